Background: an optimization exercise with open tools, aiming at small area and a short achievable clock period. Do not read the settings as production practice. The RTL was checked by simulation tests, not by an equivalence proof against the original design. Runs are listed by start time; runs that overlapped did not see each other's results, and the first one shown may already differ from the original design. The series may have gaps, and a smaller design here may also do less where the tests do not look. Power and IR drop assume default switching activity.

==> flow/design.v <==
module matmul_mac_lane #(
  parameter int DW    = 8,
  parameter int ACC_W = 32
) (
  input  logic             clk_i,
  input  logic             rst_i,
  input  logic [DW-1:0]    din,
  input  logic [DW-1:0]    win,
  input  logic             sgn,
  input  logic             acc_en,
  input  logic             close,
  output logic [ACC_W-1:0] res,
  output logic             sat
);
  logic [2*DW-1:0]  prod_s, prod_u;
  logic [ACC_W-1:0] prod_x, acc_q, res_q, sum;
  assign prod_s = $signed({{DW{din[DW-1]}}, din}) * $signed({{DW{win[DW-1]}}, win});
  assign prod_u = {{DW{1'b0}}, din} * {{DW{1'b0}}, win};
  assign prod_x = sgn ? ACC_W'($signed(prod_s)) : ACC_W'(prod_u);
  assign sum = acc_q + prod_x;
  assign sat = 1'b0;
  always_ff @(posedge clk_i) begin
    if (rst_i) begin
      acc_q <= '0;
      res_q <= '0;
    end else if (acc_en) begin
      acc_q <= close ? '0 : sum;
      if (close) res_q <= sum;
    end
  end
  assign res = res_q;
endmodule
module matmul_mac_array #(
  parameter int LANES = 16,
  parameter int DW    = 8,
  parameter int ACC_W = 32,
  parameter int KMAX  = 256
) (
  input  logic                          clk_i,
  input  logic                          rst_i,
  input  logic                          en_i,
  input  logic                          valid_i,
  input  logic                          signed_i,
  input  logic [LANES*DW-1:0]           din_i,
  input  logic [DW-1:0]                 win_i,
  output logic                          in_rdy_o,
  output logic                          vld_o,
  input  logic                          rdy_i,
  output logic [LANES*ACC_W-1:0]        matmul_o,
  output logic [$clog2(KMAX+1)-1:0]     cnt_o,
  output logic                          len_err_o,
  output logic                          ovf_o
);
  localparam int CW = $clog2(KMAX + 1);
  typedef enum logic {IDLE, ACC} state_e;
  state_e                        state_q;
  logic [CW-1:0]                 cnt_q;
  logic                          grp_signed_q, vld_q, len_err_q;
  logic                          in_rdy, accept, kmax_hit, close, cur_signed;
  logic [LANES-1:0][DW-1:0]      din_v;
  logic [LANES-1:0][ACC_W-1:0]   res_v;
  assign din_v = din_i;
  assign in_rdy   = !vld_q || rdy_i;
  assign accept   = en_i && in_rdy;
  assign kmax_hit = (cnt_q == CW'(KMAX - 1)) && !valid_i;
  assign close    = accept && (valid_i || kmax_hit);
  assign cur_signed = (state_q == IDLE) ? signed_i : grp_signed_q;
  always_ff @(posedge clk_i) begin
    if (rst_i) begin
      state_q      <= IDLE;
      cnt_q        <= '0;
      grp_signed_q <= 1'b0;
      vld_q        <= 1'b0;
      len_err_q    <= 1'b0;
    end else begin
      if (accept) begin
        if (state_q == IDLE) grp_signed_q <= signed_i;
        if (close) begin
          state_q <= IDLE;
          cnt_q   <= '0;
        end else begin
          state_q <= ACC;
          cnt_q   <= cnt_q + 1'b1;
        end
      end
      if (close) begin
        vld_q     <= 1'b1;
        len_err_q <= kmax_hit;
      end else if (rdy_i) begin
        vld_q     <= 1'b0;
      end
    end
  end
  assign ovf_o = 1'b0;
  for (genvar l = 0; l < LANES; l++) begin : g_lane
    matmul_mac_lane #(.DW(DW), .ACC_W(ACC_W)) u_lane (
      .clk_i  (clk_i),
      .rst_i  (rst_i),
      .din    (din_v[l]),
      .win    (win_i),
      .sgn    (cur_signed),
      .acc_en (accept),
      .close  (close),
      .res    (res_v[l]),
      .sat    ()
    );
  end
  assign in_rdy_o  = in_rdy;
  assign vld_o     = vld_q;
  assign matmul_o  = res_v;
  assign cnt_o     = cnt_q;
  assign len_err_o = len_err_q;
endmodule
==> flow/run.sh <==
#!/bin/bash
# synth_recipe.tcl (not shown) runs the flow's synth.tcl, then flattens the netlist and writes it again
# the make line also repeats each setting of config.mk as NAME=value (left out here)
make -C /OpenROAD-flow-scripts/flow DESIGN_CONFIG=/design/flow/config.mk WORK_HOME=/design/flow/orfs CLKGATE_MAP_FILE= SYNTH_SCRIPT=/design/flow/synth_recipe.tcl finish
==> flow/config.mk <==
export PLATFORM = sky130hd
export DESIGN_NAME = matmul_mac_array
export DESIGN_NICKNAME = matmul_mac_array
export VERILOG_FILES = /design/flow/design.v
export SDC_FILE = /design/flow/constraint.sdc
export NUM_CORES = 4
export LEC_CHECK = 0
export CAP_MARGIN = 20
export CORE_MARGIN = 2
export CORE_UTILIZATION = 40
export SLEW_MARGIN = 20
==> flow/constraint.sdc <==
create_clock -name core_clock -period 9.0 [get_ports {clk_i}]
set_input_delay 1.8000 -clock core_clock [delete_from_list [all_inputs] [get_ports {clk_i}]]
set_output_delay 1.8000 -clock core_clock [all_outputs]
set_load 0.01 [all_outputs]
==> summary.txt, run 1 <==
Critical path
  • CP Class: in2reg
  • Setup crit end kind: register
  • Worst-path fanout max: 3
  • Required time worst endpoint: between 9 and 10 ns
  • Worst path slowest cell: fa_1
  • Top delay family on crit path: compound AO/OA/AOI/OAI gates
  • Crit start category: primary input
  • CP bufs+invs: 6
  • CP Data Arrival Time: 9.34 ns
  • Crit path largest cell delay: about 0.55 ns

Synthesis
  • Post-Syn Area: between 100,000 and 150,000 sq um
  • Post-synthesis cell count: around 15,000
  • Asr flop ratio synth: 0
  • Number of synthesized flops with an enable pin: 0
  • Yosys warning count: 2
  • Top cell type's share of synthesized area: 0.221
  • Largest cells by area after synthesis: fa_1 22%, dfxtp_1 17%, ha_1 15%, inv_1 8.0%, nand2_1 5.3%
  • Flops & latches, synth: 1,037
  • Syn_area_per_cell: roughly 8 sq um
  • Area leader, netlist: fa_1
  • Main flop type after synthesis: dfxtp_1
  • Distinct cells, synth: between 80 and 90
  • Sequential area share after synthesis: 0.167

Detailed routing
  • DRT Wirelength: between 300,000 and 400,000 um
  • DR WL/cell: around 18 um
  • Post-DRT Antenna Nets: 0
  • Avg Vias per Cell: about 5.0
  • TritonRoute pass-1 iters: 6
  • Drc violations: 0
  • Via count: around 110k
  • Iter 0 DRT Violations: roughly 5,800

Floorplan
  • Row Count: 204
  • Top Ports: between 600 and 700
  • Core area: ~310,000 sq um
  • Die height: about 560 um
  • Die ar.: roughly 320,000 sq um
  • Chip width: ~560 um
  • Starting Density: 0.402

Timing
  • Max Clk Rate: ~110 MHz
  • Final hold violations: 0
  • Fin crit period: approximately 8.8 ns
  • Setup TNS: 0 ns
  • Setup ws final: roughly 0.24 ns
  • Least-Margin Pin Slew: around 1.1 ns
  • Setup repair after global routing missed its margin: true
  • Fin crit share: 0.973
  • Final setup fails: 0
  • Final Skew: 0.0525 ns
  • Slew headroom: 0.233
  • Pins Over Slew Limit: 0

Clock network
  • Worst-skew pair later-pin latency: between 0.7 and 0.8 ns
  • CTS Hold Buffers Added: 0
  • Htree depth: 3
  • Root buffer cell: clkbuf_16
  • CTS max path bufs: 3
  • Clock slew at reported path FFs: approximately 0.060 ns
  • CTS tree: done
  • Number of buffers created by CTS: between 100 and 150
  • Clock tree sinks: ~1,000

Global routing
  • Largest net degree at the start of global routing: approximately 180
  • Initial antenna violation count: 70
  • First-pass GRT wire length: roughly 630,000 um
  • Grt total ovfl: 0
  • All-Layer GR Usage: 0.253
  • Vias in the first global route: about 110k

Power
  • Net Sw Frac: 0.476
  • NetSw: between 20 and 30 mW
  • Pwr dens: approximately 360 nW/um^2
  • Comb power frac: 0.787
  • Total power: around 56 mW
  • Internal power: between 20 and 30 mW
  • Reg power frac: 0.123
  • Pleak: 77.1 nW
  • Clock Power Share: 0.090
  • Max IR drop VDD: 0.240 mV

Layout
  • Share of cells above drive strength 1: 0.134
  • Utilization after layout: 0.499
  • # fillers: 29,900
  • Area grow syn2layout: 23.9%
  • Nets: just over 20,000

Place
  • DP Worst Slack: -0.863 ns
  • RD Place Congestion: ~0.90
  • Hpwl dp: 326,000 um
  • Input/output buffers: around 670

Worst hold path
  • Hold Crit Class: reg2reg

Status
  • Status: timing/DRC/antenna clean

Flow run
  • Total of max-cap violations: 0
final timing paths:
| path | startpoint | endpoint | slack (ns) | cells past startpoint |
|---|---|---|---|---|
| worst max-delay path | din_i[101] | g_lane[12].u_lane.acc_q[31] | 0.24 | 33 |
| worst min-delay path | g_lane[7].u_lane.res_q[18] | g_lane[7].u_lane.res_q[18] | 0.45 | 2 |
| worst max register to register | state_q | g_lane[11].u_lane.res_q[29] | 3.74 | 17 |
| worst min register to register | g_lane[7].u_lane.res_q[18] | g_lane[7].u_lane.res_q[18] | 0.45 | 2 |
power groups by stage:
stage	combinational, mW	clock, mW	sequential, mW
5_1_grt	48.5	5.28	6.93
2_1_floorplan	25.4	0	6.87
4_1_cts	43.8	5.09	6.79
3_3_place_gp	43.2	0	6.86
3_5_place_dp	43.4	0	6.87
6_report	43.7	5.00	6.80
cells in the mapped netlist, types with 165 or more instances:
library cell,number
ha_1,1442
a21oi_1,1182
nor2_1,974
a21o_1,307
clkbuf_1,542
xor2_1,266
dfxtp_1,1037
fa_1,1376
nand2b_1,165
o21ai_0,385
a22oi_1,286
inv_1,2637
and2_1,585
xnor2_1,636
nand2_1,1769
layout make-up:
class                      count  area, sq um  area share
clock buffer                 157         3210      0.0208
multi-input combinational  10900        91900       0.596
antenna                       25         62.6    0.000406
inverter                    2638         9900      0.0642
tap                         4120         5150      0.0334
timing repair buffer        2663        22500       0.146
clock inverter                49          712     0.00462
sequential                  1037        20800       0.135
kinds of logic (layout without fill, tap and decap cells):
group | count (synthesis) | in the layout | share of synthesized area
buffers and inverters | 3214 | 5507 | 0.0970
xor gates and xnor gates | 902 | 902 | 0.0635
muxes | 30 | 30 | 0.00263
DFF | 1037 | 1037 | 0.167
AOI/OAI and AO/OA | 3010 | 3010 | 0.154
other | 1 | 26 | 0.0000302
adders and majority gates | 2818 | 2818 | 0.367
and+or+nand+nor | 4090 | 4090 | 0.149
layer usage:
metal,GRT usage,up-vias,wire [um]
li1,-,53200,-
met1,0.296,52400,161000
met2,0.463,2036,199000
met3,0.0336,625,18300
met4,0.103,30,19400
met5,0,-,214
placed cells by master (no fill, tap or decap), drive strengths merged, types with 636 or more instances in the layout:
master and instances:
inv 2644, buf 2007, nand2 1769, ha 1442, fa 1376, a21oi 1182
dfxtp 1037, nor2 974, clkdlybuf4s50 644, xnor2 636
per-stage QoR:
| stage | hold WS, ns | instance area (sq um) | instances |
|---|---|---|---|
| finish | 0.453 | 154000 | 21500 |
| global route | 0.467 | 154000 | 21500 |
| CTS | 0.455 | 154000 | 21500 |
| detailed placement | 0.446 | 150000 | 21300 |
| global placement | 0.440 | 150000 | 21300 |
| floorplan | 0.432 | 124000 | 15100 |
registers in the layout, summed over array words and instances (netlist names):
register / count
grp_signed_q: 1
vld_q: 1
len_err_q: 1
state_q: 1
g_lane.u_lane.acc_q: 512
cnt_q: 9
g_lane.u_lane.res_q: 512
what timing repair did:
item	4_1_cts	5_1_grt
pin swaps	0	12
endpoints found under the setup margin	2	61
setup buffers	0	1
resized for setup	1	58
endpoints found under the hold margin	0	0
worst register-to-register path, stage by stage, from the launching register on:
cell and delay [ns]:
dfxtp_1 0.45, mux2_8 0.58, buf_4 0.60, buf_4 0.37, nor2_1 0.09, a31o_2 0.29, ha_1 0.34, buf_4 0.14
and3_1 0.24, nand3_1 0.20, a31oi_1 0.52, nor3_1 0.20, o31ai_1 0.26, buf_4 0.15, a21oi_1 0.08, xnor2_1 0.30
nand2_1 0.20, a21oi_1 0.19
==> run 2: changes to the inputs <==
==> flow/design.v (replaced) <==
module matmul_mac_lane (
  input  logic        clk_i,
  input  logic [7:0]  a,
  input  logic [7:0]  b,
  input  logic        s,
  input  logic        clr,
  output logic [31:0] res
);
  logic [31:0] acc_q, acc_in, r0, r1;
  logic hs1, hc2, fs3, fc4, hs5, hc6, fs7, fc8, fs9, fc10, hs11, hc12, fs13, fc14, fs15, fc16, fs17, fc18, fs19, fc20, fs21, fc22, fs23, fc24, hs25, hc26, fs27, fc28, hs29, hc30, fs31, fc32, fs33, fc34, fs35, fc36, fs37, fc38, fs39, fc40, fs41, fc42, fs43, fc44, fs45, fc46, fs47, fc48, fs49, fc50, fs51, fc52, fs53, fc54, fs55, fc56, fs57, fc58, fs59, fc60, hs61, hc62, fs63, fc64, fs65, fc66, fs67, fc68, fs69, fc70, fs71, fc72, fs73, fc74, fs75, fc76, fs77, fc78, fs79, fc80, fs81, fc82, fs83, fc84, hs85, hc86, fs87, fc88, fs89, fc90, fs91, fc92, fs93, fc94, fs95, fc96, fs97, fc98, fs99, fc100, fs101, fc102, fs103, fc104, fs105, fc106, fs107, fc108, fs109, fc110, fs111, fc112, hs113, hc114, hs115, hc116, hs117, hc118, hs119, hc120, hs121, hc122, hs123, hc124, hs125, hc126, hs127, hc128, hs129, hc130, hs131, hc132, hs133, hc134, hs135, hc136, hs137, hc138, hs139, hc140, hs141, hc142, hs143, hc144, hs145, hc146;
  assign acc_in = clr ? 32'd0 : acc_q;
  assign hs1 = (a[0] & b[5]) ^ (a[1] & b[4]);
  assign hc2 = (a[0] & b[5]) & (a[1] & b[4]);
  assign fs3 = (a[0] & b[6]) ^ (a[1] & b[5]) ^ (a[2] & b[4]);
  assign fc4 = ((a[0] & b[6]) & (a[1] & b[5])) | ((a[0] & b[6]) & (a[2] & b[4])) | ((a[1] & b[5]) & (a[2] & b[4]));
  assign hs5 = (a[3] & b[3]) ^ (a[4] & b[2]);
  assign hc6 = (a[3] & b[3]) & (a[4] & b[2]);
  assign fs7 = ((a[0] & b[7]) ^ s) ^ (a[1] & b[6]) ^ (a[2] & b[5]);
  assign fc8 = (((a[0] & b[7]) ^ s) & (a[1] & b[6])) | (((a[0] & b[7]) ^ s) & (a[2] & b[5])) | ((a[1] & b[6]) & (a[2] & b[5]));
  assign fs9 = (a[3] & b[4]) ^ (a[4] & b[3]) ^ (a[5] & b[2]);
  assign fc10 = ((a[3] & b[4]) & (a[4] & b[3])) | ((a[3] & b[4]) & (a[5] & b[2])) | ((a[4] & b[3]) & (a[5] & b[2]));
  assign hs11 = (a[6] & b[1]) ^ ((a[7] & b[0]) ^ s);
  assign hc12 = (a[6] & b[1]) & ((a[7] & b[0]) ^ s);
  assign fs13 = ((a[1] & b[7]) ^ s) ^ (a[2] & b[6]) ^ (a[3] & b[5]);
  assign fc14 = (((a[1] & b[7]) ^ s) & (a[2] & b[6])) | (((a[1] & b[7]) ^ s) & (a[3] & b[5])) | ((a[2] & b[6]) & (a[3] & b[5]));
  assign fs15 = (a[4] & b[4]) ^ (a[5] & b[3]) ^ (a[6] & b[2]);
  assign fc16 = ((a[4] & b[4]) & (a[5] & b[3])) | ((a[4] & b[4]) & (a[6] & b[2])) | ((a[5] & b[3]) & (a[6] & b[2]));
  assign fs17 = ((a[7] & b[1]) ^ s) ^ s ^ acc_in[8];
  assign fc18 = (((a[7] & b[1]) ^ s) & s) | (((a[7] & b[1]) ^ s) & acc_in[8]) | (s & acc_in[8]);
  assign fs19 = ((a[2] & b[7]) ^ s) ^ (a[3] & b[6]) ^ (a[4] & b[5]);
  assign fc20 = (((a[2] & b[7]) ^ s) & (a[3] & b[6])) | (((a[2] & b[7]) ^ s) & (a[4] & b[5])) | ((a[3] & b[6]) & (a[4] & b[5]));
  assign fs21 = (a[5] & b[4]) ^ (a[6] & b[3]) ^ ((a[7] & b[2]) ^ s);
  assign fc22 = ((a[5] & b[4]) & (a[6] & b[3])) | ((a[5] & b[4]) & ((a[7] & b[2]) ^ s)) | ((a[6] & b[3]) & ((a[7] & b[2]) ^ s));
  assign fs23 = ((a[3] & b[7]) ^ s) ^ (a[4] & b[6]) ^ (a[5] & b[5]);
  assign fc24 = (((a[3] & b[7]) ^ s) & (a[4] & b[6])) | (((a[3] & b[7]) ^ s) & (a[5] & b[5])) | ((a[4] & b[6]) & (a[5] & b[5]));
  assign hs25 = (a[0] & b[3]) ^ (a[1] & b[2]);
  assign hc26 = (a[0] & b[3]) & (a[1] & b[2]);
  assign fs27 = (a[0] & b[4]) ^ (a[1] & b[3]) ^ (a[2] & b[2]);
  assign fc28 = ((a[0] & b[4]) & (a[1] & b[3])) | ((a[0] & b[4]) & (a[2] & b[2])) | ((a[1] & b[3]) & (a[2] & b[2]));
  assign hs29 = (a[3] & b[1]) ^ (a[4] & b[0]);
  assign hc30 = (a[3] & b[1]) & (a[4] & b[0]);
  assign fs31 = (a[2] & b[3]) ^ (a[3] & b[2]) ^ (a[4] & b[1]);
  assign fc32 = ((a[2] & b[3]) & (a[3] & b[2])) | ((a[2] & b[3]) & (a[4] & b[1])) | ((a[3] & b[2]) & (a[4] & b[1]));
  assign fs33 = (a[5] & b[0]) ^ acc_in[5] ^ hs1;
  assign fc34 = ((a[5] & b[0]) & acc_in[5]) | ((a[5] & b[0]) & hs1) | (acc_in[5] & hs1);
  assign fs35 = (a[5] & b[1]) ^ (a[6] & b[0]) ^ acc_in[6];
  assign fc36 = ((a[5] & b[1]) & (a[6] & b[0])) | ((a[5] & b[1]) & acc_in[6]) | ((a[6] & b[0]) & acc_in[6]);
  assign fs37 = fs3 ^ hs5 ^ hc2;
  assign fc38 = (fs3 & hs5) | (fs3 & hc2) | (hs5 & hc2);
  assign fs39 = acc_in[7] ^ fs7 ^ fs9;
  assign fc40 = (acc_in[7] & fs7) | (acc_in[7] & fs9) | (fs7 & fs9);
  assign fs41 = hs11 ^ fc4 ^ hc6;
  assign fc42 = (hs11 & fc4) | (hs11 & hc6) | (fc4 & hc6);
  assign fs43 = fs13 ^ fs15 ^ fs17;
  assign fc44 = (fs13 & fs15) | (fs13 & fs17) | (fs15 & fs17);
  assign fs45 = fc8 ^ fc10 ^ hc12;
  assign fc46 = (fc8 & fc10) | (fc8 & hc12) | (fc10 & hc12);
  assign fs47 = acc_in[9] ^ fs19 ^ fs21;
  assign fc48 = (acc_in[9] & fs19) | (acc_in[9] & fs21) | (fs19 & fs21);
  assign fs49 = fc14 ^ fc16 ^ fc18;
  assign fc50 = (fc14 & fc16) | (fc14 & fc18) | (fc16 & fc18);
  assign fs51 = (a[6] & b[4]) ^ ((a[7] & b[3]) ^ s) ^ acc_in[10];
  assign fc52 = ((a[6] & b[4]) & ((a[7] & b[3]) ^ s)) | ((a[6] & b[4]) & acc_in[10]) | (((a[7] & b[3]) ^ s) & acc_in[10]);
  assign fs53 = fs23 ^ fc20 ^ fc22;
  assign fc54 = (fs23 & fc20) | (fs23 & fc22) | (fc20 & fc22);
  assign fs55 = ((a[4] & b[7]) ^ s) ^ (a[5] & b[6]) ^ (a[6] & b[5]);
  assign fc56 = (((a[4] & b[7]) ^ s) & (a[5] & b[6])) | (((a[4] & b[7]) ^ s) & (a[6] & b[5])) | ((a[5] & b[6]) & (a[6] & b[5]));
  assign fs57 = ((a[7] & b[4]) ^ s) ^ acc_in[11] ^ fc24;
  assign fc58 = (((a[7] & b[4]) ^ s) & acc_in[11]) | (((a[7] & b[4]) ^ s) & fc24) | (acc_in[11] & fc24);
  assign fs59 = ((a[5] & b[7]) ^ s) ^ (a[6] & b[6]) ^ ((a[7] & b[5]) ^ s);
  assign fc60 = (((a[5] & b[7]) ^ s) & (a[6] & b[6])) | (((a[5] & b[7]) ^ s) & ((a[7] & b[5]) ^ s)) | ((a[6] & b[6]) & ((a[7] & b[5]) ^ s));
  assign hs61 = (a[0] & b[2]) ^ (a[1] & b[1]);
  assign hc62 = (a[0] & b[2]) & (a[1] & b[1]);
  assign fs63 = (a[2] & b[1]) ^ (a[3] & b[0]) ^ acc_in[3];
  assign fc64 = ((a[2] & b[1]) & (a[3] & b[0])) | ((a[2] & b[1]) & acc_in[3]) | ((a[3] & b[0]) & acc_in[3]);
  assign fs65 = acc_in[4] ^ fs27 ^ hs29;
  assign fc66 = (acc_in[4] & fs27) | (acc_in[4] & hs29) | (fs27 & hs29);
  assign fs67 = fs31 ^ fs33 ^ fc28;
  assign fc68 = (fs31 & fs33) | (fs31 & fc28) | (fs33 & fc28);
  assign fs69 = fs35 ^ fs37 ^ fc32;
  assign fc70 = (fs35 & fs37) | (fs35 & fc32) | (fs37 & fc32);
  assign fs71 = fs39 ^ fs41 ^ fc36;
  assign fc72 = (fs39 & fs41) | (fs39 & fc36) | (fs41 & fc36);
  assign fs73 = fs43 ^ fs45 ^ fc40;
  assign fc74 = (fs43 & fs45) | (fs43 & fc40) | (fs45 & fc40);
  assign fs75 = fs47 ^ fs49 ^ fc44;
  assign fc76 = (fs47 & fs49) | (fs47 & fc44) | (fs49 & fc44);
  assign fs77 = fs51 ^ fs53 ^ fc48;
  assign fc78 = (fs51 & fs53) | (fs51 & fc48) | (fs53 & fc48);
  assign fs79 = fs55 ^ fs57 ^ fc52;
  assign fc80 = (fs55 & fs57) | (fs55 & fc52) | (fs57 & fc52);
  assign fs81 = acc_in[12] ^ fs59 ^ fc56;
  assign fc82 = (acc_in[12] & fs59) | (acc_in[12] & fc56) | (fs59 & fc56);
  assign fs83 = ((a[6] & b[7]) ^ s) ^ ((a[7] & b[6]) ^ s) ^ acc_in[13];
  assign fc84 = (((a[6] & b[7]) ^ s) & ((a[7] & b[6]) ^ s)) | (((a[6] & b[7]) ^ s) & acc_in[13]) | (((a[7] & b[6]) ^ s) & acc_in[13]);
  assign hs85 = (a[0] & b[1]) ^ (a[1] & b[0]);
  assign hc86 = (a[0] & b[1]) & (a[1] & b[0]);
  assign fs87 = (a[2] & b[0]) ^ acc_in[2] ^ hs61;
  assign fc88 = ((a[2] & b[0]) & acc_in[2]) | ((a[2] & b[0]) & hs61) | (acc_in[2] & hs61);
  assign fs89 = hs25 ^ fs63 ^ hc62;
  assign fc90 = (hs25 & fs63) | (hs25 & hc62) | (fs63 & hc62);
  assign fs91 = hc26 ^ fs65 ^ fc64;
  assign fc92 = (hc26 & fs65) | (hc26 & fc64) | (fs65 & fc64);
  assign fs93 = hc30 ^ fs67 ^ fc66;
  assign fc94 = (hc30 & fs67) | (hc30 & fc66) | (fs67 & fc66);
  assign fs95 = fc34 ^ fs69 ^ fc68;
  assign fc96 = (fc34 & fs69) | (fc34 & fc68) | (fs69 & fc68);
  assign fs97 = fc38 ^ fs71 ^ fc70;
  assign fc98 = (fc38 & fs71) | (fc38 & fc70) | (fs71 & fc70);
  assign fs99 = fc42 ^ fs73 ^ fc72;
  assign fc100 = (fc42 & fs73) | (fc42 & fc72) | (fs73 & fc72);
  assign fs101 = fc46 ^ fs75 ^ fc74;
  assign fc102 = (fc46 & fs75) | (fc46 & fc74) | (fs75 & fc74);
  assign fs103 = fc50 ^ fs77 ^ fc76;
  assign fc104 = (fc50 & fs77) | (fc50 & fc76) | (fs77 & fc76);
  assign fs105 = fc54 ^ fs79 ^ fc78;
  assign fc106 = (fc54 & fs79) | (fc54 & fc78) | (fs79 & fc78);
  assign fs107 = fc58 ^ fs81 ^ fc80;
  assign fc108 = (fc58 & fs81) | (fc58 & fc80) | (fs81 & fc80);
  assign fs109 = fc60 ^ fs83 ^ fc82;
  assign fc110 = (fc60 & fs83) | (fc60 & fc82) | (fs83 & fc82);
  assign fs111 = (a[7] & b[7]) ^ acc_in[14] ^ fc84;
  assign fc112 = ((a[7] & b[7]) & acc_in[14]) | ((a[7] & b[7]) & fc84) | (acc_in[14] & fc84);
  assign hs113 = s ^ acc_in[15];
  assign hc114 = s & acc_in[15];
  assign hs115 = acc_in[16] ^ s;
  assign hc116 = acc_in[16] & s;
  assign hs117 = acc_in[17] ^ s;
  assign hc118 = acc_in[17] & s;
  assign hs119 = acc_in[18] ^ s;
  assign hc120 = acc_in[18] & s;
  assign hs121 = acc_in[19] ^ s;
  assign hc122 = acc_in[19] & s;
  assign hs123 = acc_in[20] ^ s;
  assign hc124 = acc_in[20] & s;
  assign hs125 = acc_in[21] ^ s;
  assign hc126 = acc_in[21] & s;
  assign hs127 = acc_in[22] ^ s;
  assign hc128 = acc_in[22] & s;
  assign hs129 = acc_in[23] ^ s;
  assign hc130 = acc_in[23] & s;
  assign hs131 = acc_in[24] ^ s;
  assign hc132 = acc_in[24] & s;
  assign hs133 = acc_in[25] ^ s;
  assign hc134 = acc_in[25] & s;
  assign hs135 = acc_in[26] ^ s;
  assign hc136 = acc_in[26] & s;
  assign hs137 = acc_in[27] ^ s;
  assign hc138 = acc_in[27] & s;
  assign hs139 = acc_in[28] ^ s;
  assign hc140 = acc_in[28] & s;
  assign hs141 = acc_in[29] ^ s;
  assign hc142 = acc_in[29] & s;
  assign hs143 = acc_in[30] ^ s;
  assign hc144 = acc_in[30] & s;
  assign hs145 = acc_in[31] ^ s;
  assign hc146 = acc_in[31] & s;
  assign r0 = {hs145, hs143, hs141, hs139, hs137, hs135, hs133, hs131, hs129, hs127, hs125, hs123, hs121, hs119, hs117, hs115, hs113, fs111, fs109, fs107, fs105, fs103, fs101, fs99, fs97, fs95, fs93, fs91, fs89, fs87, acc_in[1], (a[0] & b[0])};
  assign r1 = {hc144, hc142, hc140, hc138, hc136, hc134, hc132, hc130, hc128, hc126, hc124, hc122, hc120, hc118, hc116, hc114, fc112, fc110, fc108, fc106, fc104, fc102, fc100, fc98, fc96, fc94, fc92, fc90, fc88, hc86, hs85, acc_in[0]};
  always_ff @(posedge clk_i) acc_q <= r0 + r1;
  assign res = acc_q;
endmodule
module matmul_mac_array #(
  parameter int LANES = 16,
  parameter int DW    = 8,
  parameter int ACC_W = 32,
  parameter int KMAX  = 256
) (
  input  logic                          clk_i,
  input  logic                          rst_i,
  input  logic                          en_i,
  input  logic                          valid_i,
  input  logic                          signed_i,
  input  logic [LANES*DW-1:0]           din_i,
  input  logic [DW-1:0]                 win_i,
  output logic                          in_rdy_o,
  output logic                          vld_o,
  input  logic                          rdy_i,
  output logic [LANES*ACC_W-1:0]        matmul_o,
  output logic [$clog2(KMAX+1)-1:0]     cnt_o,
  output logic                          len_err_o,
  output logic                          ovf_o
);
  logic [7:0]  cnt_q;
  logic        grp_signed_q, vld_q, len_err_q;
  logic        in_rdy, accept, first, kmax_hit, close, cur_signed, clr;
  logic [7:0]  win_g;
  assign in_rdy     = !vld_q || rdy_i;
  assign accept     = en_i && in_rdy;
  assign first      = (cnt_q == 8'd0);
  assign kmax_hit   = (cnt_q == 8'd255) && !valid_i;
  assign close      = accept && (valid_i || kmax_hit);
  assign cur_signed = first ? signed_i : grp_signed_q;
  assign clr        = first && in_rdy;
  assign win_g      = accept ? win_i : 8'd0;
  always_ff @(posedge clk_i) begin
    if (rst_i) begin
      cnt_q        <= '0;
      grp_signed_q <= 1'b0;
      vld_q        <= 1'b0;
      len_err_q    <= 1'b0;
    end else begin
      if (accept) begin
        if (first) grp_signed_q <= signed_i;
        cnt_q <= close ? 8'd0 : cnt_q + 8'd1;
      end
      if (close) begin
        vld_q     <= 1'b1;
        len_err_q <= kmax_hit;
      end else if (rdy_i) begin
        vld_q     <= 1'b0;
      end
    end
  end
  for (genvar l = 0; l < LANES; l++) begin : g_lane
    matmul_mac_lane u_lane (
      .clk_i  (clk_i),
      .a      (din_i[l*DW +: DW]),
      .b      (win_g),
      .s      (cur_signed),
      .clr    (clr),
      .res    (matmul_o[l*ACC_W +: ACC_W])
    );
  end
  assign in_rdy_o  = in_rdy;
  assign vld_o     = vld_q;
  assign cnt_o     = {1'b0, cnt_q};
  assign len_err_o = len_err_q;
  assign ovf_o     = 1'b0;
endmodule
==> run 2 against run 1 <==
Net effect:
- still clean on timing, DRC and antenna
- die area fell by 45%
- power fell by 57%
- maximum frequency rose by 9.3%
- register-to-register slack got worse by 2.3 ns
- critical path type unchanged
- critical endpoint is now g_lane[9].u_lane.acc_q[28]
==> summary.txt, run 2 <==
Synthesis
  • Top cell type's share of synthesized area: 0.232
  • Most frequent cell after synthesis: nand2_1
  • Syn_area_per_cell: ~9 sq um
  • Largest cells by area after synthesis: fa_1 23%, ha_1 16%, dfxtp_1 15%, and2_1 7.9%, xnor2_1 5.9%
  • Sequential area share after synthesis: 0.155
  • Post-Syn Area: 67,600 sq um
  • Flops & latches, synth: 523
  • Yosys warning count: 2
  • Asr flop ratio synth: 0
  • Distinct cells, synth: 90
  • Top cells by count, synth: 880 x nand2_1, 866 x ha_1, 854 x and2_1
  • Area leader, netlist: fa_1
  • Main flop type after synthesis: dfxtp_1
  • Number of synthesized flops with an enable pin: 0
  • Post-synthesis cell count: 7,577

Global routing
  • All-Layer GR Usage: 0.232
  • Vias in the first global route: about 57,000
  • Grt met3 use: 0.0432
  • Largest net degree at the start of global routing: 89
  • First-pass GRT wire length: 319,000 um
  • Met2 GRT Util: 0.388
  • Grt total ovfl: 0
  • GR peak layer: met2
  • Initial antenna violation count: 21
  • Met1 usage: 0.292

Layout
  • Nets: approximately 10,000
  • Share of cells above drive strength 1: 0.0375
  • Top reg by flops: g_lane.u_lane.acc_q
  • Largest registers: g_lane.u_lane.acc_q x512, cnt_q x8
  • # fillers: approximately 16,000
  • Area grow syn2layout: 18.0%
  • Commonest non-fill, non-tap cells in the layout: 880 x nand2_1, 866 x ha_1, 854 x and2_1
  • Max reg flops: around 500
  • Commonest non-fill, non-tap cell in the layout: nand2_1
  • Finished Cell Area: between 70,000 and 80,000 sq um

Floorplan
  • Core area: 168,000 sq um
  • Row Count: 150
  • Die height: 415 um
  • Top Ports: between 600 and 700
  • Die ar.: 172,000 sq um
  • Starting Density: 0.403
  • Chip width: approximately 420 um

Critical path
  • CP Data Arrival Time: approximately 8.6 ns
  • Top delay family on crit path: adder cells
  • CP Class: in2reg
  • CP bufs+invs: 4
  • Worst path slowest cell: and3_4
  • Setup crit end kind: register
  • Crit start category: primary input
  • Worst-path fanout max: 23
  • CP most frequent cell: fa_1
  • Reg2reg start: cnt_q[0]
  • Required time worst endpoint: 9.58 ns
  • CP Cell Sequence: clkdlybuf4s50_1 -> nand2b_1 -> and3_4 -> buf_4 -> buf_4 -> nand2_1 -> fa_1 -> inv_1 -> fa_1 -> fa_1 -> fa_1 -> ha_1 -> a21o_1 -> or3_1 -> o2111ai_1 -> o21ai_1 -> nor3_2 -> o31ai_1 -> a311oi_2 -> o21ai_1 -> a41o_1 -> o41ai_2 -> xnor2_1
  • Crit path launch: rdy_i
  • Crit path largest cell delay: between 0.6 and 0.7 ns

Timing
  • Final Skew: about 0.038 ns
  • Setup repair after global routing missed its margin: false
  • Final setup fails: 0
  • Pins Over Slew Limit: 0
  • Final hold violations: 0
  • Fin crit share: 0.890
  • Slew headroom: 0.544
  • Fin crit period: roughly 8.0 ns
  • Hold WS: between 0.4 and 0.5 ns
  • Setup TNS: 0 ns
  • Least-Margin Pin Slew: just under 0.7 ns
  • Max Clk Rate: 125 MHz

Clock network
  • Number of buffers created by CTS: 77
  • Clock tree sinks: about 520
  • CTS resizes: 0
  • CTS max path bufs: 3
  • CTS Hold Buffers Added: 0
  • Htree depth: 3
  • Worst-skew pair later-pin latency: about 0.70 ns
  • Root buffer cell: clkbuf_16
  • CTS tree: done
  • Setup repair bufs after CTS: 0
  • Clock slew at reported path FFs: ~0.06 ns

Place
  • RD Place Congestion: around 0.91
  • Hpwl dp: about 160,000 um
  • Dpl cell area: about 77,000 sq um
  • Input/output buffers: between 600 and 700

Flow run
  • Total of max-cap violations: 0

Worst hold path
  • Hold Crit Class: reg2reg
  • Hold_sp: len_err_q

Power
  • Pwr dens: 302 nW/um^2
  • Pleak: between 30 and 40 nW
  • Max IR drop VDD: 0.151 mV

Detailed routing
  • Avg Vias per Cell: just over 5
  • TritonRoute pass-1 iters: 5
  • Post-DRT Antenna Nets: 0
  • DR WL/cell: approximately 19 um
  • Via count: between 50,000 and 60,000
  • DRT Wirelength: roughly 200,000 um
  • Iter 0 DRT Violations: between 2,000 and 3,000
  • Drc violations: 0

Status
  • Status: timing/DRC/antenna clean
## run 2: cell types whose count changed after synthesis, sizes merged, moves of 181 or more
| cell | delta |
|---|---|
| o21ai | -206 |
| dfxtp | -514 |
| a22oi | -285 |
| xnor2 | -181 |
| clkbuf | -328 |
| a21oi | -794 |
| and2 | +267 |
| fa | -592 |
| inv | -1829 |
| nand2 | -889 |
| nor2 | -733 |
| ha | -576 |
## run 2: logic make-up (layout without fill, tap and decap cells)
group / count (synthesis) / after routing / synth area share
multiplexers: 17 / 17 / 0.00281
XOR/XNOR: 701 / 701 / 0.0908
flip-flops: 523 / 523 / 0.155
adder cells (fa/ha/maj): 1650 / 1650 / 0.392
AND/OR/NAND/NOR: 2356 / 2356 / 0.175
AO/OA/AOI/OAI: 1267 / 1267 / 0.125
buffers and inverters: 1062 / 1715 / 0.0595
other: 1 / 11 / 0.0000555
## run 2: final timing paths
| kind | end | slack [ns] | cells after the start |
|---|---|---|---|
| worst max-delay path | g_lane[9].u_lane.acc_q[28] | 0.99 | 23 |
| worst min-delay path | len_err_q | 0.49 | 2 |
| worst max register to register | g_lane[3].u_lane.acc_q[28] | 1.47 | 24 |
| worst min register to register | len_err_q | 0.49 | 2 |
## run 2: power by group
group	switching [mW]	internal, mW
clock network	1.30	1.91
logic	8.80	7.64
registers	0.817	3.63
## run 2: layout make-up
class                   instances  area, sq um  share of cell area
multi-input cells            5993        53200               0.667
flip-flops and latches        523        10500               0.131
repair buffers                772         7720              0.0967
inverters                     808         3040              0.0381
well taps                    2204         2760              0.0346
clock buffers                 110         2200              0.0276
clock inverters                25          389             0.00488
diodes                          9         22.5            0.000282
## run 2: routing by layer
metal,routed length [um],share of wire
met1,86100,0.43
met2,94500,0.47
met3,10900,0.054
met4,8120,0.041
met5,62,0.00031
## run 2: through the flow
stage	power (mW)	util	std cells	setup slack (ns)
after global placement	20.8	0.461	10300	0.331
after detailed placement	20.9	0.461	10300	0.266
after floorplan	15.2	-	7578	0.00157
after CTS	24.4	0.476	10400	1.02
after global routing	26.4	0.476	10400	0.592
final	24.1	0.476	10400	0.989
## run 2: tightest hold or removal path, stage by stage (launching register included)
cell and delay (ns):
dfxtp_1 0.31, inv_1 0.05, a221oi_1 0.07
==> run 3: changes to the inputs <==
==> flow/design.v (replaced) <==
module matmul_mac_lane (
  input  logic        clk_i,
  input  logic [7:0]  a,       
  input  logic [3:0]  bo,      
  input  logic [3:0]  bt,      
  input  logic [3:0]  bn,      
  input  logic        u,       
  input  logic        s,       
  input  logic        clr,
  output logic [31:0] res
);
  localparam int W = 18;
  logic [31:0] acc_q, acc_in;
  logic [15:0] hi, hi_up, hi_dn;
  logic [W-1:0] r0, r1;
  logic [W-1:0] lo;
  logic        up, dn;
  logic [8:0] A;
  assign A = {s & a[7], a};
  logic hs1, hc2, hs3, hc4, hs5, hc6, hs7, hc8, fs9, fc10, hs11, hc12, fs13, fc14, hs15, hc16, fs17, fc18, fs19, fc20, fs21, fc22, fs23, fc24, fs25, fc26, fs27, fc28, fs29, fc30, fs31, fc32, fs33, fc34, hs35, hc36, fs37, fc38, hs39, hc40, hs41, hc42, hs43, hc44, fs45, fc46, fs47, fc48, fs49, fc50, fs51, fc52, fs53, fc54, fs55, fc56, fs57, fc58, fs59, fc60, fs61, fc62, fs63, fc64, fs65, fc66, fs67, fc68, hs69, hc70, hs71, hc72, fs73, fc74, fs75, fc76, fs77, fc78, fs79, fc80, fs81, fc82, fs83, fc84, fs85, fc86, fs87, fc88, fs89, fc90, fs91, fc92, fs93, fc94, fs95, fc96, fs97, fc98, fs99, fc100;
  assign acc_in = clr ? 32'd0 : acc_q;
  assign hs1 = acc_in[9] ^ 1'b1;
  assign hc2 = acc_in[9] & 1'b1;
  assign hs3 = acc_in[10] ^ 1'b1;
  assign hc4 = acc_in[10] & 1'b1;
  assign hs5 = acc_in[4] ^ bn[2];
  assign hc6 = acc_in[4] & bn[2];
  assign hs7 = acc_in[5] ^ (bn[0] ^ ((bo[0] & A[5]) | (bt[0] & A[4])));
  assign hc8 = acc_in[5] & (bn[0] ^ ((bo[0] & A[5]) | (bt[0] & A[4])));
  assign fs9 = acc_in[6] ^ bn[3] ^ (bn[0] ^ ((bo[0] & A[6]) | (bt[0] & A[5])));
  assign fc10 = (acc_in[6] & bn[3]) | (acc_in[6] & (bn[0] ^ ((bo[0] & A[6]) | (bt[0] & A[5])))) | (bn[3] & (bn[0] ^ ((bo[0] & A[6]) | (bt[0] & A[5]))));
  assign hs11 = (bn[1] ^ ((bo[1] & A[4]) | (bt[1] & A[3]))) ^ (bn[2] ^ ((bo[2] & A[2]) | (bt[2] & A[1])));
  assign hc12 = (bn[1] ^ ((bo[1] & A[4]) | (bt[1] & A[3]))) & (bn[2] ^ ((bo[2] & A[2]) | (bt[2] & A[1])));
  assign fs13 = acc_in[7] ^ (bn[0] ^ ((bo[0] & A[7]) | (bt[0] & A[6]))) ^ (bn[1] ^ ((bo[1] & A[5]) | (bt[1] & A[4])));
  assign fc14 = (acc_in[7] & (bn[0] ^ ((bo[0] & A[7]) | (bt[0] & A[6])))) | (acc_in[7] & (bn[1] ^ ((bo[1] & A[5]) | (bt[1] & A[4])))) | ((bn[0] ^ ((bo[0] & A[7]) | (bt[0] & A[6]))) & (bn[1] ^ ((bo[1] & A[5]) | (bt[1] & A[4]))));
  assign hs15 = (bn[2] ^ ((bo[2] & A[3]) | (bt[2] & A[2]))) ^ (bn[3] ^ ((bo[3] & A[1]) | (bt[3] & A[0])));
  assign hc16 = (bn[2] ^ ((bo[2] & A[3]) | (bt[2] & A[2]))) & (bn[3] ^ ((bo[3] & A[1]) | (bt[3] & A[0])));
  assign fs17 = acc_in[8] ^ (u & a[0]) ^ (bn[0] ^ ((bo[0] & A[8]) | (bt[0] & A[7])));
  assign fc18 = (acc_in[8] & (u & a[0])) | (acc_in[8] & (bn[0] ^ ((bo[0] & A[8]) | (bt[0] & A[7])))) | ((u & a[0]) & (bn[0] ^ ((bo[0] & A[8]) | (bt[0] & A[7]))));
  assign fs19 = (bn[1] ^ ((bo[1] & A[6]) | (bt[1] & A[5]))) ^ (bn[2] ^ ((bo[2] & A[4]) | (bt[2] & A[3]))) ^ (bn[3] ^ ((bo[3] & A[2]) | (bt[3] & A[1])));
  assign fc20 = ((bn[1] ^ ((bo[1] & A[6]) | (bt[1] & A[5]))) & (bn[2] ^ ((bo[2] & A[4]) | (bt[2] & A[3])))) | ((bn[1] ^ ((bo[1] & A[6]) | (bt[1] & A[5]))) & (bn[3] ^ ((bo[3] & A[2]) | (bt[3] & A[1])))) | ((bn[2] ^ ((bo[2] & A[4]) | (bt[2] & A[3]))) & (bn[3] ^ ((bo[3] & A[2]) | (bt[3] & A[1]))));
  assign fs21 = hs1 ^ (u & a[1]) ^ (~(bn[0] ^ ((bo[0] | bt[0]) & A[8])));
  assign fc22 = (hs1 & (u & a[1])) | (hs1 & (~(bn[0] ^ ((bo[0] | bt[0]) & A[8])))) | ((u & a[1]) & (~(bn[0] ^ ((bo[0] | bt[0]) & A[8]))));
  assign fs23 = (bn[1] ^ ((bo[1] & A[7]) | (bt[1] & A[6]))) ^ (bn[2] ^ ((bo[2] & A[5]) | (bt[2] & A[4]))) ^ (bn[3] ^ ((bo[3] & A[3]) | (bt[3] & A[2])));
  assign fc24 = ((bn[1] ^ ((bo[1] & A[7]) | (bt[1] & A[6]))) & (bn[2] ^ ((bo[2] & A[5]) | (bt[2] & A[4])))) | ((bn[1] ^ ((bo[1] & A[7]) | (bt[1] & A[6]))) & (bn[3] ^ ((bo[3] & A[3]) | (bt[3] & A[2])))) | ((bn[2] ^ ((bo[2] & A[5]) | (bt[2] & A[4]))) & (bn[3] ^ ((bo[3] & A[3]) | (bt[3] & A[2]))));
  assign fs25 = hc2 ^ hs3 ^ (u & a[2]);
  assign fc26 = (hc2 & hs3) | (hc2 & (u & a[2])) | (hs3 & (u & a[2]));
  assign fs27 = (bn[1] ^ ((bo[1] & A[8]) | (bt[1] & A[7]))) ^ (bn[2] ^ ((bo[2] & A[6]) | (bt[2] & A[5]))) ^ (bn[3] ^ ((bo[3] & A[4]) | (bt[3] & A[3])));
  assign fc28 = ((bn[1] ^ ((bo[1] & A[8]) | (bt[1] & A[7]))) & (bn[2] ^ ((bo[2] & A[6]) | (bt[2] & A[5])))) | ((bn[1] ^ ((bo[1] & A[8]) | (bt[1] & A[7]))) & (bn[3] ^ ((bo[3] & A[4]) | (bt[3] & A[3])))) | ((bn[2] ^ ((bo[2] & A[6]) | (bt[2] & A[5]))) & (bn[3] ^ ((bo[3] & A[4]) | (bt[3] & A[3]))));
  assign fs29 = acc_in[11] ^ hc4 ^ (u & a[3]);
  assign fc30 = (acc_in[11] & hc4) | (acc_in[11] & (u & a[3])) | (hc4 & (u & a[3]));
  assign fs31 = (~(bn[1] ^ ((bo[1] | bt[1]) & A[8]))) ^ (bn[2] ^ ((bo[2] & A[7]) | (bt[2] & A[6]))) ^ (bn[3] ^ ((bo[3] & A[5]) | (bt[3] & A[4])));
  assign fc32 = ((~(bn[1] ^ ((bo[1] | bt[1]) & A[8]))) & (bn[2] ^ ((bo[2] & A[7]) | (bt[2] & A[6])))) | ((~(bn[1] ^ ((bo[1] | bt[1]) & A[8]))) & (bn[3] ^ ((bo[3] & A[5]) | (bt[3] & A[4])))) | ((bn[2] ^ ((bo[2] & A[7]) | (bt[2] & A[6]))) & (bn[3] ^ ((bo[3] & A[5]) | (bt[3] & A[4]))));
  assign fs33 = acc_in[12] ^ 1'b1 ^ (u & a[4]);
  assign fc34 = (acc_in[12] & 1'b1) | (acc_in[12] & (u & a[4])) | (1'b1 & (u & a[4]));
  assign hs35 = (bn[2] ^ ((bo[2] & A[8]) | (bt[2] & A[7]))) ^ (bn[3] ^ ((bo[3] & A[6]) | (bt[3] & A[5])));
  assign hc36 = (bn[2] ^ ((bo[2] & A[8]) | (bt[2] & A[7]))) & (bn[3] ^ ((bo[3] & A[6]) | (bt[3] & A[5])));
  assign fs37 = acc_in[13] ^ (u & a[5]) ^ (~(bn[2] ^ ((bo[2] | bt[2]) & A[8])));
  assign fc38 = (acc_in[13] & (u & a[5])) | (acc_in[13] & (~(bn[2] ^ ((bo[2] | bt[2]) & A[8])))) | ((u & a[5]) & (~(bn[2] ^ ((bo[2] | bt[2]) & A[8]))));
  assign hs39 = acc_in[14] ^ 1'b1;
  assign hc40 = acc_in[14] & 1'b1;
  assign hs41 = acc_in[2] ^ bn[1];
  assign hc42 = acc_in[2] & bn[1];
  assign hs43 = acc_in[3] ^ (bn[0] ^ ((bo[0] & A[3]) | (bt[0] & A[2])));
  assign hc44 = acc_in[3] & (bn[0] ^ ((bo[0] & A[3]) | (bt[0] & A[2])));
  assign fs45 = hs5 ^ (bn[0] ^ ((bo[0] & A[4]) | (bt[0] & A[3]))) ^ (bn[1] ^ ((bo[1] & A[2]) | (bt[1] & A[1])));
  assign fc46 = (hs5 & (bn[0] ^ ((bo[0] & A[4]) | (bt[0] & A[3])))) | (hs5 & (bn[1] ^ ((bo[1] & A[2]) | (bt[1] & A[1])))) | ((bn[0] ^ ((bo[0] & A[4]) | (bt[0] & A[3]))) & (bn[1] ^ ((bo[1] & A[2]) | (bt[1] & A[1]))));
  assign fs47 = hc6 ^ (bn[1] ^ ((bo[1] & A[3]) | (bt[1] & A[2]))) ^ (bn[2] ^ ((bo[2] & A[1]) | (bt[2] & A[0])));
  assign fc48 = (hc6 & (bn[1] ^ ((bo[1] & A[3]) | (bt[1] & A[2])))) | (hc6 & (bn[2] ^ ((bo[2] & A[1]) | (bt[2] & A[0])))) | ((bn[1] ^ ((bo[1] & A[3]) | (bt[1] & A[2]))) & (bn[2] ^ ((bo[2] & A[1]) | (bt[2] & A[0]))));
  assign fs49 = (bn[3] ^ (bo[3] & A[0])) ^ hc8 ^ hs11;
  assign fc50 = ((bn[3] ^ (bo[3] & A[0])) & hc8) | ((bn[3] ^ (bo[3] & A[0])) & hs11) | (hc8 & hs11);
  assign fs51 = hc12 ^ hs15 ^ fc10;
  assign fc52 = (hc12 & hs15) | (hc12 & fc10) | (hs15 & fc10);
  assign fs53 = hc16 ^ fc14 ^ fs17;
  assign fc54 = (hc16 & fc14) | (hc16 & fs17) | (fc14 & fs17);
  assign fs55 = fc18 ^ fc20 ^ fs21;
  assign fc56 = (fc18 & fc20) | (fc18 & fs21) | (fc20 & fs21);
  assign fs57 = fs25 ^ fc22 ^ fc24;
  assign fc58 = (fs25 & fc22) | (fs25 & fc24) | (fc22 & fc24);
  assign fs59 = fc26 ^ fs29 ^ fc28;
  assign fc60 = (fc26 & fs29) | (fc26 & fc28) | (fs29 & fc28);
  assign fs61 = fc30 ^ fs33 ^ hs35;
  assign fc62 = (fc30 & fs33) | (fc30 & hs35) | (fs33 & hs35);
  assign fs63 = (bn[3] ^ ((bo[3] & A[7]) | (bt[3] & A[6]))) ^ fc34 ^ hc36;
  assign fc64 = ((bn[3] ^ ((bo[3] & A[7]) | (bt[3] & A[6]))) & fc34) | ((bn[3] ^ ((bo[3] & A[7]) | (bt[3] & A[6]))) & hc36) | (fc34 & hc36);
  assign fs65 = hs39 ^ (u & a[6]) ^ (bn[3] ^ ((bo[3] & A[8]) | (bt[3] & A[7])));
  assign fc66 = (hs39 & (u & a[6])) | (hs39 & (bn[3] ^ ((bo[3] & A[8]) | (bt[3] & A[7])))) | ((u & a[6]) & (bn[3] ^ ((bo[3] & A[8]) | (bt[3] & A[7]))));
  assign fs67 = acc_in[15] ^ hc40 ^ (u & a[7]);
  assign fc68 = (acc_in[15] & hc40) | (acc_in[15] & (u & a[7])) | (hc40 & (u & a[7]));
  assign hs69 = acc_in[0] ^ bn[0];
  assign hc70 = acc_in[0] & bn[0];
  assign hs71 = acc_in[1] ^ (bn[0] ^ ((bo[0] & A[1]) | (bt[0] & A[0])));
  assign hc72 = acc_in[1] & (bn[0] ^ ((bo[0] & A[1]) | (bt[0] & A[0])));
  assign fs73 = hs41 ^ (bn[0] ^ ((bo[0] & A[2]) | (bt[0] & A[1]))) ^ (bn[1] ^ (bo[1] & A[0]));
  assign fc74 = (hs41 & (bn[0] ^ ((bo[0] & A[2]) | (bt[0] & A[1])))) | (hs41 & (bn[1] ^ (bo[1] & A[0]))) | ((bn[0] ^ ((bo[0] & A[2]) | (bt[0] & A[1]))) & (bn[1] ^ (bo[1] & A[0])));
  assign fs75 = hc42 ^ (bn[1] ^ ((bo[1] & A[1]) | (bt[1] & A[0]))) ^ hs43;
  assign fc76 = (hc42 & (bn[1] ^ ((bo[1] & A[1]) | (bt[1] & A[0])))) | (hc42 & hs43) | ((bn[1] ^ ((bo[1] & A[1]) | (bt[1] & A[0]))) & hs43);
  assign fs77 = (bn[2] ^ (bo[2] & A[0])) ^ hc44 ^ fs45;
  assign fc78 = ((bn[2] ^ (bo[2] & A[0])) & hc44) | ((bn[2] ^ (bo[2] & A[0])) & fs45) | (hc44 & fs45);
  assign fs79 = hs7 ^ fc46 ^ fs47;
  assign fc80 = (hs7 & fc46) | (hs7 & fs47) | (fc46 & fs47);
  assign fs81 = fc48 ^ fs9 ^ fs49;
  assign fc82 = (fc48 & fs9) | (fc48 & fs49) | (fs9 & fs49);
  assign fs83 = fs13 ^ fc50 ^ fs51;
  assign fc84 = (fs13 & fc50) | (fs13 & fs51) | (fc50 & fs51);
  assign fs85 = fs19 ^ fc52 ^ fs53;
  assign fc86 = (fs19 & fc52) | (fs19 & fs53) | (fc52 & fs53);
  assign fs87 = fs23 ^ fc54 ^ fs55;
  assign fc88 = (fs23 & fc54) | (fs23 & fs55) | (fc54 & fs55);
  assign fs89 = fs27 ^ fc56 ^ fs57;
  assign fc90 = (fs27 & fc56) | (fs27 & fs57) | (fc56 & fs57);
  assign fs91 = fs31 ^ fc58 ^ fs59;
  assign fc92 = (fs31 & fc58) | (fs31 & fs59) | (fc58 & fs59);
  assign fs93 = fc32 ^ fc60 ^ fs61;
  assign fc94 = (fc32 & fc60) | (fc32 & fs61) | (fc60 & fs61);
  assign fs95 = fs37 ^ fs63 ^ fc62;
  assign fc96 = (fs37 & fs63) | (fs37 & fc62) | (fs63 & fc62);
  assign fs97 = fc38 ^ fs65 ^ fc64;
  assign fc98 = (fc38 & fs65) | (fc38 & fc64) | (fs65 & fc64);
  assign fs99 = (~(bn[3] ^ ((bo[3] | bt[3]) & A[8]))) ^ fs67 ^ fc66;
  assign fc100 = ((~(bn[3] ^ ((bo[3] | bt[3]) & A[8]))) & fs67) | ((~(bn[3] ^ ((bo[3] | bt[3]) & A[8]))) & fc66) | (fs67 & fc66);
  assign r0 = {1'b0, fc100, fc98, fc96, fc94, fc92, fc90, fc88, fc86, fc84, fc82, fc80, fc78, fc76, fc74, hc72, hc70, hs69};
  assign r1 = {1'b0, fc68, fs99, fs97, fs95, fs93, fs91, fs89, fs87, fs85, fs83, fs81, fs79, fs77, fs75, fs73, hs71, (bn[0] ^ (bo[0] & A[0]))};
  assign lo = r0 + r1;
  assign up = (lo[W-1:16] == 2'd2);
  assign dn = (lo[W-1:16] == 2'd0);
  assign hi_up = acc_in[31:16] + 16'd1;
  assign hi_dn = acc_in[31:16] - 16'd1;
  assign hi    = up ? hi_up : (dn ? hi_dn : acc_in[31:16]);
  always_ff @(posedge clk_i) acc_q <= {hi, lo[15:0]};
  assign res = acc_q;
endmodule
module matmul_mac_array #(
  parameter int LANES = 16,
  parameter int DW    = 8,
  parameter int ACC_W = 32,
  parameter int KMAX  = 256
) (
  input  logic                          clk_i,
  input  logic                          rst_i,
  input  logic                          en_i,
  input  logic                          valid_i,
  input  logic                          signed_i,
  input  logic [LANES*DW-1:0]           din_i,
  input  logic [DW-1:0]                 win_i,
  output logic                          in_rdy_o,
  output logic                          vld_o,
  input  logic                          rdy_i,
  output logic [LANES*ACC_W-1:0]        matmul_o,
  output logic [$clog2(KMAX+1)-1:0]     cnt_o,
  output logic                          len_err_o,
  output logic                          ovf_o
);
  logic [7:0]  cnt_q;
  logic        grp_signed_q, vld_q, len_err_q;
  logic        in_rdy, accept, first, kmax_hit, close, cur_signed, clr;
  logic [3:0]  b_one, b_two, b_neg;
  logic [9:0]  wx;
  assign in_rdy     = !vld_q || rdy_i;
  assign accept     = en_i && in_rdy;
  assign first      = (cnt_q == 8'd0);
  assign kmax_hit   = (cnt_q == 8'd255) && !valid_i;
  assign close      = accept && (valid_i || kmax_hit);
  assign cur_signed = first ? signed_i : grp_signed_q;
  assign clr        = first && in_rdy;
  assign wx = {cur_signed & win_i[7], win_i, 1'b0};
  for (genvar k = 0; k < 4; k++) begin : g_booth
    assign b_one[k] = accept & (wx[2*k+1] ^ wx[2*k]);
    assign b_two[k] = accept & ((wx[2*k+2] & !wx[2*k+1] & !wx[2*k]) | (!wx[2*k+2] & wx[2*k+1] & wx[2*k]));
    assign b_neg[k] = accept & wx[2*k+2] & !(wx[2*k+1] & wx[2*k]);
  end
  always_ff @(posedge clk_i) begin
    if (rst_i) begin
      cnt_q        <= '0;
      grp_signed_q <= 1'b0;
      vld_q        <= 1'b0;
      len_err_q    <= 1'b0;
    end else begin
      if (accept) begin
        if (first) grp_signed_q <= signed_i;
        cnt_q <= close ? 8'd0 : cnt_q + 8'd1;
      end
      if (close) begin
        vld_q     <= 1'b1;
        len_err_q <= kmax_hit;
      end else if (rdy_i) begin
        vld_q     <= 1'b0;
      end
    end
  end
  for (genvar l = 0; l < LANES; l++) begin : g_lane
    matmul_mac_lane u_lane (
      .clk_i  (clk_i),
      .a      (din_i[l*DW +: DW]),
      .bo     (b_one),
      .bt     (b_two),
      .bn     (b_neg),
      .u      (accept & win_i[7] & !cur_signed),
      .s      (cur_signed),
      .clr    (clr),
      .res    (matmul_o[l*ACC_W +: ACC_W])
    );
  end
  assign in_rdy_o  = in_rdy;
  assign vld_o     = vld_q;
  assign cnt_o     = {1'b0, cnt_q};
  assign len_err_o = len_err_q;
  assign ovf_o     = 1'b0;
endmodule
--- a/flow/config.mk
+++ b/flow/config.mk
@@ -8,4 +8,5 @@
 export CAP_MARGIN = 20
 export CORE_MARGIN = 2
 export CORE_UTILIZATION = 40
+export SETUP_SLACK_MARGIN = 2.0
 export SLEW_MARGIN = 20
==> run 3 against run 2 <==
Net effect:
- global-route usage grew 6.9 points
- via count grew 15%
- die area fell by 3.5%
- maximum frequency up 15%
- count of clock-buffer cells in the layout is 8 lower
- non-clock buffer count increased by 254
- first-iteration DRC count rose by 110%
- synthesized area fell by 3.5%
- routed wire length grew 32%
- largest power group unchanged
==> summary.txt, run 3 <==
Status
  • Status: timing/DRC/antenna clean

Detailed routing
  • Post-DRT Antenna Nets: 0
  • TritonRoute pass-1 iters: 8
  • Avg Vias per Cell: about 5.8
  • DR WL/cell: around 25 um
  • Drc violations: 0
  • Iter 0 DRT Violations: 5,367
  • DRT Wirelength: between 200,000 and 300,000 um
  • Via count: between 60,000 and 70,000

Timing
  • Fin crit share: 0.774
  • Final Skew: roughly 0.044 ns
  • Slew headroom: 0.255
  • Least-Margin Pin Slew: 1.11 ns
  • Final hold violations: 0
  • Setup repair after global routing missed its margin: true
  • Final setup fails: 0
  • Fin crit period: around 7.0 ns
  • Setup TNS: 0 ns
  • Max Clk Rate: ~140 MHz
  • Pins Over Slew Limit: 0

Synthesis
  • Syn_area_per_cell: 8.35 sq um
  • Largest cells by area after synthesis: fa_1 19%, dfxtp_1 16%, xnor2_1 9.5%, ha_1 9.0%, a22oi_1 5.1%
  • Main flop type after synthesis: dfxtp_1
  • Top cells by count, synth: 756 x nand2_1, 710 x xnor2_1, 608 x fa_1
  • Top cell type's share of synthesized area: 0.187
  • Flops & latches, synth: approximately 520
  • Post-Syn Area: 65,200 sq um
  • Most frequent cell after synthesis: nand2_1
  • Sequential area share after synthesis: 0.161
  • Number of synthesized flops with an enable pin: 0
  • Asr flop ratio synth: 0
  • Yosys warning count: 2
  • Area leader, netlist: fa_1
  • Distinct cells, synth: 93
  • Post-synthesis cell count: roughly 8,000

Layout
  • Finished Cell Area: around 81,000 sq um
  • Top reg by flops: g_lane.u_lane.acc_q
  • Nets: 9,604
  • Largest registers: g_lane.u_lane.acc_q x512, cnt_q x8
  • Commonest non-fill, non-tap cell in the layout: nand2_1
  • Max reg flops: ~500
  • Commonest non-fill, non-tap cells in the layout: 744 x nand2_1, 700 x xnor2_1, 654 x clkdlybuf4s50_1
  • Share of cells above drive strength 1: 0.0949
  • Area grow syn2layout: 24.9%
  • Non-filler instance count after layout: roughly 11,000
  • # fillers: approximately 15,000

Floorplan
  • Core area: ~160,000 sq um
  • Starting Density: 0.402
  • Die ar.: ~170,000 sq um
  • Die height: ~410 um
  • Top Ports: ~670
  • Chip width: between 400 and 500 um
  • Row Count: about 150

Critical path
  • Crit start category: primary input
  • Crit path largest cell delay: ~0.54 ns
  • Worst path slowest cell: fa_1
  • CP Cell Sequence: clkdlybuf4s50_1 -> nand2_1 -> nor2_1 -> a21oi_2 -> nor2_4 -> buf_12 -> bufbuf_16 -> a22oi_1 -> xnor2_1 -> fa_1 -> fa_1 -> fa_1 -> ha_4 -> nand3_1 -> nor2_2 -> nand2_2 -> nor3_4 -> o41ai_4 -> or3b_1 -> or4b_1 -> o21ai_0 -> nand3b_1
  • Reg2reg start: cnt_q[0]
  • Worst-path fanout max: 13
  • CP Class: in2reg
  • Setup crit end kind: register
  • Top delay family on crit path: simple AND/OR/NAND/NOR gates
  • CP Data Arrival Time: 7.61 ns
  • CP bufs+invs: 3
  • Crit path launch: win_i[4]
  • Required time worst endpoint: between 9 and 10 ns
  • CP most frequent cell: fa_1

Global routing
  • Initial antenna violation count: 38
  • Vias in the first global route: 60,300
  • Largest net degree at the start of global routing: between 100 and 150
  • All-Layer GR Usage: 0.301
  • Grt total ovfl: 0
  • First-pass GRT wire length: 385,000 um

Worst hold path
  • Hold Crit Class: reg2reg
  • Hold_sp: g_lane[14].u_lane.acc_q[31]

Clock network
  • Number of buffers created by CTS: 76
  • Worst-skew pair later-pin latency: 0.71 ns
  • Root buffer cell: clkbuf_16
  • Clock slew at reported path FFs: 0.06 ns
  • CTS Hold Buffers Added: 0
  • Clock tree sinks: between 500 and 600
  • Htree depth: 3
  • CTS max path bufs: 3
  • CTS tree: done

Power
  • Net Sw Frac: 0.490
  • NetSw: about 16 mW
  • Pwr dens: around 410 nW/um^2
  • Comb power frac: 0.739
  • Internal power: 16.9 mW
  • Reg power frac: 0.165
  • Clock Power Share: 0.097
  • Max IR drop VDD: 0.247 mV
  • Pleak: roughly 35 nW

Place
  • Dpl cell area: approximately 75,000 sq um
  • Input/output buffers: roughly 660
  • Hpwl dp: roughly 180,000 um
  • RD Place Congestion: between 0.9 and 1
  • Cell count after placement: roughly 10,000

Flow run
  • Total of max-cap violations: 0
[run 3: cell types whose count changed in the layout (fill, tap and decap cells not counted), sizes merged, moves of 176 or more]
cell / previous run / this run
fa: 784 / 608
buf: 108 / 350
ha: 866 / 469
nor2: 241 / 472
xnor2: 455 / 711
inv: 810 / 597
a22oi: 1 / 447
and2: 854 / 274
[run 3: kinds of logic (layout without fill, tap and decap cells)]
logic type | Yosys count | count (layout) | share of synthesized area
AOI/OAI and AO/OA | 1781 | 1781 | 0.188
xor gates and xnor gates | 840 | 840 | 0.113
adders and majority gates | 1077 | 1077 | 0.277
buffers and inverters | 1128 | 1756 | 0.0655
DFF | 523 | 523 | 0.161
muxes | 155 | 155 | 0.0242
other | 1 | 20 | 0.0000575
and+or+nand+nor | 2306 | 2308 | 0.172
[run 3: area by class of cell]
| cell class | count | area [sq um] | share of cell area |
|---|---|---|---|
| Clock inverter | 33 | 464 | 0.00570 |
| Multi-Input combinational cell | 6163 | 52400 | 0.643 |
| Inverter | 590 | 2280 | 0.0280 |
| Timing Repair Buffer | 1026 | 10900 | 0.134 |
| Timing Repair inverter | 5 | 70.1 | 0.000860 |
| Antenna cell | 18 | 45.0 | 0.000553 |
| Sequential cell | 523 | 10500 | 0.129 |
| Clock buffer | 102 | 2120 | 0.0260 |
| Tap cell | 2175 | 2720 | 0.0334 |
[run 3: timing repair]
item	CTS	global route
setup buffers	84	91
pin swaps	31	71
resized for setup	158	202
gates cloned	24	8
endpoints found under the setup margin	241	203
[run 3: path summary, 6_finish.rpt]
kind,to,slack (ns),depth (start not counted)
hold / removal,g_lane[14].u_lane.acc_q[31],0.48,1
setup reg to reg,g_lane[8].u_lane.acc_q[30],2.17,26
setup / recovery,g_lane[11].u_lane.acc_q[29],2.04,22
hold reg to reg,g_lane[14].u_lane.acc_q[31],0.48,1
[run 3: per-stage QoR]
step                total power, mW  hold WS (ns)   util  setup slack, ns
finish                         33.2         0.478  0.502             2.04
detailed placement             27.5         0.460  0.460            0.328
global route                   35.9         0.509  0.501             1.90
global placement               27.2         0.454  0.460            0.351
CTS                            31.9         0.477  0.490             1.91
floorplan                      20.0         0.479      -             1.98
[run 3: metal layers]
metal | routed length, um | vias to the layer above | share of wire | global-route usage
li1 | - | 28200 | - | -
met1 | 108000 | 30700 | 0.41 | 0.395
met2 | 116000 | 2693 | 0.44 | 0.462
met3 | 26300 | 534 | 0.10 | 0.0830
met4 | 13000 | 32 | 0.049 | 0.127
met5 | 195 | - | 0.00074 | 0
[run 3: power groups by stage]
stage / combinational [mW] / clock [mW] / sequential (mW)
after floorplan: 14.8 / 0 / 5.27
after global placement: 21.8 / 0 / 5.45
after detailed placement: 22.1 / 0 / 5.44
after CTS: 23.2 / 3.29 / 5.42
after global routing: 26.9 / 3.38 / 5.62
final: 24.5 / 3.21 / 5.47
==> run 4: changes to the inputs <==
==> flow/flow/run.sh (new file) <==
#!/bin/bash
# The standard layout (standard.sh: standard synthesis, then ORFS to
# finish), with one change: the port buffers that global placement inserts
# are sky130_fd_sc_hd__buf_1 instead of the cell buffer_ports picks itself.
# Each step's full output goes to a log of its own in this folder.
set -euo pipefail
export BUFFER_PORTS_ARGS="-buffer_cell sky130_fd_sc_hd__buf_1"
bash standard.sh synth > synth.log 2>&1
bash standard.sh floorplan > floorplan.log 2>&1
bash standard.sh place > place.log 2>&1
bash standard.sh cts > cts.log 2>&1
bash standard.sh route > route.log 2>&1
bash standard.sh finish > finish.log 2>&1
==> flow/standard.sh (new file) <==
#!/bin/bash
# synth_recipe.tcl (not shown) runs the flow's synth.tcl, then flattens the netlist and writes it again
# the make line also repeats each setting of config.mk as NAME=value (left out here)
make -C /OpenROAD-flow-scripts/flow DESIGN_CONFIG=/design/flow/config.mk WORK_HOME=/design/flow/orfs CLKGATE_MAP_FILE= SYNTH_SCRIPT=/design/flow/synth_recipe.tcl "${@:-finish}"
removed: flow/run.sh
==> run 4 against run 3 <==
Net effect:
- power fell by 7.9%
- routed wire length is 6.2% lower
- combinational power fell by 11%
- largest power group unchanged
- sequential share of layout area increased by 1.1 points
- worst setup slack gained 0.066 ns
- register-to-register slack improved by 0.16 ns
- synthesized cell count stayed put
- still clean
- first-iteration DRC count increased by 0.63%
- highest routed layer unchanged
- critical path depth is 2 lower
- clock power up 3%
- clock skew up 0.0090 ns
- cell count shrank 1.3%
==> summary.txt, run 4 <==
Worst hold path
  • Hold_sp: g_lane[4].u_lane.acc_q[31]
  • Hold-critical path depth: 1
  • Worst Hold End: g_lane[4].u_lane.acc_q[31]
  • Hold Crit Class: reg2reg

Synthesis
  • Area leader, netlist: fa_1
  • Top cells by count, synth: 756 x nand2_1, 710 x xnor2_1, 608 x fa_1
  • Asr flop ratio synth: 0
  • Largest cells by area after synthesis: fa_1 19%, dfxtp_1 16%, xnor2_1 9.5%, ha_1 9.0%, a22oi_1 5.1%
  • Post-Syn Area: about 65,000 sq um
  • Most frequent cell after synthesis: nand2_1
  • Distinct cells, synth: 93
  • Flops & latches, synth: between 500 and 600
  • Main flop type after synthesis: dfxtp_1
  • Sequential area share after synthesis: 0.161
  • Yosys warning count: 2
  • Top cell type's share of synthesized area: 0.187
  • Post-synthesis cell count: a little under 8,000
  • Syn_area_per_cell: between 8 and 9 sq um
  • Number of synthesized flops with an enable pin: 0

Floorplan
  • Die ar.: 166,000 sq um
  • Core area: roughly 160,000 sq um
  • Top Ports: 667
  • Die height: between 400 and 500 um
  • Starting Density: 0.402
  • Chip width: between 400 and 500 um
  • Row Count: between 100 and 150

Critical path
  • R2R depth: 23
  • CP Class: in2reg
  • Crit path launch: win_i[0]
  • CP Cell Sequence: buf_4 -> nor2b_4 -> and2_2 -> buf_8 -> a22o_1 -> nand2_1 -> fa_1 -> fa_1 -> fa_1 -> ha_4 -> a21o_1 -> a21o_1 -> a21o_1 -> a221o_1 -> a31oi_4 -> buf_12 -> xor2_2 -> o2111ai_1 -> and3_1 -> a221o_1
  • Setup crit end kind: register
  • Worst path slowest cell: fa_1
  • Worst-path fanout max: 23
  • Crit start category: primary input
  • CP Data Arrival Time: roughly 7.5 ns
  • R2r setup slk: 2.33 ns
  • Crit path largest cell delay: approximately 0.61 ns
  • Required time worst endpoint: between 9 and 10 ns
  • Reg2reg start: cnt_q[0]
  • Capture point of the worst reg-to-reg path: g_lane[3].u_lane.acc_q[28]

Timing
  • Final hold violations: 0
  • Setup TNS: 0 ns
  • Fin crit share: 0.766
  • Max Clk Rate: 145 MHz
  • Final setup fails: 0
  • Slew headroom: 0.307
  • Final Skew: 0.0534 ns
  • Pins Over Slew Limit: 0
  • Setup repair after global routing missed its margin: true
  • Fin crit period: roughly 6.9 ns
  • Least-Margin Pin Slew: around 1 ns

Place
  • RD Place Congestion: between 0.9 and 1
  • Hpwl dp: between 150,000 and 200,000 um
  • Dpl cell area: around 70,000 sq um
  • Input/output buffers: 664

Layout
  • Utilization after layout: 0.462
  • Top reg by flops: g_lane.u_lane.acc_q
  • Finished Cell Area: ~75,000 sq um
  • Area grow syn2layout: 15.0%
  • Commonest non-fill, non-tap cells in the layout: 748 x nand2_1, 701 x xnor2_1, 659 x buf_1
  • Max reg flops: between 500 and 600
  • # fillers: approximately 16,000
  • Share of cells above drive strength 1: 0.0682
  • Nets: ~9,500
  • Commonest non-fill, non-tap cell in the layout: nand2_1
  • Largest registers: g_lane.u_lane.acc_q x512, cnt_q x8

Detailed routing
  • Via count: 60,900
  • TritonRoute pass-1 iters: 8
  • Iter 0 DRT Violations: 5,401
  • Post-DRT Antenna Nets: 0
  • DRT Wirelength: between 200,000 and 250,000 um
  • DR WL/cell: approximately 24 um
  • Avg Vias per Cell: ~5.8
  • Drc violations: 0

Global routing
  • Initial antenna violation count: 37
  • Grt total ovfl: 0
  • Vias in the first global route: a little under 60,000
  • Largest net degree at the start of global routing: roughly 140
  • First-pass GRT wire length: 367,000 um
  • All-Layer GR Usage: 0.283

Clock network
  • Clock tree sinks: between 500 and 600
  • CTS tree: done
  • CTS Hold Buffers Added: 0
  • Worst-skew pair later-pin latency: approximately 0.73 ns
  • Root buffer cell: clkbuf_16
  • Number of buffers created by CTS: a little under 80
  • Htree depth: 3
  • CTS max path bufs: 3
  • Clock slew at reported path FFs: about 0.050 ns

Power
  • NetSw: around 16 mW
  • Clock Power Share: 0.108
  • Total power: ~31 mW
  • Comb power frac: 0.717
  • Internal power: 14.8 mW
  • Pwr dens: a little over 400 nW/um^2
  • Net Sw Frac: 0.514
  • Reg power frac: 0.175
  • Pleak: between 30 and 40 nW
  • Max IR drop VDD: 0.231 mV

Status
  • Status: timing/DRC/antenna clean

Flow run
  • Total of max-cap violations: 0
-- run 4: cell counts after synthesis --
Identical to the previous run, type by type.
-- run 4: power by group through the flow --
stage	Sequential [mW]	Clock (mW)	Combinational, mW
floorplan	5.27	0	14.8
global placement	5.30	0	20.3
detailed placement	5.32	0	20.6
CTS	5.29	3.38	21.1
global route	5.51	3.46	24.3
finish	5.34	3.30	21.9
-- run 4: worst max path at each step --
| stage | endpoint | cells after the start |
|---|---|---|
| after floorplan | g_lane[10].u_lane.acc_q[23] | 26 |
| after global placement | g_lane[5].u_lane.acc_q[28] | 21 |
| after detailed placement | g_lane[5].u_lane.acc_q[28] | 20 |
| after CTS | g_lane[5].u_lane.acc_q[28] | 21 |
| after global routing | g_lane[12].u_lane.acc_q[27] | 20 |
| final | g_lane[3].u_lane.acc_q[28] | 20 |
-- run 4: cell families (layout without fill, tap and decap cells) --
logic type,Yosys count,in the layout,synth area share
XOR/XNOR,840,840,0.113
AO/OA/AOI/OAI,1781,1781,0.188
multiplexers,155,155,0.0242
other,1,17,0.0000575
flip-flops,523,523,0.161
buffers and inverters,1128,1615,0.0655
AND/OR/NAND/NOR,2306,2311,0.172
adder cells (fa/ha/maj),1077,1077,0.277
-- run 4: layout make-up --
| type | count | area, sq um | area share |
|---|---|---|---|
| diodes | 15 | 37.5 | 0.000501 |
| multi-input cells | 6166 | 51700 | 0.689 |
| inverters | 590 | 2280 | 0.0305 |
| clock inverters | 31 | 457 | 0.00609 |
| repair inverters | 1 | 8.76 | 0.000117 |
| repair buffers | 887 | 5070 | 0.0676 |
| flip-flops and latches | 523 | 10500 | 0.140 |
| clock buffers | 106 | 2240 | 0.0298 |
| well taps | 2175 | 2720 | 0.0363 |
-- run 4: per-layer routing --
metal | part of all wire | global-route usage
met2 | 0.44 | 0.429
met1 | 0.42 | 0.373
met5 | 0.00099 | 0
met3 | 0.10 | 0.0883
met4 | 0.043 | 0.114
-- run 4: stage by stage --
step	instances	worst slack [ns]	hold WS (ns)
after floorplan	7812	1.98	0.479
after global placement	10300	0.726	0.458
after detailed placement	10300	0.695	0.480
after CTS	10400	1.97	0.498
after global routing	10500	1.90	0.510
final	10500	2.10	0.500
-- run 4: worst max-delay path, delay by kind of cell --
| kind | cells | cell delay (ns) |
|---|---|---|
| xor gates and xnor gates | 1 | 0.42 |
| AOI/OAI and AO/OA | 8 | 1.77 |
| adders and majority gates | 4 | 1.83 |
| buffers and inverters | 3 | 0.78 |
| and+or+nand+nor | 4 | 0.81 |
-- run 4: what timing repair did --
item	CTS	global route
resized for setup	44	132
endpoints found under the setup margin	234	186
setup buffers	34	38
pin swaps	10	22
cloned	5	11
==> run 5: changes to the inputs <==
--- a/flow/design.v
+++ b/flow/design.v
@@ -14,11 +14,12 @@
   logic [15:0] hi, hi_up, hi_dn;
   logic [W-1:0] r0, r1;
   logic [W-1:0] lo;
-  logic        up, dn;
+  logic        up, dn, up_q, dn_q;
+  logic [15:0] hi_res;
   logic [8:0] A;
   assign A = {s & a[7], a};
   logic hs1, hc2, hs3, hc4, hs5, hc6, hs7, hc8, fs9, fc10, hs11, hc12, fs13, fc14, hs15, hc16, fs17, fc18, fs19, fc20, fs21, fc22, fs23, fc24, fs25, fc26, fs27, fc28, fs29, fc30, fs31, fc32, fs33, fc34, hs35, hc36, fs37, fc38, hs39, hc40, hs41, hc42, hs43, hc44, fs45, fc46, fs47, fc48, fs49, fc50, fs51, fc52, fs53, fc54, fs55, fc56, fs57, fc58, fs59, fc60, fs61, fc62, fs63, fc64, fs65, fc66, fs67, fc68, hs69, hc70, hs71, hc72, fs73, fc74, fs75, fc76, fs77, fc78, fs79, fc80, fs81, fc82, fs83, fc84, fs85, fc86, fs87, fc88, fs89, fc90, fs91, fc92, fs93, fc94, fs95, fc96, fs97, fc98, fs99, fc100;
-  assign acc_in = clr ? 32'd0 : acc_q;
+  assign acc_in = {16'd0, clr ? 16'd0 : acc_q[15:0]};
   assign hs1 = acc_in[9] ^ 1'b1;
   assign hc2 = acc_in[9] & 1'b1;
   assign hs3 = acc_in[10] ^ 1'b1;
@@ -124,11 +125,16 @@
   assign lo = r0 + r1;
   assign up = (lo[W-1:16] == 2'd2);
   assign dn = (lo[W-1:16] == 2'd0);
-  assign hi_up = acc_in[31:16] + 16'd1;
-  assign hi_dn = acc_in[31:16] - 16'd1;
-  assign hi    = up ? hi_up : (dn ? hi_dn : acc_in[31:16]);
-  always_ff @(posedge clk_i) acc_q <= {hi, lo[15:0]};
-  assign res = acc_q;
+  assign hi_up  = acc_q[31:16] + 16'd1;
+  assign hi_dn  = acc_q[31:16] - 16'd1;
+  assign hi_res = up_q ? hi_up : (dn_q ? hi_dn : acc_q[31:16]);
+  assign hi     = clr ? 16'd0 : hi_res;
+  always_ff @(posedge clk_i) begin
+    acc_q <= {hi, lo[15:0]};
+    up_q  <= up;
+    dn_q  <= dn;
+  end
+  assign res = {hi_res, acc_q[15:0]};
 endmodule
 module matmul_mac_array #(
   parameter int LANES = 16,
--- a/flow/config.mk
+++ b/flow/config.mk
@@ -8,5 +8,5 @@
 export CAP_MARGIN = 20
 export CORE_MARGIN = 2
 export CORE_UTILIZATION = 40
-export SETUP_SLACK_MARGIN = 2.0
+export SETUP_SLACK_MARGIN = 3.0
 export SLEW_MARGIN = 20
==> run 5 against run 4 <==
Net effect:
- count of clock-buffer cells in the layout is 6 lower
- largest cell class unchanged
- combinational power is 9.6% lower
- first-iteration DRC count is 9.5% lower
- clock power is 2% lower
- critical path depth is 1 lower
- clock skew is 0.0079 ns lower
- synthesized cell count is 5.4% lower
- flip-flop and latch count is 32 higher
- highest routed layer unchanged
- design area is 3.1% lower
- global-route usage is 1.0 points lower
- die area is 1.8% lower
==> summary.txt, run 5 <==
Floorplan
  • Die height: 404 um
  • Row Count: 146
  • Top Ports: roughly 670
  • Core area: about 160,000 sq um
  • Chip width: a little over 400 um
  • Die ar.: between 150,000 and 200,000 sq um
  • Starting Density: 0.404

Clock network
  • CTS tree: done
  • CTS max path bufs: 3
  • Clock slew at reported path FFs: ~0.06 ns
  • Clock tree sinks: around 560
  • CTS Hold Buffers Added: 0
  • Root buffer cell: clkbuf_16
  • Number of buffers created by CTS: 77
  • Worst-skew pair later-pin latency: roughly 0.73 ns
  • Htree depth: 3

Layout
  • Commonest non-fill, non-tap cells in the layout: 654 x buf_1, 598 x xnor2_1, 596 x fa_1
  • Share of cells above drive strength 1: 0.0806
  • Nets: 8,893
  • Area grow syn2layout: 13.5%
  • Commonest non-fill, non-tap cell in the layout: buf_1
  • Max reg flops: ~510
  • Top reg by flops: g_lane.u_lane.acc_q
  • Largest registers: g_lane.u_lane.acc_q x512, g_lane.u_lane.dn_q x16, g_lane.u_lane.up_q x16

Power
  • Total power: between 20 and 30 mW
  • Pwr dens: about 390 nW/um^2
  • Pleak: approximately 32 nW
  • Max IR drop VDD: ~0.23 mV

Critical path
  • Worst-path fanout max: 15
  • Crit path largest cell delay: slightly above 0.6 ns
  • Required time worst endpoint: 9.63 ns
  • CP Class: in2reg
  • Worst path slowest cell: fa_1
  • Crit start category: primary input
  • Top delay family on crit path: adder cells
  • CP bufs+invs: 3
  • CP Cell Sequence: buf_1 -> nand2b_4 -> buf_4 -> and3_4 -> buf_12 -> a22oi_1 -> xor2_1 -> fa_2 -> fa_1 -> fa_1 -> ha_4 -> a21o_1 -> a21o_1 -> a21o_1 -> or3_4 -> o211ai_1 -> a21boi_2 -> or4b_4 -> a22oi_2
  • CP most frequent cell: a21o_1
  • CP Data Arrival Time: between 6 and 7 ns
  • Setup crit end kind: register

Global routing
  • Largest net degree at the start of global routing: between 100 and 150
  • All-Layer GR Usage: 0.273
  • First-pass GRT wire length: 340,000 um
  • Initial antenna violation count: 48
  • Grt total ovfl: 0
  • Vias in the first global route: approximately 54,000

Timing
  • Hold WS: ~0.47 ns
  • Setup ws final: 3.01 ns
  • Final Skew: between 0.04 and 0.05 ns
  • Least-Margin Pin Slew: slightly above 1 ns
  • Final setup fails: 0
  • Setup TNS: 0 ns
  • Fin crit period: between 5 and 6 ns
  • Slew headroom: 0.328
  • Pins Over Slew Limit: 0
  • Final hold violations: 0
  • Fin crit share: 0.666
  • Max Clk Rate: around 170 MHz
  • Setup repair after global routing missed its margin: true

Place
  • Input/output buffers: 664
  • RD Place Congestion: a little over 0.9
  • DP Worst Slack: approximately 1.4 ns
  • Hpwl dp: between 150,000 and 200,000 um

Synthesis
  • Distinct cells, synth: 87
  • Largest cells by area after synthesis: fa_1 19%, dfxtp_1 17%, ha_1 9.2%, xnor2_1 8.2%, a22oi_1 5.1%
  • Sequential area share after synthesis: 0.173
  • Top cells by count, synth: 608 x fa_1, 603 x xnor2_1, 589 x inv_1
  • Post-synthesis cell count: 7,392
  • Main flop type after synthesis: dfxtp_1
  • Most frequent cell after synthesis: fa_1
  • Number of synthesized flops with an enable pin: 0
  • Asr flop ratio synth: 0
  • Flops & latches, synth: between 500 and 600
  • Post-Syn Area: ~64,000 sq um
  • Yosys warning count: 2
  • Top cell type's share of synthesized area: 0.190
  • Syn_area_per_cell: 8.67 sq um
  • Area leader, netlist: fa_1

Detailed routing
  • TritonRoute pass-1 iters: 7
  • Post-DRT Antenna Nets: 0
  • Iter 0 DRT Violations: 4,890
  • Via count: around 55,000
  • DRT Wirelength: roughly 240,000 um
  • DR WL/cell: 24.1 um
  • Drc violations: 0
  • Avg Vias per Cell: about 5.6

Status
  • Status: timing/DRC/antenna clean

Flow run
  • Total of max-cap violations: 0

Worst hold path
  • Hold Crit Class: reg2reg
-- run 5: cells by family (layout without fill, tap and decap cells) --
family / after synthesis / after routing / share of synthesized area
AOI/OAI and AO/OA: 1266 / 1266 / 0.138
xor gates and xnor gates: 945 / 945 / 0.129
adders and majority gates: 1077 / 1077 / 0.282
buffers and inverters: 1309 / 1641 / 0.0923
DFF: 555 / 555 / 0.173
muxes: 127 / 127 / 0.0200
other: 1 / 21 / 0.0000585
and+or+nand+nor: 2112 / 2119 / 0.166
-- run 5: final timing paths --
| kind | startpoint | end | slack, ns | cells past startpoint |
|---|---|---|---|---|
| setup / recovery | rdy_i | g_lane[0].u_lane.up_q | 3.01 | 19 |
| hold / removal | len_err_q | len_err_q | 0.47 | 2 |
| setup reg to reg | cnt_q[0] | g_lane[0].u_lane.up_q | 3.11 | 21 |
| hold reg to reg | len_err_q | len_err_q | 0.47 | 2 |
-- run 5: cell type report --
type,instances,area (sq um)
timing repair inverter,6,55.1
timing repair buffer,907,5670
tap,2072,2590
inverter,591,2260
clock buffer,100,2150
multi-input combinational,5536,48300
fill,15300,86100
sequential,555,11100
antenna,19,47.5
clock inverter,37,457
-- run 5: what timing repair did --
item | CTS | global route
resized for setup | 84 | 131
cloned | 20 | 19
setup buffers | 65 | 66
pin swaps | 23 | 56
endpoints found under the setup margin | 97 | 61
-- run 5: layer usage --
layer  vias to the layer above  track usage  routed length [um]
met4                        52        0.107               10800
met2                      2296        0.431              105000
met3                       503       0.0720               22300
met5                         -            0                 324
li1                      25100            -                   -
met1                     26900        0.354               98400
-- run 5: worst reg2reg max path: stages, from the launching register on --
cell and delay (ns):
dfxtp_1 0.47, inv_1 0.09, ha_1 0.21, nor4b_4 0.13, nand2_1 0.17, mux2_4 0.39, and2_4 0.20, buf_12 0.15
a22o_1 0.22, nand2_2 0.08, fa_1 0.44, fa_1 0.52, fa_1 0.62, ha_4 0.23, a21o_1 0.16, a21o_1 0.18
a21o_1 0.20, or3_4 0.33, o211ai_1 0.24, a21boi_2 0.11, or4b_4 0.49, a22oi_2 0.16
-- run 5: power breakdown --
part | internal (mW) | switching, mW
clock network | 1.90 | 1.35
registers | 3.76 | 1.34
logic | 8.43 | 11.4
-- run 5: through the flow --
step / area (sq um) / utilization / cells
final: 72700 / 0.458 / 9823
after global routing: 72700 / 0.458 / 9816
after CTS: 71100 / 0.448 / 9719
after detailed placement: 67100 / 0.423 / 9497
after global placement: 67100 / 0.423 / 9497
after floorplan: 65300 / - / 7393
==> run 6: changes to the inputs <==
--- a/flow/design.v
+++ b/flow/design.v
@@ -10,16 +10,19 @@
   output logic [31:0] res
 );
   localparam int W = 18;
-  logic [31:0] acc_q, acc_in;
-  logic [15:0] hi, hi_up, hi_dn;
+  logic [31:0] acc_in;
+  logic [15:0] hi_up, hi_dn;
   logic [W-1:0] r0, r1;
-  logic [W-1:0] lo;
-  logic        up, dn, up_q, dn_q;
-  logic [15:0] hi_res;
+  logic        up, dn, c8_q;
+  logic [15:0] hi_res, hi_q, lo_v;
+  logic [8:0]  lo8;
+  logic [7:0]  l0_q;
+  logic [9:0]  s8_q, k8_q;
+  logic [10:0] mid;
   logic [8:0] A;
   assign A = {s & a[7], a};
   logic hs1, hc2, hs3, hc4, hs5, hc6, hs7, hc8, fs9, fc10, hs11, hc12, fs13, fc14, hs15, hc16, fs17, fc18, fs19, fc20, fs21, fc22, fs23, fc24, fs25, fc26, fs27, fc28, fs29, fc30, fs31, fc32, fs33, fc34, hs35, hc36, fs37, fc38, hs39, hc40, hs41, hc42, hs43, hc44, fs45, fc46, fs47, fc48, fs49, fc50, fs51, fc52, fs53, fc54, fs55, fc56, fs57, fc58, fs59, fc60, fs61, fc62, fs63, fc64, fs65, fc66, fs67, fc68, hs69, hc70, hs71, hc72, fs73, fc74, fs75, fc76, fs77, fc78, fs79, fc80, fs81, fc82, fs83, fc84, fs85, fc86, fs87, fc88, fs89, fc90, fs91, fc92, fs93, fc94, fs95, fc96, fs97, fc98, fs99, fc100;
-  assign acc_in = {16'd0, clr ? 16'd0 : acc_q[15:0]};
+  assign acc_in = {16'd0, clr ? 16'd0 : lo_v};
   assign hs1 = acc_in[9] ^ 1'b1;
   assign hc2 = acc_in[9] & 1'b1;
   assign hs3 = acc_in[10] ^ 1'b1;
@@ -122,19 +125,22 @@
   assign fc100 = ((~(bn[3] ^ ((bo[3] | bt[3]) & A[8]))) & fs67) | ((~(bn[3] ^ ((bo[3] | bt[3]) & A[8]))) & fc66) | (fs67 & fc66);
   assign r0 = {1'b0, fc100, fc98, fc96, fc94, fc92, fc90, fc88, fc86, fc84, fc82, fc80, fc78, fc76, fc74, hc72, hc70, hs69};
   assign r1 = {1'b0, fc68, fs99, fs97, fs95, fs93, fs91, fs89, fs87, fs85, fs83, fs81, fs79, fs77, fs75, fs73, hs71, (bn[0] ^ (bo[0] & A[0]))};
-  assign lo = r0 + r1;
-  assign up = (lo[W-1:16] == 2'd2);
-  assign dn = (lo[W-1:16] == 2'd0);
-  assign hi_up  = acc_q[31:16] + 16'd1;
-  assign hi_dn  = acc_q[31:16] - 16'd1;
-  assign hi_res = up_q ? hi_up : (dn_q ? hi_dn : acc_q[31:16]);
-  assign hi     = clr ? 16'd0 : hi_res;
+  assign lo8   = {1'b0, r0[7:0]} + {1'b0, r1[7:0]};
+  assign mid   = {1'b0, s8_q} + {1'b0, k8_q} + {10'd0, c8_q};
+  assign up    = (mid[9:8] == 2'd2);
+  assign dn    = (mid[9:8] == 2'd0);
+  assign hi_up  = hi_q + 16'd1;
+  assign hi_dn  = hi_q - 16'd1;
+  assign hi_res = up ? hi_up : (dn ? hi_dn : hi_q);
+  assign lo_v   = {mid[7:0], l0_q};
   always_ff @(posedge clk_i) begin
-    acc_q <= {hi, lo[15:0]};
-    up_q  <= up;
-    dn_q  <= dn;
-  end
-  assign res = {hi_res, acc_q[15:0]};
+    l0_q <= lo8[7:0];
+    c8_q <= lo8[8];
+    s8_q <= r0[17:8];
+    k8_q <= r1[17:8];
+    hi_q <= clr ? 16'd0 : hi_res;
+  end
+  assign res = {hi_res, lo_v};
 endmodule
 module matmul_mac_array #(
   parameter int LANES = 16,
--- a/flow/config.mk
+++ b/flow/config.mk
@@ -8,5 +8,5 @@
 export CAP_MARGIN = 20
 export CORE_MARGIN = 2
 export CORE_UTILIZATION = 40
-export SETUP_SLACK_MARGIN = 3.0
+export SETUP_SLACK_MARGIN = 3.5
 export SLEW_MARGIN = 20
==> run 6 against run 5 <==
Net effect:
- design area is 4.5% higher
- worst setup slack gained 0.54 ns
- cell count rose by 6.5%
- combinational power grew 6%
- largest cell class unchanged
- flip-flop and latch count up 144
- power grew 6.6%
- count of clock-buffer cells in the layout up 34
- sequential share of layout area grew 3.1 points
==> summary.txt, run 6 <==
Global routing
  • Initial antenna violation count: 48
  • Vias in the first global route: roughly 58,000
  • All-Layer GR Usage: 0.264
  • Largest net degree at the start of global routing: 151
  • Grt total ovfl: 0
  • First-pass GRT wire length: between 300,000 and 400,000 um

Detailed routing
  • DR WL/cell: between 20 and 25 um
  • TritonRoute pass-1 iters: 6
  • DRT Wirelength: about 240,000 um
  • Avg Vias per Cell: around 5.6
  • Iter 0 DRT Violations: a little under 5,000
  • Drc violations: 0
  • Post-DRT Antenna Nets: 0
  • Via count: approximately 58,000

Worst hold path
  • Worst Hold End: g_lane[4].u_lane.hi_q[15]
  • Hold-critical path depth: 2
  • Hold Crit Class: reg2reg
  • Hold_sp: g_lane[4].u_lane.hi_q[15]

Critical path
  • Required time worst endpoint: roughly 9.6 ns
  • R2R depth: 12
  • Worst-path fanout max: 51
  • Reg2reg start: cnt_q[0]
  • Top delay family on crit path: adder cells
  • Capture point of the worst reg-to-reg path: g_lane[13].u_lane.k8_q[1]
  • Crit path largest cell delay: 0.56 ns
  • CP Cell Sequence: buf_1 -> nand2b_4 -> and2_4 -> buf_4 -> nand3b_1 -> buf_4 -> clkbuf_16 -> buf_8 -> xnor2_1 -> fa_1 -> inv_1 -> fa_1 -> ha_1 -> or3_1 -> o21ai_0 -> a21oi_1 -> xor2_1
  • Setup crit end kind: register
  • CP bufs+invs: 6
  • Crit start category: primary input
  • CP Class: in2reg
  • CP Data Arrival Time: between 6 and 7 ns
  • R2r setup slk: just under 4 ns
  • Worst path slowest cell: fa_1

Synthesis
  • Number of synthesized flops with an enable pin: 0
  • Sequential area share after synthesis: 0.207
  • Asr flop ratio synth: 0
  • Post-synthesis cell count: slightly below 8,000
  • Yosys warning count: 2
  • Main flop type after synthesis: dfxtp_1
  • Post-Syn Area: just under 70,000 sq um
  • Syn_area_per_cell: around 8.6 sq um
  • Flops & latches, synth: ~700
  • Top cell type's share of synthesized area: 0.207
  • Area leader, netlist: dfxtp_1
  • Top cells by count, synth: 824 x inv_1, 777 x xnor2_1, 763 x nand2_1
  • Largest cells by area after synthesis: dfxtp_1 21%, fa_1 19%, xnor2_1 10%, ha_1 8.1%, a22oi_1 4.7%
  • Most frequent cell after synthesis: inv_1
  • Distinct cells, synth: 84

Floorplan
  • Die ar.: approximately 170,000 sq um
  • Core area: 168,000 sq um
  • Starting Density: 0.403
  • Die height: about 420 um
  • Row Count: 150
  • Chip width: around 420 um
  • Top Ports: around 670

Clock network
  • CTS max path bufs: 3
  • Root buffer cell: clkbuf_16
  • Clock slew at reported path FFs: about 0.06 ns
  • Worst-skew pair later-pin latency: about 0.75 ns
  • Htree depth: 3
  • Number of buffers created by CTS: 94
  • Clock tree sinks: 699
  • CTS tree: done

Flow run
  • Total of max-cap violations: 0

Power
  • Clock Power Share: 0.133
  • Comb power frac: 0.695
  • Pleak: roughly 33 nW
  • Pwr dens: a little under 400 nW/um^2
  • Reg power frac: 0.171
  • Internal power: 14.6 mW
  • NetSw: between 15 and 20 mW
  • Max IR drop VDD: between 0.3 and 0.4 mV
  • Net Sw Frac: 0.514

Layout
  • Commonest non-fill, non-tap cell in the layout: inv_1
  • Max reg flops: 256
  • Nets: around 9,400
  • Commonest non-fill, non-tap cells in the layout: 821 x inv_1, 777 x xnor2_1, 758 x nand2_1
  • Largest registers: g_lane.u_lane.hi_q x256, g_lane.u_lane.k8_q x144, g_lane.u_lane.s8_q x144
  • Share of cells above drive strength 1: 0.0540
  • Top reg by flops: g_lane.u_lane.hi_q
  • Area grow syn2layout: 12.3%

Timing
  • Final Skew: roughly 0.06 ns
  • Setup repair after global routing missed its margin: true
  • Setup TNS: 0 ns
  • Fin crit share: 0.606
  • Final setup fails: 0
  • Least-Margin Pin Slew: between 1 and 1.5 ns
  • Slew headroom: 0.264
  • Max Clk Rate: 183 MHz
  • Hold WS: between 0.4 and 0.5 ns
  • Pins Over Slew Limit: 0
  • Fin crit period: 5.45 ns
  • Final hold violations: 0

Place
  • Input/output buffers: approximately 660
  • RD Place Congestion: about 0.92
  • Hpwl dp: approximately 170,000 um

Status
  • Status: timing/DRC/antenna clean
[run 6: what timing repair did]
item                                    4_1_cts  5_1_grt
pin swaps                                    12       30
resized for setup                            68       90
setup buffers                                14       21
cloned                                        5        8
endpoints found under the setup margin      256      154
hold buffers                                  0        0
[run 6: power groups by stage]
| stage | Combinational [mW] | Clock (mW) | Sequential (mW) |
|---|---|---|---|
| 3_3_place_gp | 19.8 | 0 | 5.16 |
| 3_5_place_dp | 20.1 | 0 | 5.18 |
| 4_1_cts | 20.6 | 4.12 | 5.13 |
| 2_1_floorplan | 13.6 | 0 | 4.99 |
| 5_1_grt | 23.2 | 4.22 | 5.25 |
| 6_report | 20.9 | 4.01 | 5.14 |
[run 6: worst max path at each step]
| stage | from | end | slack [ns] | cells after the start |
|---|---|---|---|---|
| floorplan | rdy_i | g_lane[4].u_lane.l0_q[7] | 3.47 | 19 |
| global placement | rdy_i | g_lane[6].u_lane.l0_q[7] | 1.80 | 18 |
| detailed placement | rdy_i | g_lane[6].u_lane.l0_q[7] | 1.76 | 18 |
| CTS | g_lane[10].u_lane.k8_q[0] | matmul_o[338] | 3.48 | 10 |
| global route | rdy_i | g_lane[14].u_lane.l0_q[7] | 3.45 | 14 |
| finish | rdy_i | g_lane[2].u_lane.l0_q[7] | 3.55 | 17 |
[run 6: layout make-up]
class	instances	area [sq um]
tap	2204	2760
multi-input combinational	5767	49100
sequential	699	14000
antenna	22	55.1
timing repair inverter	1	8.76
inverter	825	3130
clock inverter	37	502
timing repair buffer	775	3660
fill	16400	91700
clock buffer	134	2730
[run 6: cell families (layout without fill, tap and decap cells)]
| logic type | count (synthesis) | in the layout | synth area share |
|---|---|---|---|
| simple gates | 2237 | 2243 | 0.168 |
| buf+inv | 1375 | 1772 | 0.0769 |
| compound gates | 1355 | 1357 | 0.135 |
| fa+ha+maj | 1079 | 1079 | 0.271 |
| xor+xnor | 959 | 959 | 0.124 |
| flops | 699 | 699 | 0.207 |
| mux | 127 | 127 | 0.0189 |
| other cells | 1 | 24 | 0.0000555 |
[run 6: tightest hold or removal path, stage by stage (launching register included)]
cell and delay (ns):
dfxtp_1 0.32, nand2_1 0.06, mux2i_1 0.06
[run 6: metrics by stage]
step | power, mW | worst slack (ns) | cell area [sq um] | util | cells
floorplan | 18.6 | 3.47 | 67700 | - | 7833
global placement | 24.9 | 1.80 | 71600 | 0.427 | 10200
detailed placement | 25.3 | 1.76 | 71600 | 0.427 | 10200
CTS | 29.9 | 3.48 | 75300 | 0.450 | 10400
global route | 32.7 | 3.45 | 75900 | 0.453 | 10500
finish | 30.0 | 3.55 | 75900 | 0.453 | 10500
[run 6: per-layer routing]
| metal | part of all wire | wire [um] | up-vias | global-route usage |
|---|---|---|---|---|
| met4 | 0.050 | 11800 | 42 | 0.128 |
| met3 | 0.090 | 21300 | 482 | 0.0697 |
| met1 | 0.40 | 94000 | 28700 | 0.327 |
| met5 | 0.00099 | 235 | - | 0 |
| li1 | - | - | 26700 | - |
| met2 | 0.46 | 109000 | 2306 | 0.426 |
==> run 7: changes to the inputs <==
--- a/flow/config.mk
+++ b/flow/config.mk
@@ -7,6 +7,6 @@
 export LEC_CHECK = 0
 export CAP_MARGIN = 20
 export CORE_MARGIN = 2
-export CORE_UTILIZATION = 40
+export CORE_UTILIZATION = 50
 export SETUP_SLACK_MARGIN = 3.5
 export SLEW_MARGIN = 20
==> run 7 against run 6 <==
Net effect:
- still clean
- combinational power about the same
- sequential power hardly changed
- routed wire length decreased by 2.6%
- synthesized area unchanged
- sequential share of layout area grew 0.18 points
- worst setup slack got worse by 0.031 ns
- critical path type unchanged
==> summary.txt, run 7 <==
Status
  • Status: timing/DRC/antenna clean

Synthesis
  • Post-synthesis cell count: slightly below 8,000
  • Area leader, netlist: dfxtp_1
  • Number of synthesized flops with an enable pin: 0
  • Yosys warning count: 2
  • Sequential area share after synthesis: 0.207
  • Post-Syn Area: 67,600 sq um
  • Main flop type after synthesis: dfxtp_1
  • Top cells by count, synth: 824 x inv_1, 777 x xnor2_1, 763 x nand2_1
  • Most frequent cell after synthesis: inv_1
  • Distinct cells, synth: 84
  • Largest cells by area after synthesis: dfxtp_1 21%, fa_1 19%, xnor2_1 10%, ha_1 8.1%, a22oi_1 4.7%
  • Flops & latches, synth: about 700
  • Top cell type's share of synthesized area: 0.207
  • Syn_area_per_cell: around 8.6 sq um
  • Asr flop ratio synth: 0

Global routing
  • Initial antenna violation count: 35
  • Vias in the first global route: approximately 58,000
  • First-pass GRT wire length: between 300,000 and 400,000 um
  • Grt total ovfl: 0
  • Largest net degree at the start of global routing: between 150 and 200
  • All-Layer GR Usage: 0.323

Layout
  • Area grow syn2layout: 11.2%
  • Commonest non-fill, non-tap cells in the layout: 822 x inv_1, 777 x xnor2_1, 757 x nand2_1
  • Nets: around 9,400
  • Largest registers: g_lane.u_lane.hi_q x256, g_lane.u_lane.k8_q x144, g_lane.u_lane.s8_q x144
  • # fillers: about 12,000
  • Utilization after layout: 0.562
  • Commonest non-fill, non-tap cell in the layout: inv_1
  • Top reg by flops: g_lane.u_lane.hi_q
  • Register Area: approximately 14,000 sq um
  • Multi-input gate area: roughly 49,000 sq um
  • Max reg flops: approximately 260
  • Share of cells above drive strength 1: 0.0531

Power
  • NetSw: about 15 mW
  • Pwr dens: 395 nW/um^2
  • Total power: between 20 and 30 mW
  • Net Sw Frac: 0.513
  • Reg power frac: 0.173
  • Pleak: between 30 and 40 nW
  • Clock Power Share: 0.128
  • Max IR drop VDD: between 0.2 and 0.3 mV
  • Internal power: 14.5 mW
  • Comb power frac: 0.699

Floorplan
  • Row Count: about 130
  • Core area: around 130,000 sq um
  • Starting Density: 0.505
  • Die height: 372 um
  • Chip width: 372 um
  • Die ar.: around 140,000 sq um
  • Top Ports: approximately 670

Timing
  • Setup ws final: roughly 3.5 ns
  • Fin crit share: 0.609
  • Final hold violations: 0
  • Final setup fails: 0
  • Setup repair after global routing missed its margin: true
  • Slew headroom: 0.269
  • Least-Margin Pin Slew: around 1.1 ns
  • Max Clk Rate: approximately 180 MHz
  • Setup TNS: 0 ns
  • Final Skew: between 0.02 and 0.03 ns
  • Pins Over Slew Limit: 0
  • Fin crit period: about 5.5 ns

Detailed routing
  • DR WL/cell: between 20 and 25 um
  • Drc violations: 0
  • Iter 0 DRT Violations: approximately 5,400
  • Post-DRT Antenna Nets: 0
  • Avg Vias per Cell: between 5 and 6
  • DRT Wirelength: between 200,000 and 250,000 um
  • Via count: between 50,000 and 60,000
  • TritonRoute pass-1 iters: 7

Worst hold path
  • Hold Crit Class: reg2reg
  • Hold_sp: g_lane[0].u_lane.hi_q[15]
  • Hold-critical path depth: 2
  • Worst Hold End: g_lane[0].u_lane.hi_q[15]

Clock network
  • CTS max path bufs: 3
  • Root buffer cell: clkbuf_16
  • CTS tree: done
  • Clock slew at reported path FFs: 0.07 ns
  • Htree depth: 3
  • Clock tree sinks: 699
  • Number of buffers created by CTS: 90
  • CTS Hold Buffers Added: 0
  • Worst-skew pair later-pin latency: 0.72 ns

Place
  • Hpwl dp: 162,000 um
  • DP Worst Slack: roughly 2.4 ns
  • Input/output buffers: about 660
  • RD Place Congestion: approximately 0.93

Critical path
  • Setup crit end kind: register
  • Required time worst endpoint: around 9.6 ns
  • Crit start category: primary input
  • Worst-path fanout max: 58
  • CP Class: in2reg
  • Capture point of the worst reg-to-reg path: g_lane[5].u_lane.k8_q[1]
  • Reg2reg start: cnt_q[0]
  • CP Data Arrival Time: between 6 and 7 ns
  • R2R depth: 12
  • R2r setup slk: approximately 3.6 ns

Flow run
  • Total of max-cap violations: 0
-- run 7: cell counts after synthesis --
No cell type changed its count.
-- run 7: kinds of logic (layout without fill, tap and decap cells) --
| group | count (synthesis) | in the layout | share of synthesized area |
|---|---|---|---|
| AO/OA/AOI/OAI | 1355 | 1357 | 0.135 |
| adder cells (fa/ha/maj) | 1079 | 1079 | 0.271 |
| XOR/XNOR | 959 | 959 | 0.124 |
| buffers and inverters | 1375 | 1785 | 0.0769 |
| other | 1 | 21 | 0.0000555 |
| AND/OR/NAND/NOR | 2237 | 2243 | 0.168 |
| flip-flops | 699 | 699 | 0.207 |
| multiplexers | 127 | 127 | 0.0189 |
-- run 7: how the worst max path moves through the flow --
| stage | from | end | slack, ns |
|---|---|---|---|
| 2_1_floorplan | rdy_i | g_lane[4].u_lane.l0_q[7] | 3.47 |
| 3_3_place_gp | rdy_i | g_lane[7].u_lane.c8_q | 2.46 |
| 3_5_place_dp | rdy_i | g_lane[14].u_lane.c8_q | 2.41 |
| 4_1_cts | rdy_i | g_lane[3].u_lane.l0_q[7] | 3.46 |
| 5_1_grt | g_lane[1].u_lane.k8_q[0] | matmul_o[49] | 3.42 |
| 6_report | rdy_i | g_lane[3].u_lane.l0_q[7] | 3.52 |
-- run 7: worst max-delay path: stages --
cell and delay (ns):
buf_1 0.08, nand2b_4 0.35, and3_4 0.84, buf_12 0.33
a22oi_1 0.13, xnor2_1 0.18, ha_1 0.29, inv_1 0.05
fa_1 0.50, fa_1 0.54, inv_1 0.04, ha_1 0.22
or3_1 0.37, o21ai_0 0.08, a21oi_1 0.07, xor2_1 0.16
-- run 7: stage by stage --
step	area (sq um)	hold slack, ns	std cells
2_1_floorplan	67700	0.454	7833
3_3_place_gp	71100	0.462	9795
3_5_place_dp	71100	0.473	9795
4_1_cts	74600	0.481	9989
5_1_grt	75200	0.507	10000
6_report	75200	0.479	10000
-- run 7: what timing repair did --
action | in CTS | in global routing
setup endpoints to repair | 187 | 234
pin swaps | 8 | 15
gates cloned | 7 | 6
resized for setup | 41 | 78
setup buffers | 19 | 23
-- run 7: power groups by stage --
stage	Combinational (mW)	Sequential (mW)	Clock [mW]
2_1_floorplan	13.6	4.99	0
3_3_place_gp	19.6	5.18	0
3_5_place_dp	20.0	5.19	0
4_1_cts	20.4	5.13	3.87
5_1_grt	23.1	5.26	3.97
6_report	20.8	5.15	3.80
-- run 7: cell type report --
| cell class | count | share of cell area |
|---|---|---|
| clock buffers | 129 | 0.0355 |
| well taps | 1768 | 0.0294 |
| multi-input cells | 5767 | 0.652 |
| repair buffers | 791 | 0.0497 |
| diodes | 19 | 0.000632 |
| clock inverters | 39 | 0.00508 |
| flip-flops and latches | 699 | 0.186 |
| inverters | 825 | 0.0418 |
| repair inverters | 1 | 0.000116 |
-- run 7: per-layer routing --
metal,part of all wire,global-route usage,vias up
met3,0.10,0.0861,483
li1,-,-,26700
met5,0.00084,0,-
met2,0.44,0.506,2478
met1,0.41,0.424,28600
met4,0.043,0.126,32
==> run 8: changes to the inputs <==
--- a/flow/config.mk
+++ b/flow/config.mk
@@ -7,6 +7,6 @@
 export LEC_CHECK = 0
 export CAP_MARGIN = 20
 export CORE_MARGIN = 2
-export CORE_UTILIZATION = 50
-export SETUP_SLACK_MARGIN = 3.5
+export CORE_UTILIZATION = 40
+export SETUP_SLACK_MARGIN = 3.25
 export SLEW_MARGIN = 20
==> run 8 against run 7 <==
Net effect:
- first-iteration DRC count decreased by 14%
- sequential power about the same
- synthesized area unchanged
- hold slack improved by 0.011 ns
- clock power increased by 9.2%
- critical path depth decreased by 6
- die area increased by 25%
- still clean on timing, DRC and antenna
- register-to-register slack improved by 0.33 ns
- synthesized cell count unchanged
- combinational power about the same
- sequential share of layout area decreased by 0.071 points
- largest power group unchanged
==> summary.txt, run 8 <==
Place
  • RD Place Congestion: 0.924
  • Hpwl dp: 169,000 um
  • Cell count after placement: 10,200
  • Input/output buffers: between 600 and 700
  • DP Worst Slack: 2.08 ns

Clock network
  • Clock slew at reported path FFs: 0.06 ns
  • CTS max path bufs: 3
  • Clock tree sinks: between 600 and 700
  • CTS Hold Buffers Added: 0
  • Worst-skew pair later-pin latency: around 0.74 ns
  • CTS tree: done
  • Root buffer cell: clkbuf_16
  • Htree depth: 3
  • Number of buffers created by CTS: between 90 and 100

Layout
  • Commonest non-fill, non-tap cell in the layout: inv_1
  • Max reg flops: 256
  • Share of cells above drive strength 1: 0.0426
  • # fillers: 16,600
  • Register Area: 14,000 sq um
  • Nets: ~9,400
  • Commonest non-fill, non-tap cells in the layout: 822 x inv_1, 777 x xnor2_1, 761 x nand2_1
  • Largest registers: g_lane.u_lane.hi_q x256, g_lane.u_lane.k8_q x144, g_lane.u_lane.s8_q x144
  • Top reg by flops: g_lane.u_lane.hi_q
  • Multi-input gate area: 48,700 sq um
  • Utilization after layout: 0.450
  • Non-filler instance count after layout: 10,400
  • Area grow syn2layout: 11.6%

Critical path
  • Setup crit end kind: output port
  • CP most frequent cell: fa_1
  • R2R depth: 13
  • CP Class: reg2out
  • CP Cell Sequence: fa_1 -> inv_1 -> fa_1 -> nand2b_1 -> a21oi_1 -> a211o_1 -> a211oi_2 -> o21ai_0 -> xnor2_1 -> buf_1
  • Crit path launch: g_lane[1].u_lane.k8_q[0]
  • Crit path largest cell delay: ~0.60 ns
  • Worst-path fanout max: 8
  • Worst path slowest cell: a211oi_2
  • Reg2reg start: cnt_q[0]
  • Capture point of the worst reg-to-reg path: g_lane[6].u_lane.k8_q[3]
  • Required time worst endpoint: 7.20 ns
  • CP Data Arrival Time: approximately 3.9 ns
  • Top delay family on crit path: compound AO/OA/AOI/OAI gates
  • End of the critical path: matmul_o[57]
  • CP bufs+invs: 2
  • R2r setup slk: 3.97 ns
  • Crit. path cell count: 10
  • Crit start category: register

Detailed routing
  • DRT Wirelength: ~230,000 um
  • Avg Vias per Cell: between 5 and 6
  • Via count: 58,000
  • DR WL/cell: around 22 um
  • TritonRoute pass-1 iters: 6
  • Drc violations: 0
  • Post-DRT Antenna Nets: 0
  • Iter 0 DRT Violations: approximately 4,700

Synthesis
  • Number of synthesized flops with an enable pin: 0
  • Largest cells by area after synthesis: dfxtp_1 21%, fa_1 19%, xnor2_1 10%, ha_1 8.1%, a22oi_1 4.7%
  • Top cell type's share of synthesized area: 0.207
  • Most frequent cell after synthesis: inv_1
  • Main flop type after synthesis: dfxtp_1
  • Area leader, netlist: dfxtp_1
  • Post-synthesis cell count: 7,832
  • Flops & latches, synth: between 600 and 700
  • Asr flop ratio synth: 0
  • Top cells by count, synth: 824 x inv_1, 777 x xnor2_1, 763 x nand2_1
  • Yosys warning count: 2
  • Syn_area_per_cell: 8.63 sq um
  • Sequential area share after synthesis: 0.207
  • Distinct cells, synth: 84
  • Post-Syn Area: 67,600 sq um

Global routing
  • GR peak layer: met2
  • All-Layer GR Usage: 0.264
  • Largest net degree at the start of global routing: between 100 and 150
  • Met1 usage: 0.324
  • Grt total ovfl: 0
  • Initial antenna violation count: 51
  • Met2 GRT Util: 0.429
  • Vias in the first global route: between 50,000 and 60,000
  • First-pass GRT wire length: between 300,000 and 400,000 um
  • Grt met3 use: 0.0652

Timing
  • Final setup fails: 0
  • Least-Margin Pin Slew: 1.16 ns
  • Setup repair after global routing missed its margin: true
  • Fin crit period: roughly 5.6 ns
  • Setup TNS: 0 ns
  • Fin crit share: 0.628
  • Setup ws final: 3.35 ns
  • Max Clk Rate: 177 MHz
  • Final Skew: between 0.02 and 0.03 ns
  • Pins Over Slew Limit: 0
  • Final hold violations: 0
  • Slew headroom: 0.226

Floorplan
  • Core area: between 150,000 and 200,000 sq um
  • Row Count: 150
  • Top Ports: about 670
  • Chip width: approximately 420 um
  • Starting Density: 0.403
  • Die height: around 420 um
  • Die ar.: about 170,000 sq um

Status
  • Status: timing/DRC/antenna clean

Worst hold path
  • Hold_sp: g_lane[11].u_lane.hi_q[15]
  • Hold Crit Class: reg2reg

Power
  • Pwr dens: between 300 and 400 nW/um^2
  • Pleak: around 33 nW
  • Max IR drop VDD: approximately 0.33 mV

Flow run
  • Total of max-cap violations: 0
## run 8: how the worst min path moves through the flow
stage,cells after the start,slack (ns),endpoint
floorplan,2,0.45,g_lane[0].u_lane.hi_q[15]
global placement,2,0.46,g_lane[4].u_lane.hi_q[15]
detailed placement,2,0.48,g_lane[4].u_lane.hi_q[15]
CTS,2,0.49,g_lane[4].u_lane.hi_q[15]
global route,2,0.51,g_lane[4].u_lane.hi_q[15]
finish,2,0.49,g_lane[11].u_lane.hi_q[15]
## run 8: stage by stage
stage                     hold slack, ns  total power [mW]  area [sq um]
final                              0.490              29.9         75500
after global routing               0.507              32.5         75500
after CTS                          0.489              29.9         75200
after detailed placement           0.480              25.5         71700
after global placement             0.462              25.0         71700
after floorplan                    0.454              18.6         67600
## run 8: logic make-up (layout without fill, tap and decap cells)
group | Yosys count | in the layout | synth area share
and+or+nand+nor | 2237 | 2240 | 0.168
buffers and inverters | 1375 | 1758 | 0.0769
AOI/OAI and AO/OA | 1355 | 1356 | 0.135
adders and majority gates | 1079 | 1079 | 0.271
xor gates and xnor gates | 959 | 959 | 0.124
DFF | 699 | 699 | 0.207
muxes | 127 | 127 | 0.0189
other | 1 | 27 | 0.0000555
## run 8: power breakdown
part,internal (mW),switching (mW),total (mW)
Sequential,4.35,0.794,5.15
Combinational,7.65,12.9,20.6
Clock,2.52,1.63,4.15
## run 8: repair_timing
| item | in CTS | in global routing |
|---|---|---|
| resized for setup | 15 | 23 |
| setup buffers | 11 | 10 |
| gates cloned | 2 | 2 |
| endpoints found under the setup margin | 110 | 104 |
| pin swaps | 5 | 3 |
## run 8: routing by layer
| metal | vias up | part of all wire | wire, um |
|---|---|---|---|
| met5 | - | 0.00089 | 208 |
| met4 | 32 | 0.051 | 11900 |
| met3 | 482 | 0.086 | 20100 |
| met2 | 2280 | 0.46 | 109000 |
| met1 | 28600 | 0.40 | 93100 |
| li1 | 26600 | - | - |
## run 8: area by class of cell
type,instances,share of cell area
clock inverters,33,0.00733
well taps,2204,0.0365
multi-input cells,5763,0.646
clock buffers,137,0.0367
flip-flops and latches,699,0.185
inverters,825,0.0416
diodes,25,0.000829
repair buffers,763,0.0459
## run 8: worst min-delay path, delay by kind of cell, from the launching register on
family / cells / cell delay (ns)
flops: 1 / 0.32
mux: 1 / 0.06
simple gates: 1 / 0.06

-- re-timing with driven ports --
In the flow no input, the clock included, has a driving cell. The finished layouts below were timed again as built, in two steps.
Step 1 assumes that a clkbuf_16 drives the clock port and a buf_2 every other input.
Step 2 adds t to the input delays and takes it off the output delays; t is the mean of the earliest and latest rising clock arrival at the registers after step 1. Input paths then give back, and output paths get back, about the clock's delay inside the block.
Slacks: ideal / step 1 / step 2; pairs: ideal / step 1.
run | shift t [ns] | slack for setup (ns) | latest minus earliest clock arrival (ns) | slew at the worst register clock pin (ns)
run 1 | 0.841 | 0.242 / 0.271 / -0.569 | 0.052 / 0.053 | 0.07 / 0.07
run 2 | 0.768 | 0.989 / 1.047 / 0.279 | 0.052 / 0.052 | 0.07 / 0.07
run 3 | 0.768 | 2.037 / 2.093 / 1.326 | 0.045 / 0.045 | 0.07 / 0.07
run 4 | 0.782 | 2.103 / 2.149 / 1.367 | 0.053 / 0.054 | 0.06 / 0.06
run 5 | 0.793 | 3.007 / 3.055 / 2.262 | 0.049 / 0.049 | 0.07 / 0.07
run 6 | 0.815 | 3.548 / 3.532 / 2.804 | 0.064 / 0.064 | 0.07 / 0.07
run 7 | 0.787 | 3.517 / 3.515 / 2.790 | 0.026 / 0.026 | 0.07 / 0.07
run 8 | 0.816 | 3.351 / 3.266 / 2.622 | 0.030 / 0.029 | 0.06 / 0.06
Met with ideal ports but missed after step 2: setup timing in run 1. The setup slack of run 1, which loses most, moves by +0.029 ns with the drivers and by -0.811 ns with both steps.
